Source: an optimization exercise on an open RTL-to-GDS flow (aim: small area, a short achievable clock period and few clock cycles per item). Production flows keep margins and buffers that such runs may drop. The RTL was checked by simulation tests, not by an equivalence proof against the original design. Runs are listed by start time; runs that overlapped did not see each other's results, and the first one shown may already differ from the original design. Some runs may be left out. An edit can pass the tests and still lose a function that they never use. No activity file was given, so power comes from the tool's default toggle rates.

## design/flow/config.mk

```make
export PLATFORM = sky130hd
export DESIGN_NAME = chacha_stream
export DESIGN_NICKNAME = chacha_stream
export VERILOG_FILES = /design/flow/design.v
export SDC_FILE = /design/flow/constraint.sdc
export NUM_CORES = 4
export LEC_CHECK = 0
export CAP_MARGIN = 20
export CORE_MARGIN = 2
export CORE_UTILIZATION = 40
export SLEW_MARGIN = 20
```

## design/flow/constraint.sdc

```tcl
create_clock -name core_clock -period 15.0 [get_ports {clk}]
set_input_delay 3.0000 -clock core_clock [delete_from_list [all_inputs] [get_ports {clk}]]
set_output_delay 3.0000 -clock core_clock [all_outputs]
set_load 0.01 [all_outputs]
```

## design/flow/design.v

```verilog
module chacha_stream (
   input  logic       clk,
   input  logic       rst_n,
   input  logic       in_valid,
   input  logic       in_first,
   input  logic [1:0] in_sel,
   input  logic [7:0] in_data,
   output logic       in_ready,
   input  logic       start,
   input  logic       hold,
   output logic       busy,
   output logic       out_valid,
   input  logic       out_ready,
   output logic [7:0] out_data,
   output logic       out_last,
   output logic       ctr_wrap,
   output logic [1:0] dbg_state
);
   logic       s_idle;          
   logic       ov_q;            
   logic       bz_q;            
   logic       run_q;           
   logic       done_q;          
   logic [6:0] cnt;             
   logic [5:0] k;               
   logic       last_q;          
   logic       transfer;        
   logic       out_hs, last_hs;
   assign in_ready  = s_idle;
   assign busy      = bz_q;
   assign out_valid = ov_q;
   assign out_last  = last_q;
   assign dbg_state = {ov_q, bz_q};
   assign transfer = done_q && !ov_q;
   assign out_hs   = ov_q && out_ready;
   assign last_hs  = out_hs && last_q;
   logic [7:0] key_b   [32];
   logic [7:0] nonce_b [12];
   logic [7:0] ctr_b   [4];
   logic [5:0] kptr;            
   logic [3:0] nptr;            
   logic [2:0] cptr;            
   logic       wrap_q;
   logic [31:0] ctr_w, ctr_inc;
   assign ctr_w   = {ctr_b[3], ctr_b[2], ctr_b[1], ctr_b[0]};
   assign ctr_inc = ctr_w + 32'd1;
   logic       wr_beat;
   logic [5:0] kpos;
   logic [3:0] npos;
   logic [2:0] cpos;
   always_comb begin
      wr_beat = in_valid && s_idle;
      kpos    = in_first ? 6'd0 : kptr;
      npos    = in_first ? 4'd0 : nptr;
      cpos    = in_first ? 3'd0 : cptr;
   end
   always_ff @(posedge clk) begin
      if (!rst_n) begin
         for (int i = 0; i < 32; i++) key_b[i] <= '0;
         for (int i = 0; i < 12; i++) nonce_b[i] <= '0;
         for (int i = 0; i < 4; i++) ctr_b[i] <= '0;
         kptr   <= '0;
         nptr   <= '0;
         cptr   <= '0;
         wrap_q <= 1'b0;
      end else begin
         if (wr_beat && in_sel == 2'd0) begin
            kptr <= (kpos < 6'd32) ? kpos + 6'd1 : kpos;
            for (int i = 0; i < 32; i++) if (kpos == 6'(i)) key_b[i] <= in_data;
         end
         if (wr_beat && in_sel == 2'd1) begin
            nptr <= (npos < 4'd12) ? npos + 4'd1 : npos;
            for (int i = 0; i < 12; i++) if (npos == 4'(i)) nonce_b[i] <= in_data;
         end
         if (wr_beat && in_sel == 2'd2) begin
            cptr <= (cpos < 3'd4) ? cpos + 3'd1 : cpos;
            for (int i = 0; i < 4; i++) if (cpos == 3'(i)) ctr_b[i] <= in_data;
         end
         if (last_hs) begin
            ctr_b[0] <= ctr_inc[7:0];
            ctr_b[1] <= ctr_inc[15:8];
            ctr_b[2] <= ctr_inc[23:16];
            ctr_b[3] <= ctr_inc[31:24];
            if (&ctr_w) wrap_q <= 1'b1;
         end
      end
   end
   assign ctr_wrap = wrap_q;
   logic [7:0] in_byte [64];
   localparam logic [127:0] SIGMA = {32'h6b206574, 32'h79622d32, 32'h3320646e, 32'h61707865};
   always_comb begin
      for (int i = 0; i < 16; i++) in_byte[i] = SIGMA[8*i +: 8];
      for (int i = 0; i < 32; i++) in_byte[16 + i] = key_b[i];
      for (int i = 0; i < 4; i++) in_byte[48 + i] = ctr_b[i];
      for (int i = 0; i < 12; i++) in_byte[52 + i] = nonce_b[i];
   end
   logic [31:0] w [16];
   logic [31:0] ld [16];         
   always_comb begin
      for (int i = 0; i < 16; i++)
         ld[i] = {in_byte[4*i+3], in_byte[4*i+2], in_byte[4*i+1], in_byte[4*i]};
      if (!s_idle) ld[12] = ctr_inc;
   end
   logic        load_work;
   logic [1:0]  stp;
   logic        diag;
   assign load_work = s_idle || transfer;
   assign stp  = cnt[1:0];
   assign diag = cnt[2];
   function automatic logic [31:0] rotl(input logic [31:0] x, input int n);
      rotl = (x << n) | (x >> (32 - n));
   endfunction
   logic [31:0] xs [4];          
   logic [31:0] ys [4];          
   always_comb begin
      for (int j = 0; j < 4; j++) begin
         if (!stp[0]) begin
            xs[j] = w[j] + w[4 + j];
            ys[j] = w[12 + j] ^ xs[j];
         end else begin
            xs[j] = w[8 + j] + w[12 + j];
            ys[j] = w[4 + j] ^ xs[j];
         end
      end
   end
   always_ff @(posedge clk) begin
      if (load_work) begin
         for (int i = 0; i < 16; i++) w[i] <= ld[i];
      end else if (run_q) begin
         for (int j = 0; j < 4; j++) begin
            case (stp)
               2'd0: begin
                  w[j]      <= xs[j];
                  w[12 + j] <= rotl(ys[j], 16);
               end
               2'd1: begin
                  w[8 + j]  <= xs[j];
                  w[4 + j]  <= rotl(ys[j], 12);
               end
               2'd2: begin
                  w[j]      <= xs[j];
                  w[12 + j] <= rotl(ys[j], 8);
               end
               default: begin
                  w[8 + j] <= xs[(j + 2) % 4];
                  if (!diag) begin
                     w[4 + j]  <= rotl(ys[(j + 1) % 4], 7);
                     w[12 + j] <= w[12 + (j + 3) % 4];
                  end else begin
                     w[4 + j]  <= rotl(ys[(j + 3) % 4], 7);
                     w[12 + j] <= w[12 + (j + 1) % 4];
                  end
               end
            endcase
         end
      end
   end
   always_ff @(posedge clk) begin
      if (!rst_n) begin
         s_idle <= 1'b1;
         run_q  <= 1'b0;
         done_q <= 1'b0;
         ov_q   <= 1'b0;
         bz_q   <= 1'b0;
      end else begin
         if (s_idle && start) begin
            s_idle <= 1'b0;
            run_q  <= 1'b1;
            bz_q   <= 1'b1;
         end
         if (run_q && cnt == 7'd79) begin
            run_q  <= 1'b0;
            done_q <= 1'b1;
         end
         if (transfer) begin
            run_q  <= 1'b1;
            done_q <= 1'b0;
            ov_q   <= 1'b1;
            bz_q   <= 1'b0;
         end
         if (last_hs) begin
            ov_q   <= 1'b0;
            bz_q   <= 1'b1;
         end
      end
   end
   always_ff @(posedge clk) begin
      if (load_work)  cnt <= '0;
      else if (run_q) cnt <= cnt + 7'd1;
   end
   logic [31:0] ob [16];
   always_ff @(posedge clk) begin
      if (transfer) for (int i = 0; i < 16; i++) ob[i] <= w[i];
   end
   logic [7:0] od_q, nx_q, ns_q;
   logic       cy_q;
   logic [5:0] fidx;            
   logic [7:0] fx;
   logic [31:0] fw;
   logic [8:0] bsum;
   always_comb begin
      fidx = k + 6'd2;
      fw   = ob[fidx[5:2]];
      fx   = fw[8*fidx[1:0] +: 8];
      bsum = {1'b0, nx_q} + {1'b0, ns_q} + {8'd0, cy_q && (k[1:0] != 2'd3)};
   end
   always_ff @(posedge clk) begin
      if (transfer) begin
         {cy_q, od_q} <= {1'b0, w[0][7:0]} + {1'b0, in_byte[0]};
         nx_q   <= w[0][15:8];
         ns_q   <= in_byte[1];
         k      <= 6'd0;
         last_q <= 1'b0;
      end else if (out_hs) begin
         {cy_q, od_q} <= bsum;
         nx_q   <= fx;
         ns_q   <= in_byte[fidx];
         k      <= k + 6'd1;
         last_q <= (k == 6'd62);
      end
   end
   assign out_data = od_q;
endmodule
```

## design/flow/run.sh

```bash
#!/bin/bash
# synth_recipe.tcl (not shown) runs the flow's synth.tcl, then flattens the netlist and writes it again
# the make line also repeats each setting of config.mk as NAME=value (left out here)
make -C /OpenROAD-flow-scripts/flow DESIGN_CONFIG=/design/flow/config.mk WORK_HOME=/design/flow/orfs CLKGATE_MAP_FILE= SYNTH_SCRIPT=/design/flow/synth_recipe.tcl finish
```

==> results.ini, run 1 <==
[status]
outcome=finished clean

[timing]
min_period_ns=7.06
finalSetupViolations=0
setup_tns_ns=0
slew_headroom=0.0631
worst_slack_ns=7.94
slew_violations=0
fmax_mhz=142
finalHoldViolCount=0
grt_setup_unrepaired=false
fin_hold_ws_ns=0.458
finalClockSkew_ns=0.0468
finalCritPeriodShare=0.471
worst_pin_slew_ns=1.39

[route]
drt_wl_total_mm=561
drt-initial-drc-count=16400
final_antenna_net_count=0
drt-vias-per-instance=7.12
wire_per_inst_um=46.5
dr.pass1.iters=13
drc=0
vias=85900

[setup_path]
arrival_ns=7.57
cp_num_buf_inv=0
critical-path-top-delay-family=compound AO/OA/AOI/OAI gates
worstPathRequired_ns=15.50
path_class=reg -> reg
cp-end-kind=flop
cp_cell_sequence=ha_1 -> nand4_1 -> or3_4 -> or3_1 -> o32ai_2 -> o311ai_4 -> a21oi_4 -> a21oi_1 -> a311oi_2 -> a31oi_1 -> o31ai_2
cp_slowest_cell=o31ai_2
crit_fanout=8
worst_setup_path_start_kind=flop
critPathMaxStageDelay_ns=1.13

[finish]
fin_nets=9298
fin_util=0.452
fin_cells=12100
final_cell_mix=nand2_1, nor2_1, edfxtp_1, a21oi_1, o21ai_0
fin_area_um2=96800
drive_gt1_frac=0.0971
syn_to_final_growth_pct=12.5
final_common_cell=nand2_1

[global_route]
grt_pass1_wl_mm=719
grt_max_degree=156
grt_antenna_before_repair=78
overflow=0
grt_pass1_vias=74900
grt_usage=0.496

[clocking]
clk_latency_ns=0.88
cts_tree=built
cts_resized=0
h-tree-depth=4
numCtsBuffers=175
hold_buffers=0
clock_sinks=1466
root_buffer=clkbuf_16
clockBufferDepth=3
post_cts_buffers=0
cts.clk_slew.worst_paths_ns=0.06

[synthesis]
synth_cells=9144
synth_area_um2=86100
synth_edf_count=913
synth-seq-area-share=0.447
async_flop_share=0
synth_area_leaders=edfxtp_1, dfxtp_1, mux2i_1
yosysTopAreaCellShare=0.319
yosysTopAreaCell=edfxtp_1
synth_cell_types=115
synth.avg_cell_area_um2=9.41
yosys_most_used_dff=edfxtp_1
syn-num-nets=9449
synth-seq-cells=1466
yosysWarnings=10

[pwr]
fin_total_pwr_mw=18.6
pwr-share-comb=0.471
p_seq_frac=0.288
clockPowerShare=0.242
p_leak_nw=35.4
peakVddDrop_uv=201
switchingPower_mw=8.96
switching_share=0.480
p_int_mw=9.68
power-per-cell-area_nw_per_um2=193

[floorplan]
io_pins=32
die_w_um=468
die_h_um=468
core_area_um2=214000
die_area_um2=219000
rows=170
start_util=0.402

[placed_design]
dp.cells=11600
hpwl_mm=413
post-place-ws_ns=7.83
port_buffers=30
dpl_cell_area_um2=90600
place_congestion=1.11

[worst_hold_path]
holdCritPathClass=reg -> reg

[run]
cap_violations=0

state kept, by name, indices dropped and copies added, names as in the netlist:
| signal | count |
|---|---|
| s_idle | 1 |
| nx_q | 8 |
| nptr | 4 |
| od_q | 8 |
| bz_q | 1 |
| run_q | 1 |
| cptr | 3 |
| cnt | 7 |
| wrap_q | 1 |
| ov_q | 1 |
| ns_q | 8 |
| done_q | 1 |
| last_q | 1 |
| ob | 512 |
| key_b | 256 |
| nonce_b | 96 |
| w | 512 |
| ctr_b | 32 |
| cy_q | 1 |
| k | 6 |
| kptr | 6 |
path summary, 6_finish.rpt:
path                 start        to  slack, ns  cells past startpoint
hold reg to reg    w[8][2]  ob[8][2]       0.46                      0
setup reg to reg  w[6][20]   w[7][4]       7.94                     11
hold / removal     w[8][2]  ob[8][2]       0.46                      0
setup / recovery  w[6][20]   w[7][4]       7.94                     11
cell families after synthesis:
group	after synthesis	share of synthesized area
AOI/OAI and AO/OA	2651	0.201
xor gates and xnor gates	501	0.0589
adders and majority gates	288	0.0427
buffers and inverters	766	0.0343
DFF	1466	0.447
muxes	599	0.0724
and+or+nand+nor	2873	0.144
cell type report:
| type | instances | area (µm²) |
|---|---|---|
| Fill cell | 20600 | 117000 |
| Multi-Input combinational cell | 6912 | 45500 |
| Sequential cell | 1466 | 38500 |
| Clock buffer | 250 | 4990 |
| Tap cell | 2838 | 3550 |
| Timing Repair Buffer | 348 | 2820 |
| Clock inverter | 79 | 863 |
| Inverter | 90 | 365 |
| Antenna cell | 81 | 203 |
Yosys cell counts, types with 29 or more instances:
cell / instances
nand2_1: 1120
nor2_1: 937
edfxtp_1: 913
a21oi_1: 762
o21ai_0: 595
dfxtp_1: 553
clkbuf_1: 544
mux2i_1: 516
nand3_1: 358
ha_1: 278
xnor2_1: 276
a22oi_1: 188
xor2_1: 176
a221oi_1: 150
nor3_1: 124
a211oi_1: 118
a21o_1: 115
o211ai_1: 89
a222oi_1: 83
inv_1: 83
buf_1: 81
nand4_1: 80
a31oi_1: 72
mux2_2: 69
o22ai_1: 68
a22o_1: 63
and3_1: 52
buf_2: 46
o21a_1: 40
xnor3_1: 40
o21bai_1: 32
nand2b_1: 29
power by group through the flow:
stage	Sequential, mW	Clock [mW]	Combinational, mW
after global routing	5.31	4.63	8.69
after detailed placement	5.40	0	8.01
final	5.36	4.50	8.78
after CTS	5.31	4.48	8.04
after global placement	5.39	0	7.95
after floorplan	5.04	0	3.84
layer usage:
layer  wire length, µm  GRT usage  share of wire  vias up
met5               556          0        0.00099        -
met4             61100      0.437           0.11       34
met3             78400      0.205           0.14     1968
met2            219000      0.671           0.39     7590
met1            202000      0.600           0.36    42400
li1                  -          -              -    33900
worst reg2reg max path: stages, from the launching register on:
cell and delay, ns:
edfxtp_1 0.60, ha_1 0.57, nand4_1 0.41, or3_4 0.53, or3_1 0.40, o32ai_2 0.62, o311ai_4 0.31, a21oi_4 0.30
a21oi_1 0.08, a311oi_2 1.08, a31oi_1 0.67, o31ai_2 1.14
Testbench counts, summed over its fixed seeds: cycles 44,006, items 29,056.
==> run 2, diff against run 1 <==
--- a/design/flow/design.v
+++ b/design/flow/design.v
@@ -112,13 +112,8 @@
    endfunction
-   logic [31:0] xs [4];          
-   logic [31:0] ys [4];          
+   logic [31:0] r0 [4], r1 [4], r2 [4], r3 [4];
+   logic [31:0] xs [4], ys [4];
    always_comb begin
       for (int j = 0; j < 4; j++) begin
-         if (!stp[0]) begin
-            xs[j] = w[j] + w[4 + j];
-            ys[j] = w[12 + j] ^ xs[j];
-         end else begin
-            xs[j] = w[8 + j] + w[12 + j];
-            ys[j] = w[4 + j] ^ xs[j];
-         end
+         xs[j] = r0[j] + r1[j];
+         ys[j] = r3[j] ^ xs[j];
       end
@@ -127,26 +122,35 @@
       if (load_work) begin
-         for (int i = 0; i < 16; i++) w[i] <= ld[i];
+         for (int j = 0; j < 4; j++) begin
+            r0[j] <= ld[j];
+            r1[j] <= ld[4 + j];
+            r2[j] <= ld[8 + j];
+            r3[j] <= ld[12 + j];
+         end
       end else if (run_q) begin
          for (int j = 0; j < 4; j++) begin
+            r3[j] <= r1[j];
             case (stp)
                2'd0: begin
-                  w[j]      <= xs[j];
-                  w[12 + j] <= rotl(ys[j], 16);
+                  r0[j] <= r2[j];
+                  r1[j] <= rotl(ys[j], 16);
+                  r2[j] <= xs[j];
                end
                2'd1: begin
-                  w[8 + j]  <= xs[j];
-                  w[4 + j]  <= rotl(ys[j], 12);
+                  r0[j] <= r2[j];
+                  r1[j] <= rotl(ys[j], 12);
+                  r2[j] <= xs[j];
                end
                2'd2: begin
-                  w[j]      <= xs[j];
-                  w[12 + j] <= rotl(ys[j], 8);
+                  r0[j] <= r2[j];
+                  r1[j] <= rotl(ys[j], 8);
+                  r2[j] <= xs[j];
                end
                default: begin
-                  w[8 + j] <= xs[(j + 2) % 4];
+                  r1[j] <= rotl(ys[(j + 2) % 4], 7);
                   if (!diag) begin
-                     w[4 + j]  <= rotl(ys[(j + 1) % 4], 7);
-                     w[12 + j] <= w[12 + (j + 3) % 4];
+                     r0[j] <= r2[(j + 1) % 4];
+                     r2[j] <= xs[(j + 3) % 4];
                   end else begin
-                     w[4 + j]  <= rotl(ys[(j + 3) % 4], 7);
-                     w[12 + j] <= w[12 + (j + 1) % 4];
+                     r0[j] <= r2[(j + 3) % 4];
+                     r2[j] <= xs[(j + 1) % 4];
                   end
@@ -155,2 +159,10 @@
          end
+      end
+   end
+   always_comb begin
+      for (int j = 0; j < 4; j++) begin
+         w[j]      = r0[j];
+         w[4 + j]  = r1[j];
+         w[8 + j]  = r2[j];
+         w[12 + j] = r3[j];
       end
==> design/flow/flow/run.sh (new file) <==
#!/bin/bash
# Standard layout (standard.sh: standard synthesis, floorplan, place,
# CTS, route, finish), with timing repair asked to leave setup margin so the
# layout reaches a shorter period than the clock constraint requires.  The
# SDC (clock period, I/O delays, loads) is the standard flow's, unchanged.
export SETUP_SLACK_MARGIN=11
bash standard.sh > standard.log 2>&1
==> design/flow/standard.sh (new file) <==
#!/bin/bash
# synth_recipe.tcl (not shown) runs the flow's synth.tcl, then flattens the netlist and writes it again
# the make line also repeats each setting of config.mk as NAME=value (left out here)
make -C /OpenROAD-flow-scripts/flow DESIGN_CONFIG=/design/flow/config.mk WORK_HOME=/design/flow/orfs CLKGATE_MAP_FILE= SYNTH_SCRIPT=/design/flow/synth_recipe.tcl "${@:-finish}"
--- a/design/flow/config.mk
+++ b/design/flow/config.mk
@@ -9,3 +9,3 @@
 export CORE_MARGIN = 2
-export CORE_UTILIZATION = 40
+export CORE_UTILIZATION = 35
 export SLEW_MARGIN = 20
removed: design/flow/run.sh
==> run 2 against run 1 <==
  * First-iteration DRC count is 3.8% lower
  * Core utilization is 2.3 points lower
  * Still clean
  * Routed wire length is 10% lower
  * Via count is 10% lower
  * Setup slack better by 2.6 ns
  * Design area is 2.8% lower
  * Critical path type is now reg -> out
==> results.ini, run 2 <==
[synthesis]
yosysTopAreaCell=edfxtp_1  ; unchanged
netlist_top_cells_count=nand2_1, a21oi_1, edfxtp_1  ; was nand2_1, nor2_1, edfxtp_1
synth-seq-cells=1466  ; unchanged
async_flop_share=0  ; unchanged
yosysMostFrequentCell=nand2_1  ; unchanged
synth_area_um2=77200  ; was 86100 µm²
synth_edf_count=913  ; unchanged
yosys_most_used_dff=edfxtp_1  ; unchanged
synth_area_leaders=edfxtp_1, dfxtp_1, nand2_1  ; was edfxtp_1, dfxtp_1, mux2i_1
synth.avg_cell_area_um2=9.45  ; was 9.41 µm²
synth_cells=8170  ; was 9144
synth-seq-area-share=0.499  ; was 0.447
yosysTopAreaCellShare=0.355  ; was 0.319
yosysWarnings=14  ; was 10
syn-num-nets=8347  ; was 9449
synth_cell_types=116  ; was 115

[clocking]
cts.clk_slew.worst_paths_ns=0.06  ; about the same
clock_sinks=1466  ; unchanged
clk_latency_ns=0.87  ; was 0.88 ns
cts_tree=built  ; unchanged
root_buffer=clkbuf_16  ; unchanged
h-tree-depth=4  ; unchanged
numCtsBuffers=172  ; was 175
clockBufferDepth=3  ; unchanged

[global_route]
use_met2=0.586  ; was 0.671
grt_usage=0.433  ; was 0.496
grt_pass1_vias=68000  ; was 74.9k
overflow=0  ; unchanged
grt_use_met3=0.186  ; was 0.205
grt_max_degree=144  ; was 156
grt_antenna_before_repair=71  ; was 78
grt_util_met1=0.542  ; was 0.600
grt_pass1_wl_mm=646  ; was 719 mm
grt-busiest-layer=met2  ; unchanged

[setup_path]
cp_slowest_cell=edfxtp_1  ; was o31ai_2
critical-path-top-delay-family=flip-flops  ; was compound AO/OA/AOI/OAI gates
cp-end-kind=output port  ; was flop
worstPathRequired_ns=12.00  ; was 15.50 ns
r2r-end=ns_q[2]  ; was w[7][4]
path_class=reg -> out  ; was reg -> reg
worst_setup_path_start_kind=flop  ; unchanged
crit_fanout=1  ; was 8
critPathMaxStageDelay_ns=0.44  ; was 1.13 ns
cp_num_buf_inv=1  ; was 0
rrSetupSlack_ns=10.65  ; was 7.94 ns
rr_worst_depth=11  ; unchanged
arrival_ns=1.47  ; was 7.57 ns
cp_cell_sequence=buf_2  ; was ha_1 -> nand4_1 -> or3_4 -> or3_1 -> o32ai_2 -> o311ai_4 -> a21oi_4 -> a21oi_1 -> a311oi_2 -> a31oi_1 -> o31ai_2
reg2reg_from=k[2]  ; was w[6][20]

[route]
drt-initial-drc-count=15800  ; was 16.4k
drc=0  ; unchanged
drt-vias-per-instance=6.80  ; was 7.12
drt_wl_total_mm=503  ; was 561 mm
dr.pass1.iters=7  ; was 13
final_antenna_net_count=0  ; unchanged
vias=77100  ; was 85.9k
wire_per_inst_um=44.4  ; was 46.5 µm

[placed_design]
hpwl_mm=363  ; was 413 mm
port_buffers=30  ; unchanged
place_congestion=1.12  ; was 1.11

[timing]
finalCritPeriodShare=0.298  ; was 0.471
finalSetupViolations=0  ; unchanged
finalClockSkew_ns=0.0471  ; was 0.0468 ns
fmax_mhz=224  ; was 142 MHz
slew_violations=0  ; unchanged
min_period_ns=4.47  ; was 7.06 ns
slew_headroom=0.0644  ; was 0.0631
setup_tns_ns=0  ; unchanged
grt_setup_unrepaired=true  ; was false
finalHoldViolCount=0  ; unchanged
worst_pin_slew_ns=1.40  ; was 1.39 ns

[status]
outcome=finished clean  ; unchanged

[worst_hold_path]
holdPathEnd=ob[13][31]  ; was ob[8][2]
whs_path_depth=0  ; unchanged
hp-start=r3[1][31]  ; was w[8][2]
holdCritPathClass=reg -> reg  ; unchanged

[finish]
regMostFlops=ob
biggestRegsByFlops=ob (512), key_b (256)  ; was ob (512), w (512), key_b (256)
final_cell_mix=nand2_1, edfxtp_1, a21oi_1, nor2_1, dfxtp_1  ; was nand2_1, nor2_1, edfxtp_1, a21oi_1, o21ai_0
fin_nets=8457  ; was 9298
syn_to_final_growth_pct=21.9  ; was 12.5%
n_fill_cell=21100  ; was 20.6k
drive_gt1_frac=0.173  ; was 0.0971
final_common_cell=nand2_1  ; unchanged
largest_reg_flops=512

[floorplan]
die_h_um=474  ; was 468 µm
core_area_um2=220000  ; was 214000 µm²
start_util=0.352  ; was 0.402
rows=172  ; was 170
die_w_um=474  ; was 468 µm
die_area_um2=224000  ; was 219000 µm²
io_pins=32  ; unchanged

[pwr]
peakVddDrop_uv=120  ; was 201 µV
fin_total_pwr_mw=12.7  ; was 18.6 mW
power-per-cell-area_nw_per_um2=135  ; was 193 nW/µm²
p_leak_nw=33.5  ; was 35.4 nW

[run]
cap_violations=0  ; unchanged

## run 2: report_power, final
group	internal (mW)	switching, mW	leakage (nW)
sequential	4.53	0.303	13.4
combinational	1.06	2.39	17.2
clock	2.53	1.90	2.83
total	8.13	4.59	33.5
## run 2: how the worst max path moves through the flow
stage | from | endpoint | slack, ns | cells after the start
floorplan | out_ready | ns_q[2] | 10.55 | 10
global placement | in_first | key_b[22][3] | 8.47 | 10
detailed placement | in_first | key_b[22][4] | 8.40 | 10
CTS | od_q[0] | out_data[0] | 10.49 | 1
global route | od_q[0] | out_data[0] | 10.52 | 1
finish | od_q[0] | out_data[0] | 10.53 | 1
## run 2: cell type report
type	instances	area, µm²	area share
Antenna cell	34	85.1	0.000904
Timing Repair Buffer	542	5400	0.0574
Timing Repair inverter	2	17.5	0.000186
Tap cell	2871	3590	0.0382
Inverter	73	347	0.00368
Sequential cell	1466	38600	0.410
Multi-Input combinational cell	6023	40300	0.428
Clock buffer	253	5000	0.0531
Clock inverter	69	795	0.00844
## run 2: what timing repair did
item | CTS | global route
setup buffers | 177 | 72
cloned | 16 | 6
pin swaps | 111 | 84
gates resized for setup | 702 | 242
hold buffers | 0 | 0
endpoints found under the setup margin | 729 | 480
## run 2: through the flow
step                      cells  area [µm²]  hold slack, ns  utilization  setup WS, ns
after global routing      11300       94000           0.467        0.428         10.52
after floorplan            8170       77600           0.428            -         10.55
after global placement    10700       81200           0.442        0.370          8.47
final                     11300       94100           0.455        0.429         10.53
after detailed placement  10700       81300           0.444        0.370          8.40
after CTS                 11200       92100           0.453        0.420         10.49
## run 2: logic make-up after synthesis
group	after synthesis	share of synthesized area
flops	1466	0.499
xor+xnor	269	0.0336
compound gates	2516	0.206
simple gates	2666	0.147
buf+inv	690	0.0349
mux	403	0.0532
fa+ha+maj	160	0.0265
## run 2: layer usage
| layer | wire length (µm) | vias up |
|---|---|---|
| met5 | 176 | - |
| met4 | 46600 | 26 |
| met3 | 77000 | 1526 |
| met2 | 195000 | 6656 |
| met1 | 184000 | 38300 |
| li1 | - | 30600 |
Testbench counts for the RTL of run 2, summed over its fixed seeds: cycles 44,006, items 29,056.
==> run 3, diff against run 2 <==
--- a/design/flow/design.v
+++ b/design/flow/design.v
@@ -106,3 +106,3 @@
    logic        diag;
-   assign load_work = s_idle || transfer;
+   assign load_work = s_idle || done_q;
    assign stp  = cnt[1:0];
@@ -128,3 +128,3 @@
          end
-      end else if (run_q) begin
+      end else begin
          for (int j = 0; j < 4; j++) begin
@@ -186,5 +186,7 @@
          end
-         if (transfer) begin
+         if (done_q) begin
             run_q  <= 1'b1;
             done_q <= 1'b0;
+         end
+         if (transfer) begin
             ov_q   <= 1'b1;
@@ -213,3 +215,3 @@
    always_comb begin
-      fidx = k + 6'd2;
+      fidx = transfer ? 6'd1 : k + 6'd2;
       fw   = ob[fidx[5:2]];
@@ -222,3 +224,3 @@
          nx_q   <= w[0][15:8];
-         ns_q   <= in_byte[1];
+         ns_q   <= in_byte[fidx];
          k      <= 6'd0;
==> run 3 against run 2 <==
  * Still clean
  * Global-route usage increased by 1.4 points
  * Critical path depth rose by 13
  * Register-to-register slack got worse by 0.24 ns
  * Setup slack got worse by 0.12 ns
  * Core utilization rose by 0.90 points
  * Non-clock buffer count is 21 higher
  * Critical endpoint is now ns_q[1]
  * Largest cell class unchanged
==> results.ini, run 3 <==
[status]
outcome=finished clean  ; unchanged

[timing]
finalHoldViolCount=0  ; unchanged
finalCritPeriodShare=0.306  ; was 0.298
slew_violations=0  ; unchanged
slew_headroom=0.0441  ; was 0.0644
finalClockSkew_ns=0.0625  ; was 0.0471 ns
min_period_ns=4.59  ; was 4.47 ns
worst_slack_ns=10.41  ; was 10.53 ns
finalSetupViolations=0  ; unchanged
worst_pin_slew_ns=1.43  ; was 1.40 ns
setup_tns_ns=0  ; unchanged
grt_setup_unrepaired=true  ; unchanged
fin_hold_ws_ns=0.435  ; was 0.455 ns
fmax_mhz=218  ; was 224 MHz

[floorplan]
core_area_um2=202000  ; was 220000 µm²
io_pins=32  ; unchanged
die_w_um=454  ; was 474 µm
die_h_um=454  ; was 474 µm
rows=165  ; was 172
die_area_um2=206000  ; was 224000 µm²
start_util=0.352  ; about the same

[run]
cap_violations=0  ; unchanged

[route]
final_antenna_net_count=0  ; unchanged
drc=0  ; unchanged
top_layer=met5  ; unchanged
drt_wl_total_mm=479  ; was 503 mm
wl_met2_mm=186  ; was 195 mm
dr.pass1.iters=9  ; was 7
route.met3.wl_mm=68.5  ; was 77.0 mm
wire_per_inst_um=44.9  ; was 44.4 µm
drt-vias-per-instance=6.71  ; was 6.80
drt-initial-drc-count=13200  ; was 15.8k
wl_met1_mm=181  ; was 184 mm
vias=71500  ; was 77.1k

[setup_path]
critPathMostFrequentCell=buf_6
arrival_ns=5.16  ; was 1.47 ns
critPathMaxStageDelay_ns=0.98  ; was 0.44 ns
critical-path-top-delay-family=compound AO/OA/AOI/OAI gates  ; was flip-flops
path_class=reg -> reg  ; was reg -> out
cp-end-kind=flop  ; was output port
cp_cell_sequence=buf_6 -> nand2b_4 -> buf_12 -> buf_16 -> o21ai_4 -> nand3_4 -> buf_6 -> nor2_4 -> buf_6 -> a22o_1 -> a221oi_1 -> nand3_2 -> o211ai_1 -> nand3_2  ; was buf_2
crit_fanout=16  ; was 1
cp_num_buf_inv=5  ; was 1
worstPathRequired_ns=15.57  ; was 12.00 ns
worst_setup_path_start_kind=flop  ; unchanged
cp_slowest_cell=o211ai_1  ; was edfxtp_1

[synthesis]
synth-seq-area-share=0.489  ; was 0.499
synth_area_um2=71000  ; was 77200 µm²
synth_area_leaders=dfxtp_1, edfxtp_1, nand2_1  ; was edfxtp_1, dfxtp_1, nand2_1
synth_edf_count=537  ; was 913
synth-seq-cells=1466  ; unchanged
yosysTopAreaCell=dfxtp_1  ; was edfxtp_1
async_flop_share=0  ; unchanged
syn-num-nets=7803  ; was 8347
yosysMostFrequentCell=nand2_1  ; unchanged
yosysWarnings=14  ; unchanged
yosysTopAreaCellShare=0.262  ; was 0.355
synth_cell_types=108  ; was 116
yosys_most_used_dff=dfxtp_1  ; was edfxtp_1
netlist_top_cells_count=nand2_1, dfxtp_1, a21oi_1  ; was nand2_1, a21oi_1, edfxtp_1
synth_cells=7628  ; was 8170
synth.avg_cell_area_um2=9.31  ; was 9.45 µm²

[finish]
final_cell_mix=nand2_1, dfxtp_1, a21oi_1, edfxtp_1, nor2_1  ; was nand2_1, edfxtp_1, a21oi_1, nor2_1, dfxtp_1
drive_gt1_frac=0.180  ; was 0.173
largest_reg_flops=512  ; unchanged
syn_to_final_growth_pct=24.5  ; was 21.9%
regMostFlops=ob  ; unchanged
final_common_cell=nand2_1  ; unchanged
fin_nets=7942  ; was 8457
biggestRegsByFlops=ob (512), key_b (256)  ; unchanged

[global_route]
grt_pass1_wl_mm=612  ; was 646 mm
grt_max_degree=164  ; was 144
grt_antenna_before_repair=80  ; was 71
grt_pass1_vias=63200  ; was 68.0k
overflow=0  ; unchanged
grt_usage=0.447  ; was 0.433

[pwr]
power-per-cell-area_nw_per_um2=135  ; about the same
fin_total_pwr_mw=12.0  ; was 12.7 mW
peakVddDrop_uv=133  ; was 120 µV
p_leak_nw=31.8  ; was 33.5 nW

[clocking]
clockBufferDepth=3  ; unchanged
clk_latency_ns=0.90  ; was 0.87 ns
cts.clk_slew.worst_paths_ns=0.07  ; was 0.06 ns
h-tree-depth=4  ; unchanged
numCtsBuffers=169  ; was 172
clock_sinks=1466  ; unchanged
root_buffer=clkbuf_16  ; unchanged
cts_tree=built  ; unchanged
hold_buffers=0  ; unchanged

[placed_design]
port_buffers=30  ; unchanged
post-place-ws_ns=8.17  ; was 8.40 ns
place_congestion=1.08  ; was 1.12
hpwl_mm=337  ; was 363 mm

[worst_hold_path]
holdCritPathClass=reg -> reg  ; unchanged

-- run 3: cells by family (layout without fill, tap and decap cells) --
logic type | after synthesis | count (layout) | synth area share
AOI/OAI and AO/OA | 2232 | 2232 | 0.203
xor gates and xnor gates | 282 | 282 | 0.0378
adders and majority gates | 158 | 158 | 0.0285
buffers and inverters | 657 | 940 | 0.0368
DFF | 1466 | 1466 | 0.489
muxes | 396 | 396 | 0.0563
other | 0 | 67 | 0
and+or+nand+nor | 2437 | 2440 | 0.148
-- run 3: layout make-up --
| class | count | area, µm² |
|---|---|---|
| Tap cell | 2672 | 3340 |
| Timing Repair inverter | 4 | 35.0 |
| Timing Repair Buffer | 563 | 6250 |
| Multi-Input combinational cell | 5508 | 37700 |
| Sequential cell | 1466 | 34800 |
| Inverter | 55 | 269 |
| Clock inverter | 75 | 982 |
| Antenna cell | 67 | 168 |
| Clock buffer | 243 | 4830 |
| Fill cell | 19500 | 114000 |
-- run 3: stage by stage --
stage / util / instances / instance area, µm²
2_1_floorplan: - / 7628 / 71500
6_report: 0.438 / 10700 / 88400
3_3_place_gp: 0.373 / 10000 / 75300
3_5_place_dp: 0.373 / 10000 / 75300
4_1_cts: 0.427 / 10500 / 86200
5_1_grt: 0.437 / 10600 / 88300
-- run 3: layer usage --
layer	global-route usage	vias up
met1	0.567	35800
met3	0.187	1415
met4	0.331	34
met5	0.00793	-
met2	0.598	5877
li1	-	28400
-- run 3: power breakdown --
group          switching, mW  internal [mW]
clock network           1.90           2.51
logic                   2.19          0.840
registers              0.230           4.29
-- run 3: final timing paths --
check | endpoint | slack [ns] | depth (start not counted) | startpoint
worst max-delay path | ns_q[1] | 10.41 | 14 | ov_q
worst min-delay path | ob[3][16] | 0.43 | 0 | r0[3][16]
worst max register to register | ns_q[1] | 10.41 | 14 | ov_q
worst min register to register | ob[3][16] | 0.43 | 0 | r0[3][16]
-- run 3: what timing repair did --
action / CTS / global route
setup buffers: 148 / 89
endpoints found under the setup margin: 607 / 420
pin swaps: 82 / 70
resized for setup: 702 / 203
gates cloned: 22 / 6
Testbench counts for the RTL of run 3, summed over its fixed seeds: cycles 44,006, items 29,056.
==> run 4, diff against run 3 <==
--- a/design/flow/design.v
+++ b/design/flow/design.v
@@ -145,13 +145,8 @@
                   r1[j] <= rotl(ys[j], 8);
-                  r2[j] <= xs[j];
+                  r2[j] <= diag ? xs[(j + 3) % 4] : xs[(j + 1) % 4];
                end
                default: begin
+                  r0[j] <= r2[j];
                   r1[j] <= rotl(ys[(j + 2) % 4], 7);
-                  if (!diag) begin
-                     r0[j] <= r2[(j + 1) % 4];
-                     r2[j] <= xs[(j + 3) % 4];
-                  end else begin
-                     r0[j] <= r2[(j + 3) % 4];
-                     r2[j] <= xs[(j + 1) % 4];
-                  end
+                  r2[j] <= diag ? xs[(j + 1) % 4] : xs[(j + 3) % 4];
                end
--- a/design/flow/config.mk
+++ b/design/flow/config.mk
@@ -10,2 +10,4 @@
 export CORE_UTILIZATION = 35
+export CTS_CLUSTER_DIAMETER = 100
+export CTS_CLUSTER_SIZE = 20
 export SLEW_MARGIN = 20
==> run 4 against run 3 <==
  * Power is 15% lower
  * Critical path depth is 13 lower
  * Combinational power hardly changed
  * Clock power is 41% lower
  * Non-clock buffer count is 101 lower
  * Setup slack better by 0.23 ns
  * Synthesized area is 1.6% lower
  * Highest routed layer unchanged
  * Clock skew is 0.0095 ns lower
  * Flip-flop and latch count stayed put
  * First-iteration DRC count is 0.82% lower
  * Sequential share of layout area is 2.2 points higher
  * Largest power group unchanged
  * Synthesized cell count is 4.1% lower
==> results.ini, run 4 <==
[status]
outcome=finished clean  ; unchanged

[setup_path]
rrSetupSlack_ns=10.73  ; was 10.41 ns
cp_num_buf_inv=1  ; was 5
path_class=reg -> out  ; was reg -> reg
critical-path-top-delay-family=flip-flops  ; was compound AO/OA/AOI/OAI gates
cp_slowest_cell=dfxtp_4  ; was o211ai_1
cp.depth=1  ; was 14
rr_worst_depth=11  ; was 14
worstPathRequired_ns=12.00  ; was 15.57 ns
arrival_ns=1.36  ; was 5.16 ns
worst_setup_path_start_kind=flop  ; unchanged
critPathMaxStageDelay_ns=0.46  ; was 0.98 ns
crit_fanout=2  ; was 16
cp-end-kind=output port  ; was flop
cp_cell_sequence=buf_6  ; was buf_6 -> nand2b_4 -> buf_12 -> buf_16 -> o21ai_4 -> nand3_4 -> buf_6 -> nor2_4 -> buf_6 -> a22o_1 -> a221oi_1 -> nand3_2 -> o211ai_1 -> nand3_2

[timing]
worst_slack_ns=10.64  ; was 10.41 ns
fmax_mhz=229  ; was 218 MHz
slew_headroom=0.164  ; was 0.0441
slew_violations=0  ; unchanged
worst_pin_slew_ns=1.25  ; was 1.43 ns
finalCritPeriodShare=0.291  ; was 0.306
grt_setup_unrepaired=true  ; unchanged
finalSetupViolations=0  ; unchanged
setup_tns_ns=0  ; unchanged
min_period_ns=4.36  ; was 4.59 ns
finalHoldViolCount=0  ; unchanged
finalClockSkew_ns=0.0530  ; was 0.0625 ns
fin_hold_ws_ns=0.417  ; was 0.435 ns

[finish]
fin_nets=7478  ; was 7942
final_cell_mix=dfxtp_1, nand2_1, a21oi_1, edfxtp_1, nor2_1  ; was nand2_1, dfxtp_1, a21oi_1, edfxtp_1, nor2_1
final_common_cell=dfxtp_1  ; was nand2_1
drive_gt1_frac=0.175  ; was 0.180
regMostFlops=ob  ; unchanged
biggestRegsByFlops=ob (512), key_b (256)  ; unchanged
largest_reg_flops=512  ; unchanged
seq_area_um2=34800  ; about the same
syn_to_final_growth_pct=19.7  ; was 24.5%
n_fill_cell=19200  ; was 19.5k
multi_input_area_um2=37200  ; was 37700 µm²

[run]
cap_violations=0  ; unchanged

[floorplan]
die_h_um=451  ; was 454 µm
core_area_um2=199000  ; was 202000 µm²
start_util=0.351  ; was 0.352
rows=164  ; was 165
io_pins=32  ; unchanged
die_w_um=451  ; was 454 µm
die_area_um2=203000  ; was 206000 µm²

[synthesis]
yosysTopAreaCell=dfxtp_1  ; unchanged
synth_area_um2=69900  ; was 71000 µm²
yosys_most_used_dff=dfxtp_1  ; unchanged
synth-seq-area-share=0.497  ; was 0.489
async_flop_share=0  ; unchanged
synth-seq-cells=1466  ; unchanged
synth_area_leaders=dfxtp_1, edfxtp_1, nand2_1  ; unchanged
synth_edf_count=537  ; unchanged
synth_cells=7313  ; was 7628
yosysMostFrequentCell=nand2_1  ; unchanged
yosysTopAreaCellShare=0.266  ; was 0.262
syn-num-nets=7488  ; was 7803
yosysWarnings=14  ; unchanged
synth.avg_cell_area_um2=9.56  ; was 9.31 µm²
synth_cell_types=103  ; was 108
netlist_top_cells_count=nand2_1, dfxtp_1, a21oi_1  ; unchanged

[route]
drt_wl_total_mm=432  ; was 479 mm
wire_per_inst_um=43.0  ; was 44.9 µm
drc=0  ; unchanged
vias=69300  ; was 71.5k
final_antenna_net_count=0  ; unchanged
drt-vias-per-instance=6.88  ; was 6.71
drt-initial-drc-count=13100  ; was 13.2k
dr.pass1.iters=11  ; was 9

[worst_hold_path]
holdCritPathClass=reg -> reg  ; unchanged
whs_path_depth=0  ; unchanged

[global_route]
overflow=0  ; unchanged
grt_usage=0.403  ; was 0.447
grt_max_degree=150  ; was 164
grt_antenna_before_repair=48  ; was 80
grt_pass1_wl_mm=557  ; was 612 mm
grt_pass1_vias=60600  ; was 63.2k

[pwr]
peakVddDrop_uv=100  ; was 133 µV
fin_total_pwr_mw=10.1  ; was 12.0 mW
p_leak_nw=30.1  ; was 31.8 nW
power-per-cell-area_nw_per_um2=121  ; was 135 nW/µm²

[clocking]
h-tree-depth=3  ; was 4
root_buffer=clkbuf_16  ; unchanged
clock_sinks=1466  ; unchanged
clk_latency_ns=0.78  ; was 0.90 ns
cts_tree=built  ; unchanged
clockBufferDepth=3  ; unchanged
hold_buffers=0  ; unchanged
numCtsBuffers=86  ; was 169
cts.clk_slew.worst_paths_ns=0.09  ; was 0.07 ns

[placed_design]
place_congestion=1.10  ; was 1.08
hpwl_mm=306  ; was 337 mm
post-place-ws_ns=8.06  ; was 8.17 ns
port_buffers=30  ; unchanged

-- run 4: cell count changes in the layout (fill, tap and decap cells not counted), sizes merged, moves of 63 or more --
cell	before	now
mux2i	376	271
a22oi	202	265
nand2	1228	939
buf	538	439
clkbuf	252	158
and2	32	100
o21ai	466	293
-- run 4: layer usage --
metal,GRT usage,up-vias,wire (µm)
met2,0.545,6324,165000
met5,0,-,356
met1,0.508,34100,155000
met4,0.289,32,41200
met3,0.172,1571,70600
li1,-,27200,-
-- run 4: power by group --
part	switching, mW	leakage, nW	total, mW	internal, mW
registers	0.240	12.5	4.52	4.28
logic	2.17	16.4	3.02	0.853
clock network	1.48	1.21	2.60	1.12
total	3.89	30.1	10.1	6.26
-- run 4: area by class of cell --
| class | instances | share of cell area |
|---|---|---|
| tap | 2656 | 0.0397 |
| timing repair buffer | 462 | 0.0628 |
| inverter | 76 | 0.00413 |
| sequential | 1466 | 0.416 |
| antenna | 34 | 0.00102 |
| clock inverter | 11 | 0.00162 |
| multi-input combinational | 5207 | 0.445 |
| timing repair inverter | 4 | 0.000449 |
| clock buffer | 145 | 0.0289 |
-- run 4: worst paths after layout --
kind          endpoint      start
max reg2reg   r1[0][3]   r1[0][5]
max           ctr_wrap     wrap_q
min          ob[8][23]  r2[0][23]
min reg2reg  ob[8][23]  r2[0][23]
-- run 4: cells by family after synthesis --
logic type	share of synthesized area
and+or+nand+nor	0.146
AOI/OAI and AO/OA	0.213
DFF	0.497
buffers and inverters	0.0364
muxes	0.0437
xor gates and xnor gates	0.0350
adders and majority gates	0.0289
-- run 4: through the flow --
step / instance area [µm²] / std cells / utilization
after CTS: 80800 / 9941 / 0.406
after global placement: 73600 / 9658 / 0.370
after global routing: 83600 / 10000 / 0.420
after detailed placement: 73600 / 9658 / 0.370
final: 83600 / 10100 / 0.420
after floorplan: 70500 / 7313 / -
-- run 4: what timing repair did --
action,CTS,global route
resized for setup,691,369
endpoints found under the setup margin,747,497
cloned,13,16
endpoints found under the hold margin,0,0
pin swaps,69,164
setup buffers,114,70
Testbench counts for the RTL of run 4, summed over its fixed seeds: cycles 44,006, items 29,056.
==> run 5, diff against run 4 <==
--- a/design/flow/design.v
+++ b/design/flow/design.v
@@ -112,2 +112,21 @@
    endfunction
+   function automatic logic [31:0] add32(input logic [31:0] a, input logic [31:0] b);
+      logic [31:0] p0, g, p, gn, pn;
+      p0 = a ^ b;
+      g  = a & b;
+      p  = p0;
+      for (int d = 1; d < 32; d = d * 2) begin
+         gn = g;
+         pn = p;
+         for (int i = 0; i < 32; i++) begin
+            if ((i / d) % 2 == 1) begin
+               gn[i] = g[i] | (p[i] & g[(i / d) * d - 1]);
+               pn[i] = p[i] & p[(i / d) * d - 1];
+            end
+         end
+         g = gn;
+         p = pn;
+      end
+      add32 = p0 ^ {g[30:0], 1'b0};
+   endfunction
    logic [31:0] r0 [4], r1 [4], r2 [4], r3 [4];
@@ -116,3 +135,3 @@
       for (int j = 0; j < 4; j++) begin
-         xs[j] = r0[j] + r1[j];
+         xs[j] = add32(r0[j], r1[j]);
          ys[j] = r3[j] ^ xs[j];
==> run 5 against run 4 <==
  * Critical path depth increased by 1
  * Still clean
  * Critical path type unchanged
  * Design area decreased by 3.8%
  * Global-route usage decreased by 1.3 points
  * Sequential share of layout area increased by 1.6 points
==> results.ini, run 5 <==
[route]
dr.pass1.iters=7  ; was 11
vias=63800  ; was 69.3k
drt-vias-per-instance=6.69  ; was 6.88
drc=0  ; unchanged
wire_per_inst_um=41.3  ; was 43.0 µm
drt_wl_total_mm=394  ; was 432 mm
drt-initial-drc-count=11800  ; was 13.1k
final_antenna_net_count=0  ; unchanged

[synthesis]
synth_area_leaders=dfxtp_1, edfxtp_1, nand2_1  ; unchanged
synth-seq-area-share=0.520  ; was 0.497
synth_area_um2=66800  ; was 69900 µm²
synth_cells=6833  ; was 7313
synth-seq-cells=1466  ; unchanged
yosysTopAreaCellShare=0.279  ; was 0.266
netlist_top_cells_count=dfxtp_1, nand2_1, a21oi_1  ; was nand2_1, dfxtp_1, a21oi_1
yosys_most_used_dff=dfxtp_1  ; unchanged
yosysWarnings=14  ; unchanged
synth_cell_types=86  ; was 103
syn-num-nets=7020  ; was 7488
yosysMostFrequentCell=dfxtp_1  ; was nand2_1
async_flop_share=0  ; unchanged
synth.avg_cell_area_um2=9.77  ; was 9.56 µm²
yosysTopAreaCell=dfxtp_1  ; unchanged
synth_edf_count=537  ; unchanged

[timing]
worst_slack_ns=10.61  ; was 10.64 ns
fmax_mhz=228  ; was 229 MHz
finalCritPeriodShare=0.293  ; was 0.291
worst_pin_slew_ns=1.22  ; was 1.25 ns
slew_headroom=0.190  ; was 0.164
grt_setup_unrepaired=true  ; unchanged
min_period_ns=4.39  ; was 4.36 ns
finalClockSkew_ns=0.0866  ; was 0.0530 ns
setup_tns_ns=0  ; unchanged
slew_violations=0  ; unchanged
finalHoldViolCount=0  ; unchanged
finalSetupViolations=0  ; unchanged

[setup_path]
path_class=reg -> out  ; unchanged
critPathMaxStageDelay_ns=0.37  ; was 0.46 ns
rr_worst_depth=12  ; was 11
rrSetupSlack_ns=10.73  ; about the same
cp-end-kind=output port  ; unchanged
worstPathRequired_ns=12.00  ; about the same
arrival_ns=1.39  ; was 1.36 ns
cp_slowest_cell=dfxtp_4  ; unchanged
cp_num_buf_inv=2  ; was 1
cp_cell_sequence=buf_16 -> buf_6  ; was buf_6
crit_fanout=2  ; unchanged
worst_setup_path_start_kind=flop  ; unchanged
reg2reg_from=k[1]  ; was r1[0][5]
r2r-end=ns_q[7]  ; was r1[0][3]
critical-path-top-delay-family=flip-flops  ; unchanged

[floorplan]
start_util=0.352  ; was 0.351
die_h_um=441  ; was 451 µm
rows=160  ; was 164
io_pins=32  ; unchanged
core_area_um2=190000  ; was 199000 µm²
die_area_um2=194000  ; was 203000 µm²
die_w_um=441  ; was 451 µm

[clocking]
clk_latency_ns=0.82  ; was 0.78 ns
cts.clk_slew.worst_paths_ns=0.09  ; about the same
cts_tree=built  ; unchanged
hold_buffers=0  ; unchanged
numCtsBuffers=84  ; was 86
clock_sinks=1466  ; unchanged
clockBufferDepth=3  ; unchanged
root_buffer=clkbuf_16  ; unchanged
h-tree-depth=3  ; unchanged

[global_route]
overflow=0  ; unchanged
grt_pass1_vias=56900  ; was 60.6k
grt_pass1_wl_mm=512  ; was 557 mm
grt_usage=0.389  ; was 0.403
grt_max_degree=207  ; was 150
grt_antenna_before_repair=61  ; was 48

[placed_design]
port_buffers=30  ; unchanged
post-place-ws_ns=8.19  ; was 8.06 ns
place_congestion=1.08  ; was 1.10
hpwl_mm=267  ; was 306 mm

[finish]
multi_input_area_um2=34000  ; was 37200 µm²
syn_to_final_growth_pct=20.5  ; was 19.7%
largest_reg_flops=512  ; unchanged
seq_area_um2=34800  ; about the same
final_cell_mix=dfxtp_1, nand2_1, a21oi_1, edfxtp_1, nor2_1  ; unchanged
final_common_cell=dfxtp_1  ; unchanged
regMostFlops=ob  ; unchanged
fin_nets=7108  ; was 7478
n_fill_cell=18200  ; was 19.2k
biggestRegsByFlops=ob (512), key_b (256)  ; unchanged
drive_gt1_frac=0.169  ; was 0.175

[worst_hold_path]
whs_path_depth=0  ; unchanged
holdPathEnd=ob[11][6]  ; was ob[8][23]
hp-start=r2[3][6]  ; was r2[0][23]
holdCritPathClass=reg -> reg  ; unchanged

[pwr]
p_leak_nw=29.9  ; was 30.1 nW
fin_total_pwr_mw=9.82  ; was 10.1 mW
peakVddDrop_uv=102  ; was 100 µV
power-per-cell-area_nw_per_um2=122  ; was 121 nW/µm²

[status]
outcome=finished clean  ; unchanged

[run]
cap_violations=0  ; unchanged

[run 5: cell count changes in the layout (fill, tap and decap cells not counted), sizes merged, moves of 16 or more]
cell	delta
o211ai	-20
nor4	-21
buf	+51
a21o	-39
nand3	-28
fa	+16
nand4	-26
nand2	-51
a21oi	-69
nor3	-41
a22oi	-17
a211oi	-27
[run 5: layout make-up]
cell class / instances / area share
diodes: 43 / 0.00134
clock buffers: 143 / 0.0297
clock inverters: 8 / 0.00114
inverters: 89 / 0.00490
multi-input cells: 4767 / 0.423
flip-flops and latches: 1466 / 0.432
well taps: 2511 / 0.0391
repair buffers: 509 / 0.0684
repair inverters: 4 / 0.000467
[run 5: worst max-delay path by stage]
stage / from / to / slack, ns / depth (start not counted)
5_1_grt: s_idle / in_ready / 10.59 / 2
3_3_place_gp: in_first / nonce_b[1][6] / 8.24 / 8
4_1_cts: s_idle / in_ready / 10.58 / 2
3_5_place_dp: in_first / nonce_b[1][3] / 8.19 / 8
2_1_floorplan: in_first / key_b[31][0] / 10.53 / 12
6_report: s_idle / in_ready / 10.61 / 2
[run 5: metal layers]
layer	global-route usage	vias to the layer above	part of all wire
li1	-	25300	-
met3	0.136	1389	0.14
met5	0	-	0.00094
met1	0.490	31600	0.37
met2	0.541	5498	0.40
met4	0.302	30	0.096
[run 5: repair_timing]
| item | CTS | global route |
|---|---|---|
| gates cloned | 17 | 8 |
| resized for setup | 719 | 166 |
| setup endpoints to repair | 676 | 463 |
| pin swaps | 109 | 88 |
| setup buffers | 166 | 80 |
| hold endpoints to repair | 0 | 0 |
[run 5: worst reg2reg max path, stage by stage, from the launching register on]
cell and delay [ns]:
dfxtp_4 0.39, buf_4 0.13, buf_4 0.49, inv_1 0.22, o21ai_4 0.50, buf_4 0.40, buf_4 0.55, a22oi_1 0.30
o32ai_1 0.54, a31oi_1 0.08, o21ai_0 0.13, nor4_1 0.10, o21ai_2 0.22
[run 5: power breakdown]
| group | internal [mW] | switching, mW |
|---|---|---|
| combinational | 0.883 | 1.91 |
| sequential | 4.27 | 0.192 |
| clock | 1.10 | 1.45 |
| total | 6.26 | 3.56 |
[run 5: stage by stage]
step	cells	utilization	hold slack [ns]	instance area [µm²]
floorplan	6833	-	0.400	67200
global placement	9072	0.372	0.401	70600
detailed placement	9074	0.372	0.406	70600
CTS	9408	0.414	0.408	78600
global route	9506	0.423	0.422	80400
finish	9540	0.424	0.401	80400
[run 5: cell families (layout without fill, tap and decap cells)]
logic type | Yosys count | count (layout) | synth area share
simple gates | 2061 | 2066 | 0.135
fa+ha+maj | 170 | 170 | 0.0343
mux | 293 | 293 | 0.0443
compound gates | 1977 | 1978 | 0.197
buf+inv | 606 | 753 | 0.0352
other cells | 0 | 43 | 0
xor+xnor | 260 | 260 | 0.0346
flops | 1466 | 1466 | 0.520
Testbench counts for the RTL of run 5, summed over its fixed seeds: cycles 44,006, items 29,056.
==> run 6, diff against run 5 <==
--- a/design/flow/config.mk
+++ b/design/flow/config.mk
@@ -9,5 +9,5 @@
 export CORE_MARGIN = 2
-export CORE_UTILIZATION = 35
-export CTS_CLUSTER_DIAMETER = 100
-export CTS_CLUSTER_SIZE = 20
+export CORE_UTILIZATION = 45
+export CTS_CLUSTER_DIAMETER = 80
+export CTS_CLUSTER_SIZE = 16
 export SLEW_MARGIN = 20
==> run 6 against run 5 <==
  * Power grew 3.9%
  * Die area shrank 22%
  * Combinational power is 4% lower
  * Synthesized area unchanged
  * Via count up 1.9%
  * Core utilization is 12 points higher
  * Synthesized cell count is the same
  * Setup slack worse by 0.13 ns
  * Critical path type is now reg -> reg
  * Critical endpoint is now ns_q[3]
  * Largest cell class unchanged
==> results.ini, run 6 <==
[status]
outcome=finished clean  ; unchanged

[route]
vias=65000  ; was 63.8k
dr.pass1.iters=10  ; was 7
drt-vias-per-instance=7.25  ; was 6.69
drt-initial-drc-count=12900  ; was 11.8k
drc=0  ; unchanged
wire_per_inst_um=42.5  ; was 41.3 µm
final_antenna_net_count=0  ; unchanged
drt_wl_total_mm=381  ; was 394 mm

[global_route]
grt-busiest-layer=met2  ; unchanged
grt_use_met3=0.234  ; was 0.136
grt_antenna_before_repair=64  ; was 61
overflow=0  ; unchanged
grt_usage=0.482  ; was 0.389
grt_max_degree=155  ; was 207
grt_pass1_vias=57400  ; was 56.9k
grt_util_met1=0.597  ; was 0.490
grt_pass1_wl_mm=498  ; was 512 mm
use_met2=0.636  ; was 0.541

[finish]
biggestRegsByFlops=ob (512), key_b (256)  ; unchanged
largest_reg_flops=512  ; unchanged
final_cell_mix=dfxtp_1, nand2_1, a21oi_1, edfxtp_1, nor2_1  ; unchanged
fin_nets=7106  ; was 7108
syn_to_final_growth_pct=20.2  ; was 20.5%
n_fill_cell=13100  ; was 18.2k
drive_gt1_frac=0.169  ; about the same
regMostFlops=ob  ; unchanged
final_common_cell=dfxtp_1  ; unchanged

[floorplan]
io_pins=32  ; unchanged
die_h_um=389  ; was 441 µm
die_area_um2=151000  ; was 194000 µm²
die_w_um=389  ; was 441 µm
core_area_um2=147000  ; was 190000 µm²
rows=141  ; was 160
start_util=0.453  ; was 0.352

[synthesis]
async_flop_share=0  ; unchanged
yosysMostFrequentCell=dfxtp_1  ; unchanged
syn-num-nets=7020  ; unchanged
yosysTopAreaCellShare=0.279  ; unchanged
synth-seq-area-share=0.520  ; unchanged
yosysTopAreaCell=dfxtp_1  ; unchanged
synth_edf_count=537  ; unchanged
synth_cells=6833  ; unchanged
netlist_top_cells_count=dfxtp_1, nand2_1, a21oi_1  ; unchanged
yosys_most_used_dff=dfxtp_1  ; unchanged
synth_area_leaders=dfxtp_1, edfxtp_1, nand2_1  ; unchanged
synth_cell_types=86  ; unchanged
synth.avg_cell_area_um2=9.77  ; unchanged
synth_area_um2=66800  ; unchanged
synth-seq-cells=1466  ; unchanged
yosysWarnings=14  ; unchanged

[setup_path]
path_class=reg -> reg  ; was reg -> out
crit_fanout=8  ; was 2
worstPathRequired_ns=15.42  ; was 12.00 ns
cp-end-kind=flop  ; was output port
worst_setup_path_start_kind=flop  ; unchanged
arrival_ns=4.94  ; was 1.39 ns

[timing]
worst_pin_slew_ns=1.32  ; was 1.22 ns
worst_slack_ns=10.48  ; was 10.61 ns
finalHoldViolCount=0  ; unchanged
slew_violations=0  ; unchanged
fmax_mhz=221  ; was 228 MHz
grt_setup_unrepaired=true  ; unchanged
setup_tns_ns=0  ; unchanged
min_period_ns=4.52  ; was 4.39 ns
finalSetupViolations=0  ; unchanged
slew_headroom=0.114  ; was 0.190
finalClockSkew_ns=0.0633  ; was 0.0866 ns
finalCritPeriodShare=0.302  ; was 0.293

[placed_design]
hpwl_mm=252  ; was 267 mm
port_buffers=30  ; unchanged
place_congestion=1.13  ; was 1.08
post-place-ws_ns=8.27  ; was 8.19 ns

[pwr]
p_seq_frac=0.438  ; was 0.455
peakVddDrop_uv=95.8  ; was 102 µV
power-per-cell-area_nw_per_um2=127  ; was 122 nW/µm²
p_leak_nw=30.1  ; was 29.9 nW
pwr-share-comb=0.264  ; was 0.285
clockPowerShare=0.298  ; was 0.260
p_int_mw=6.57  ; was 6.26 mW
switchingPower_mw=3.63  ; was 3.56 mW
switching_share=0.356  ; was 0.363

[clocking]
cts.clk_slew.worst_paths_ns=0.08  ; was 0.09 ns
clockBufferDepth=3  ; unchanged
cts_tree=built  ; unchanged
hold_buffers=0  ; unchanged
h-tree-depth=3  ; unchanged
numCtsBuffers=109  ; was 84
root_buffer=clkbuf_16  ; unchanged
clock_sinks=1466  ; unchanged
clk_latency_ns=0.80  ; was 0.82 ns

[worst_hold_path]
holdCritPathClass=reg -> reg  ; unchanged

[run]
cap_violations=0  ; unchanged

[run 6: logic make-up (layout without fill, tap and decap cells)]
family          after synthesis  after routing  share of synthesized area
compound gates             1977           1979                      0.197
xor+xnor                    260            260                     0.0346
fa+ha+maj                   170            170                     0.0343
buf+inv                     606            767                     0.0352
flops                      1466           1466                      0.520
mux                         293            293                     0.0443
other cells                   0             35                          0
simple gates               2061           2070                      0.135
[run 6: final cells by class]
class	count	area, µm²	share of cell area
repair inverters	4	35.0	0.000437
flip-flops and latches	1466	34800	0.433
well taps	1930	2410	0.0301
clock inverters	22	310	0.00387
clock buffers	175	3050	0.0380
diodes	35	87.6	0.00109
inverters	89	405	0.00505
multi-input cells	4772	34000	0.424
repair buffers	477	5150	0.0642
[run 6: repair_timing]
| item | in CTS | in global routing |
|---|---|---|
| setup buffers | 149 | 76 |
| pin swaps | 110 | 77 |
| endpoints found under the setup margin | 799 | 476 |
| resized for setup | 684 | 228 |
| gates cloned | 21 | 8 |
[run 6: routing by layer]
layer	wire length, µm	part of all wire
met1	134000	0.35
met2	144000	0.38
met3	65100	0.17
met4	36900	0.097
met5	738	0.0019
[run 6: per-stage QoR]
step,area (µm²),total power [mW],hold slack (ns),instances,utilization
after global placement,69600,6.52,0.402,8481,0.472
after floorplan,67200,5.41,0.400,6833,-
after global routing,80200,10.2,0.424,8942,0.544
after CTS,78200,9.81,0.413,8850,0.530
after detailed placement,69600,6.54,0.405,8483,0.472
final,80300,10.2,0.398,8970,0.544
[run 6: power by group through the flow]
stage,Combinational [mW],Sequential (mW),Clock [mW]
after floorplan,0.980,4.43,0
after global placement,1.99,4.53,0
after detailed placement,2.00,4.54,0
after CTS,2.35,4.45,3.01
after global routing,2.63,4.46,3.15
final,2.70,4.47,3.04
[run 6: final timing paths]
check / cells past startpoint / start / slack (ns) / to
worst max register to register: 14 / k[1] / 10.48 / ns_q[3]
worst min-delay path: 1 / r2[2][19] / 0.40 / r0[2][19]
worst min register to register: 1 / r2[2][19] / 0.40 / r0[2][19]
worst max-delay path: 14 / k[1] / 10.48 / ns_q[3]
[run 6: critical path, stage by stage (launching register included)]
cell	delay, ns
dfxtp_4	0.41
buf_12	0.13
ha_4	0.18
nand3_4	0.11
xor2_4	0.33
or2_4	0.21
buf_12	0.20
nor2_1	0.09
buf_4	0.21
nand2_1	0.40
o21ai_0	0.15
a221oi_1	0.29
a31oi_2	0.44
a2111oi_4	0.57
nand4_1	0.39
==> run 7, diff against run 6 <==
--- a/design/flow/config.mk
+++ b/design/flow/config.mk
@@ -9,3 +9,3 @@
 export CORE_MARGIN = 2
-export CORE_UTILIZATION = 45
+export CORE_UTILIZATION = 50
 export CTS_CLUSTER_DIAMETER = 80
==> run 7 against run 6 <==
  * Synthesized area unchanged
  * Routed wire length up 0.17%
  * Flip-flop and latch count unchanged
  * Clock skew down 0.019 ns
  * Critical path depth down 1
  * Sequential power about the same
  * Count of clock-buffer cells in the layout up 4
  * Core utilization up 5.8 points
  * Worst hold slack better by 0.018 ns
  * Maximum frequency up 0.45%
  * Critical path type unchanged
  * Largest power group unchanged
==> results.ini, run 7 <==
[placed_design]
dp.cells=8329  ; was 8483
dpl_cell_area_um2=69500  ; was 69600 µm²
post-place-ws_ns=8.35  ; was 8.27 ns
place_congestion=1.11  ; was 1.13
port_buffers=30  ; unchanged
hpwl_mm=253  ; was 252 mm

[synthesis]
synth_area_um2=66800  ; unchanged
syn-num-nets=7020  ; unchanged
yosysTopAreaCellShare=0.279  ; unchanged
synthAdderAreaFrac=0.0343  ; unchanged
yosysWarnings=14  ; unchanged
synth_area_leaders=dfxtp_1, edfxtp_1, nand2_1  ; unchanged
yosys.area_share.simple=0.135  ; unchanged
yosysTopAreaCell=dfxtp_1  ; unchanged
yosys_most_used_dff=dfxtp_1  ; unchanged
async_flop_share=0  ; unchanged
synth.avg_cell_area_um2=9.77  ; unchanged
synth_comb_area_leader=compound AO/OA/AOI/OAI gates  ; unchanged
netlist_top_cells_count=dfxtp_1, nand2_1, a21oi_1  ; unchanged
yosysMostFrequentCell=dfxtp_1  ; unchanged
synth_cell_types=86  ; unchanged
synth-seq-cells=1466  ; unchanged
synth-compound-area-share=0.197  ; unchanged
synth-seq-area-share=0.520  ; unchanged
synth_edf_count=537  ; unchanged
synth_cells=6833  ; unchanged
synthXorXnorAreaFrac=0.0346  ; unchanged
muxShareOfSynthArea=0.0443  ; unchanged

[global_route]
grt_usage=0.531  ; was 0.482
grt_pass1_wl_mm=492  ; was 498 mm
grt_pass1_vias=56900  ; was 57.4k
grt_max_degree=129  ; was 155
overflow=0  ; unchanged
grt_antenna_before_repair=65  ; was 64

[floorplan]
io_pins=32  ; unchanged
die_w_um=369  ; was 389 µm
core_area_um2=133000  ; was 147000 µm²
die_h_um=369  ; was 389 µm
rows=134  ; was 141
die_area_um2=136000  ; was 151000 µm²
start_util=0.502  ; was 0.453

[setup_path]
critPathMostFrequentCell=buf_4  ; was buf_12
rrSetupSlack_ns=10.50  ; was 10.48 ns
cp_cell_sequence=ha_4 -> xnor2_1 -> buf_4 -> nor2_1 -> nand2_4 -> buf_4 -> nor3_4 -> buf_12 -> a22o_1 -> a222oi_1 -> o22ai_1 -> nor4_4 -> nand3_2  ; was buf_12 -> ha_4 -> nand3_4 -> xor2_4 -> or2_4 -> buf_12 -> nor2_1 -> buf_4 -> nand2_1 -> o21ai_0 -> a221oi_1 -> a31oi_2 -> a2111oi_4 -> nand4_1
worst_setup_path_start_kind=flop  ; unchanged
r2r-end=ns_q[6]  ; was ns_q[3]
rr_worst_depth=13  ; was 14
path_class=reg -> reg  ; unchanged
crit_fanout=16  ; was 8
critical-path-top-delay-family=simple AND/OR/NAND/NOR gates  ; was compound AO/OA/AOI/OAI gates
cp_num_buf_inv=3  ; unchanged
cp.depth=13  ; was 14
reg2reg_from=k[1]  ; unchanged
critPathMaxStageDelay_ns=0.88  ; was 0.57 ns
cp_slowest_cell=nor4_4  ; was a2111oi_4
worstPathRequired_ns=15.47  ; was 15.42 ns
cp-end-kind=flop  ; unchanged
arrival_ns=4.97  ; was 4.94 ns

[pwr]
p_leak_nw=30.2  ; was 30.1 nW
peakVddDrop_uv=134  ; was 95.8 µV
fin_total_pwr_mw=10.1  ; was 10.2 mW
power-per-cell-area_nw_per_um2=126  ; was 127 nW/µm²

[timing]
worst_pin_slew_ns=1.40  ; was 1.32 ns
min_period_ns=4.50  ; was 4.52 ns
finalClockSkew_ns=0.0440  ; was 0.0633 ns
worst_slack_ns=10.50  ; was 10.48 ns
slew_violations=0  ; unchanged
finalSetupViolations=0  ; unchanged
slew_headroom=0.0673  ; was 0.114
fmax_mhz=222  ; was 221 MHz
setup_tns_ns=0  ; unchanged
grt_setup_unrepaired=true  ; unchanged
finalCritPeriodShare=0.300  ; was 0.302
finalHoldViolCount=0  ; unchanged
fin_hold_ws_ns=0.417  ; was 0.398 ns

[worst_hold_path]
hp-start=r2[0][8]  ; was r2[2][19]
holdCritPathClass=reg -> reg  ; unchanged
holdPathEnd=ob[8][8]  ; was r0[2][19]
whs_path_depth=0  ; was 1

[clocking]
clockBufferDepth=3  ; unchanged
h-tree-depth=3  ; unchanged
clock_sinks=1466  ; unchanged
root_buffer=clkbuf_16  ; unchanged
cts_tree=built  ; unchanged
clk_latency_ns=0.78  ; was 0.80 ns
numCtsBuffers=106  ; was 109
cts.clk_slew.worst_paths_ns=0.09  ; was 0.08 ns
hold_buffers=0  ; unchanged

[route]
wire_per_inst_um=43.1  ; was 42.5 µm
vias=65900  ; was 65.0k
drt-initial-drc-count=13200  ; was 12.9k
drt_wl_total_mm=382  ; was 381 mm
dr.pass1.iters=9  ; was 10
final_antenna_net_count=0  ; unchanged
drt-vias-per-instance=7.44  ; was 7.25
drc=0  ; unchanged

[finish]
multi_input_area_um2=33900  ; was 34000 µm²
fin_util=0.602  ; was 0.544
drive_gt1_frac=0.170  ; was 0.169
largest_reg_flops=512  ; unchanged
syn_to_final_growth_pct=19.9  ; was 20.2%
fin_nets=7116  ; was 7106
regMostFlops=ob  ; unchanged
fin_area_um2=80100  ; was 80300 µm²
final_common_cell=dfxtp_1  ; unchanged
seq_area_um2=34800  ; about the same
fin_cells=8859  ; was 8970
n_fill_cell=11200  ; was 13.1k
biggestRegsByFlops=ob (512), key_b (256)  ; unchanged
final_cell_mix=dfxtp_1, nand2_1, a21oi_1, edfxtp_1, nor2_1  ; unchanged

[run]
cap_violations=0  ; unchanged

[status]
outcome=finished clean  ; unchanged

run 7: cell counts after synthesis:
No cell type changed its count.
run 7: cells by family after synthesis:
group,Yosys count
AND/OR/NAND/NOR,2061
adder cells (fa/ha/maj),170
multiplexers,293
AO/OA/AOI/OAI,1977
buffers and inverters,606
flip-flops,1466
XOR/XNOR,260
run 7: worst max path at each step:
stage / to / from
6_report: ns_q[6] / k[1]
3_3_place_gp: nonce_b[1][3] / in_first
5_1_grt: out_data[3] / od_q[3]
4_1_cts: out_data[6] / od_q[6]
2_1_floorplan: key_b[31][0] / in_first
3_5_place_dp: key_b[26][3] / in_first
run 7: metal layers:
| layer | vias to the layer above | global-route usage | wire, µm | share of wire |
|---|---|---|---|---|
| li1 | 25400 | - | - | - |
| met5 | - | 0 | 410 | 0.0011 |
| met3 | 1822 | 0.259 | 66400 | 0.17 |
| met4 | 38 | 0.406 | 37800 | 0.099 |
| met1 | 32000 | 0.657 | 132000 | 0.35 |
| met2 | 6560 | 0.700 | 145000 | 0.38 |
run 7: area by class of cell:
type	instances	area share
Tap cell	1768	0.0276
Antenna cell	74	0.00231
Timing Repair inverter	3	0.000328
Multi-Input combinational cell	4768	0.424
Clock inverter	17	0.00277
Clock buffer	179	0.0375
Sequential cell	1466	0.434
Timing Repair Buffer	495	0.0666
Inverter	89	0.00484
run 7: repair_timing:
action	CTS	global route
endpoints found under the setup margin	844	507
gates cloned	16	14
endpoints found under the hold margin	0	0
pin swaps	103	111
setup buffers	145	84
resized for setup	684	232
run 7: report_power, final:
part           total (mW)  internal [mW]  switching [mW]
Combinational        2.69          0.811            1.88
Clock                2.93           1.41            1.52
Sequential           4.46           4.27           0.190
Total                10.1           6.49            3.59
==> run 8, diff against run 7 <==
--- a/design/flow/design.v
+++ b/design/flow/design.v
@@ -58,4 +58,2 @@
       if (!rst_n) begin
-         for (int i = 0; i < 32; i++) key_b[i] <= '0;
-         for (int i = 0; i < 12; i++) nonce_b[i] <= '0;
          for (int i = 0; i < 4; i++) ctr_b[i] <= '0;
@@ -68,3 +66,2 @@
             kptr <= (kpos < 6'd32) ? kpos + 6'd1 : kpos;
-            for (int i = 0; i < 32; i++) if (kpos == 6'(i)) key_b[i] <= in_data;
          end
@@ -72,3 +69,2 @@
             nptr <= (npos < 4'd12) ? npos + 4'd1 : npos;
-            for (int i = 0; i < 12; i++) if (npos == 4'(i)) nonce_b[i] <= in_data;
          end
@@ -88,2 +84,13 @@
    assign ctr_wrap = wrap_q;
+   logic [7:0] wdata;
+   logic       ksel, nsel;
+   assign wdata = in_data & {8{rst_n}};
+   assign ksel  = wr_beat && in_sel == 2'd0;
+   assign nsel  = wr_beat && in_sel == 2'd1;
+   always_ff @(posedge clk) begin
+      for (int i = 0; i < 32; i++)
+         if (!rst_n || (ksel && kpos == 6'(i))) key_b[i] <= wdata;
+      for (int i = 0; i < 12; i++)
+         if (!rst_n || (nsel && npos == 4'(i))) nonce_b[i] <= wdata;
+   end
    logic [7:0] in_byte [64];
--- a/design/flow/config.mk
+++ b/design/flow/config.mk
@@ -9,5 +9,5 @@
 export CORE_MARGIN = 2
-export CORE_UTILIZATION = 50
-export CTS_CLUSTER_DIAMETER = 80
-export CTS_CLUSTER_SIZE = 16
+export CORE_UTILIZATION = 40
+export CTS_CLUSTER_DIAMETER = 90
+export CTS_CLUSTER_SIZE = 18
 export SLEW_MARGIN = 20
==> run 8 against run 7 <==
  * Still clean
  * Routed wire length down 1.0%
  * Synthesized area fell by 2.1%
  * Via count fell by 13%
  * Non-clock buffer count is 32 lower
  * Flip-flop and latch count did not move
  * Sequential share of layout area is 5.3 points higher
  * Combinational power increased by 150%
  * Critical path depth is 11 lower
  * Synthesized cell count shrank 14%
  * Largest cell class unchanged
==> results.ini, run 8 <==
[pwr]
peakVddDrop_uv=123  ; was 134 µV
switchingPower_mw=6.52  ; was 3.59 mW
power-per-cell-area_nw_per_um2=186  ; was 126 nW/µm²
pwr-share-comb=0.454  ; was 0.267
clockPowerShare=0.190  ; was 0.290
p_int_mw=8.11  ; was 6.49 mW
switching_share=0.446  ; was 0.356
p_leak_nw=27.6  ; was 30.2 nW
fin_total_pwr_mw=14.6  ; was 10.1 mW
p_seq_frac=0.356  ; was 0.443

[synthesis]
yosys_most_used_dff=edfxtp_1  ; was dfxtp_1
synth_edf_count=889  ; was 537
synth-seq-area-share=0.585  ; was 0.520
yosysTopAreaCellShare=0.408  ; was 0.279
syn-num-nets=6088  ; was 7020
synth-seq-cells=1466  ; unchanged
yosysMostFrequentCell=edfxtp_1  ; was dfxtp_1
yosysWarnings=14  ; unchanged
netlist_top_cells_count=edfxtp_1, nand2_1, dfxtp_1  ; was dfxtp_1, nand2_1, a21oi_1
synth_cells=5901  ; was 6833
synth.avg_cell_area_um2=11.1  ; was 9.77 µm²
yosysTopAreaCell=edfxtp_1  ; was dfxtp_1
synth_area_um2=65400  ; was 66800 µm²
async_flop_share=0  ; unchanged
synth_area_leaders=edfxtp_1, dfxtp_1, nand2_1  ; was dfxtp_1, edfxtp_1, nand2_1
synth_cell_types=98  ; was 86

[route]
final_antenna_net_count=0  ; unchanged
drt-initial-drc-count=10900  ; was 13.2k
drt-vias-per-instance=6.88  ; was 7.44
vias=57400  ; was 65.9k
wire_per_inst_um=45.3  ; was 43.1 µm
drc=0  ; unchanged
dr.pass1.iters=9  ; unchanged
drt_wl_total_mm=378  ; was 382 mm

[global_route]
use_met2=0.612  ; was 0.700
grt_max_degree=159  ; was 129
grt_pass1_vias=51700  ; was 56.9k
grt-busiest-layer=met2  ; unchanged
grt_use_met3=0.159  ; was 0.259
overflow=0  ; unchanged
grt_pass1_wl_mm=487  ; was 492 mm
grt_util_met1=0.569  ; was 0.657
grt_usage=0.437  ; was 0.531
grt_antenna_before_repair=58  ; was 65

[setup_path]
rrSetupSlack_ns=10.84  ; was 10.50 ns
reg2reg_from=k[1]  ; unchanged
cp-end-kind=output port  ; was flop
arrival_ns=1.37  ; was 4.97 ns
worst_setup_path_start_kind=flop  ; unchanged
rr_worst_depth=12  ; was 13
r2r-end=ns_q[2]  ; was ns_q[6]
worstPathRequired_ns=12.00  ; was 15.47 ns
crit_fanout=3  ; was 16
path_class=reg -> out  ; was reg -> reg

[floorplan]
die_h_um=408  ; was 369 µm
rows=148  ; was 134
die_area_um2=167000  ; was 136000 µm²
die_w_um=408  ; was 369 µm
core_area_um2=163000  ; was 133000 µm²
start_util=0.402  ; was 0.502
io_pins=32  ; unchanged

[finish]
final_common_cell=edfxtp_1  ; was dfxtp_1
regMostFlops=ob  ; unchanged
final_cell_mix=edfxtp_1, nand2_1, dfxtp_1, a21oi_1, buf_4  ; was dfxtp_1, nand2_1, a21oi_1, edfxtp_1, nor2_1
syn_to_final_growth_pct=20.2  ; was 19.9%
largest_reg_flops=512  ; unchanged
fin_nets=6241  ; was 7116
seq_area_um2=38300  ; was 34800 µm²
n_fill_cell=14800  ; was 11.2k
biggestRegsByFlops=ob (512), key_b (256)  ; unchanged
multi_input_area_um2=29200  ; was 33900 µm²
drive_gt1_frac=0.182  ; was 0.170

[clocking]
cts.clk_slew.worst_paths_ns=0.08  ; was 0.09 ns
clk_latency_ns=0.79  ; was 0.78 ns
root_buffer=clkbuf_16  ; unchanged
hold_buffers=0  ; unchanged
numCtsBuffers=96  ; was 106
cts_tree=built  ; unchanged
h-tree-depth=3  ; unchanged
clockBufferDepth=3  ; unchanged
clock_sinks=1466  ; unchanged

[timing]
worst_pin_slew_ns=1.21  ; was 1.40 ns
finalCritPeriodShare=0.291  ; was 0.300
grt_setup_unrepaired=true  ; unchanged
slew_violations=0  ; unchanged
fmax_mhz=229  ; was 222 MHz
min_period_ns=4.37  ; was 4.50 ns
finalHoldViolCount=0  ; unchanged
slew_headroom=0.192  ; was 0.0673
setup_tns_ns=0  ; unchanged
finalClockSkew_ns=0.0444  ; was 0.0440 ns
finalSetupViolations=0  ; unchanged

[status]
outcome=finished clean  ; unchanged

[run]
cap_violations=0  ; unchanged

[placed_design]
place_congestion=1.10  ; was 1.11
hpwl_mm=266  ; was 253 mm
port_buffers=30  ; unchanged

[worst_hold_path]
hp-start=r2[0][1]  ; was r2[0][8]
whs_path_depth=0  ; unchanged
holdPathEnd=ob[8][1]  ; was ob[8][8]
holdCritPathClass=reg -> reg  ; unchanged

## run 8: kinds of logic after synthesis
| logic type | after synthesis | share of synthesized area |
|---|---|---|
| muxes | 85 | 0.0132 |
| DFF | 1466 | 0.585 |
| buffers and inverters | 512 | 0.0305 |
| and+or+nand+nor | 1570 | 0.108 |
| adders and majority gates | 170 | 0.0351 |
| xor gates and xnor gates | 264 | 0.0365 |
| AOI/OAI and AO/OA | 1834 | 0.192 |
## run 8: cell type report
cell class / instances / area share
clock buffer: 156 / 0.0341
tap: 2175 / 0.0346
timing repair inverter: 3 / 0.000334
multi-input combinational: 3925 / 0.372
inverter: 99 / 0.00516
clock inverter: 19 / 0.00320
sequential: 1466 / 0.487
antenna: 32 / 0.00102
timing repair buffer: 463 / 0.0626
## run 8: per-stage QoR
step	std cells	utilization	hold WS [ns]	setup WS, ns	cell area [µm²]
2_1_floorplan	5901	-	0.400	10.62	65900
3_3_place_gp	7918	0.427	0.402	8.57	69400
3_5_place_dp	7919	0.427	0.407	8.56	69400
4_1_cts	8254	0.476	0.418	10.59	77300
5_1_grt	8311	0.483	0.431	10.61	78600
6_report	8338	0.484	0.420	10.63	78600
## run 8: power groups by stage
stage / Combinational, mW / Sequential [mW] / Clock [mW]
3_5_place_dp: 5.13 / 5.25 / 0
5_1_grt: 6.54 / 5.21 / 2.90
6_report: 6.64 / 5.21 / 2.78
4_1_cts: 6.01 / 5.17 / 2.77
2_1_floorplan: 2.32 / 4.98 / 0
3_3_place_gp: 5.11 / 5.24 / 0
## run 8: how the worst max path moves through the flow
stage                          from          end  slack [ns]  cells past startpoint
final                          ov_q    out_valid       10.63                      2
after global routing           ov_q    out_valid       10.61                      2
after CTS                      ov_q    out_valid       10.59                      2
after detailed placement       ov_q      ns_q[1]        8.56                     13
after global placement         ov_q      ns_q[1]        8.57                     13
after floorplan           out_ready  ctr_b[0][0]       10.62                      7
## run 8: per-layer routing
layer	wire length (µm)	up-vias
met1	142000	28900
met4	29800	30
met5	490	-
met3	53100	1088
met2	153000	4722
li1	-	22600
## run 8: critical path, cell delays in order (launching register included)
cell	delay [ns]
dfxtp_4	0.36
buf_6	0.12
buf_6	0.11
## run 8: repair_timing
| action | in CTS | in global routing |
|---|---|---|
| endpoints found under the setup margin | 1119 | 455 |
| resized for setup | 624 | 132 |
| pin swaps | 108 | 58 |
| gates cloned | 8 | 5 |
| setup buffers | 152 | 47 |
Testbench counts for the RTL of run 8, summed over its fixed seeds: cycles 44,006, items 29,056.
==> run 9, diff against run 8 <==
--- a/design/flow/config.mk
+++ b/design/flow/config.mk
@@ -9,5 +9,5 @@
 export CORE_MARGIN = 2
-export CORE_UTILIZATION = 40
-export CTS_CLUSTER_DIAMETER = 90
-export CTS_CLUSTER_SIZE = 18
+export CORE_UTILIZATION = 35
+export CTS_CLUSTER_DIAMETER = 100
+export CTS_CLUSTER_SIZE = 20
 export SLEW_MARGIN = 20
==> run 9 against run 8 <==
  * Non-clock buffer count is 11 higher
  * Clock skew increased by 0.030 ns
  * Die area increased by 14%
  * Maximum frequency grew 1.1%
  * Still clean on timing, DRC and antenna
  * Critical endpoint is now r1[3][3]
  * First-iteration DRC count up 1.0%
  * Synthesized cell count is the same
  * Critical path depth rose by 13
==> results.ini, run 9 <==
[setup_path]
cp_cell_sequence=ha_4 -> inv_2 -> fa_2 -> nand2b_4 -> a21oi_4 -> o211a_4 -> a211oi_4 -> buf_12 -> buf_12 -> buf_12 -> nor3_1 -> o31ai_2 -> xnor2_4 -> o22ai_1 -> a21oi_2  ; was buf_6 -> buf_6
rr_worst_depth=15  ; was 12
cp-startpoint=r1[1][0]  ; was ov_q
crit_fanout=6  ; was 3
cp_slowest_cell=xnor2_4  ; was dfxtp_4
critPathMaxStageDelay_ns=0.59  ; was 0.36 ns
worstPathRequired_ns=15.60  ; was 12.00 ns
path_class=reg -> reg  ; was reg -> out
critPathMostFrequentCell=buf_12  ; was buf_6
arrival_ns=4.92  ; was 1.37 ns
worst_setup_path_start_kind=flop  ; unchanged
reg2reg_from=r1[1][0]  ; was k[1]
cp-end-kind=flop  ; was output port

[finish]
multi_input_area_um2=29100  ; was 29200 µm²
final_cell_mix=edfxtp_1, nand2_1, dfxtp_1, a21oi_1, buf_4  ; unchanged
seq_area_um2=38300  ; about the same
regMostFlops=ob  ; unchanged
biggestRegsByFlops=ob (512), key_b (256)  ; unchanged
drive_gt1_frac=0.183  ; was 0.182
fin_nets=6241  ; unchanged
fin_cells=8646  ; was 8338
syn_to_final_growth_pct=20.5  ; was 20.2%
fin_area_um2=78800  ; was 78600 µm²
fin_util=0.425  ; was 0.484
final_common_cell=edfxtp_1  ; unchanged
n_fill_cell=17400  ; was 14.8k
largest_reg_flops=512  ; unchanged

[route]
vias=57900  ; was 57.4k
wire_per_inst_um=45.1  ; was 45.3 µm
drt-vias-per-instance=6.70  ; was 6.88
drt-initial-drc-count=11000  ; was 10.9k
dr.pass1.iters=9  ; unchanged
drc=0  ; unchanged
drt_wl_total_mm=390  ; was 378 mm
final_antenna_net_count=0  ; unchanged

[synthesis]
synth-seq-area-share=0.585  ; unchanged
yosys_most_used_dff=edfxtp_1  ; unchanged
synth-seq-cells=1466  ; unchanged
synthXorXnorAreaFrac=0.0365  ; unchanged
synth_edf_count=889  ; unchanged
yosysMostFrequentCell=edfxtp_1  ; unchanged
muxShareOfSynthArea=0.0132  ; unchanged
yosysWarnings=14  ; unchanged
synth_area_leaders=edfxtp_1, dfxtp_1, nand2_1  ; unchanged
syn-num-nets=6088  ; unchanged
synth_area_um2=65400  ; unchanged
netlist_top_cells_count=edfxtp_1, nand2_1, dfxtp_1  ; unchanged
synth_comb_area_leader=compound AO/OA/AOI/OAI gates  ; unchanged
synth_cells=5901  ; unchanged
yosysTopAreaCell=edfxtp_1  ; unchanged
synthAdderAreaFrac=0.0351  ; unchanged
async_flop_share=0  ; unchanged
synth.avg_cell_area_um2=11.1  ; unchanged
yosysTopAreaCellShare=0.408  ; unchanged
yosys.area_share.simple=0.108  ; unchanged
synth_cell_types=98  ; unchanged
synth-compound-area-share=0.192  ; unchanged

[placed_design]
dpl_cell_area_um2=70000  ; was 69400 µm²
port_buffers=30  ; unchanged
post-place-ws_ns=8.72  ; was 8.56 ns
place_congestion=1.06  ; was 1.10
dp.cells=8225  ; was 7919
hpwl_mm=268  ; was 266 mm

[pwr]
fin_total_pwr_mw=14.6  ; about the same
p_leak_nw=27.5  ; was 27.6 nW
clockPowerShare=0.179  ; was 0.190
power-per-cell-area_nw_per_um2=185  ; was 186 nW/µm²
pwr-share-comb=0.464  ; was 0.454
peakVddDrop_uv=118  ; was 123 µV
switchingPower_mw=6.60  ; was 6.52 mW
p_int_mw=7.99  ; was 8.11 mW
switching_share=0.452  ; was 0.446
p_seq_frac=0.357  ; was 0.356

[global_route]
grt_usage=0.393  ; was 0.437
grt_max_degree=148  ; was 159
grt_pass1_wl_mm=498  ; was 487 mm
overflow=0  ; unchanged
grt_pass1_vias=52100  ; was 51.7k
grt_antenna_before_repair=50  ; was 58

[floorplan]
die_area_um2=190000  ; was 167000 µm²
core_area_um2=186000  ; was 163000 µm²
rows=158  ; was 148
die_h_um=436  ; was 408 µm
io_pins=32  ; unchanged
start_util=0.352  ; was 0.402
die_w_um=436  ; was 408 µm

[timing]
finalClockSkew_ns=0.0743  ; was 0.0444 ns
finalCritPeriodShare=0.288  ; was 0.291
fin_hold_ws_ns=0.387  ; was 0.420 ns
slew_headroom=0.0923  ; was 0.192
setup_tns_ns=0  ; unchanged
worst_slack_ns=10.68  ; was 10.63 ns
finalHoldViolCount=0  ; unchanged
worst_pin_slew_ns=1.36  ; was 1.21 ns
grt_setup_unrepaired=true  ; unchanged
finalSetupViolations=0  ; unchanged
slew_violations=0  ; unchanged
min_period_ns=4.32  ; was 4.37 ns
fmax_mhz=232  ; was 229 MHz

[clocking]
cts_tree=built  ; unchanged
root_buffer=clkbuf_16  ; unchanged
cts.clk_slew.worst_paths_ns=0.08  ; about the same
numCtsBuffers=86  ; was 96
clockBufferDepth=3  ; unchanged
hold_buffers=0  ; unchanged
clock_sinks=1466  ; unchanged
h-tree-depth=3  ; unchanged
clk_latency_ns=0.83  ; was 0.79 ns

[worst_hold_path]
whs_path_depth=0  ; unchanged
holdCritPathClass=reg -> reg  ; unchanged
hp-start=r2[1][20]  ; was r2[0][1]

[status]
outcome=finished clean  ; unchanged

[run]
cap_violations=0  ; unchanged

==> run 9: cell counts after synthesis <==
No cell type changed its count.
==> run 9: power by group through the flow <==
stage | Sequential [mW] | Clock (mW) | Combinational, mW
6_report | 5.21 | 2.61 | 6.78
5_1_grt | 5.21 | 2.73 | 6.67
4_1_cts | 5.17 | 2.61 | 6.13
3_5_place_dp | 5.25 | 0 | 5.24
3_3_place_gp | 5.24 | 0 | 5.23
2_1_floorplan | 4.98 | 0 | 2.32
==> run 9: path summary, 6_finish.rpt <==
path / end / slack [ns]
setup / recovery: r1[3][3] / 10.68
hold / removal: ob[9][20] / 0.39
setup reg to reg: r1[3][3] / 10.68
hold reg to reg: ob[9][20] / 0.39
==> run 9: per-layer routing <==
layer  vias to the layer above  part of all wire  wire (µm)  track usage
li1                      22600                 -          -            -
met1                     29100              0.37     145000        0.505
met2                      4987              0.40     157000        0.556
met3                      1178              0.14      54300        0.138
met4                        36             0.085      33000        0.262
met5                         -           0.00074        290            0
==> run 9: cell families (layout without fill, tap and decap cells) <==
| family | after synthesis | after routing |
|---|---|---|
| compound gates | 1834 | 1834 |
| simple gates | 1570 | 1571 |
| flops | 1466 | 1466 |
| buf+inv | 512 | 734 |
| xor+xnor | 264 | 264 |
| fa+ha+maj | 170 | 170 |
| mux | 85 | 85 |
| other cells | 0 | 42 |
==> run 9: repair_timing <==
action                                  in CTS  in global routing
gates cloned                                14                  6
endpoints found under the setup margin    1157                456
setup buffers                              144                 57
gates resized for setup                    593                150
endpoints found under the hold margin        0                  0
pin swaps                                  124                 85
==> run 9: critical path, delay by kind of cell (launching register included) <==
family                     cells  cell delay [ns]
adders and majority gates      2             0.52
and+or+nand+nor                2             0.42
AOI/OAI and AO/OA              6             1.67
DFF                            1             0.37
buffers and inverters          4             0.52
xor gates and xnor gates       1             0.59
==> run 9: cell type report <==
type	count	share of cell area
Multi-Input combinational cell	3924	0.369
Clock inverter	16	0.00230
Clock buffer	142	0.0304
Timing Repair Buffer	474	0.0658
Sequential cell	1466	0.486
Inverter	99	0.00522
Tap cell	2480	0.0394
Timing Repair inverter	3	0.000333
Antenna cell	42	0.00133
==> run 10, diff against run 9 <==
--- a/design/flow/config.mk
+++ b/design/flow/config.mk
@@ -9,3 +9,3 @@
 export CORE_MARGIN = 2
-export CORE_UTILIZATION = 35
+export CORE_UTILIZATION = 40
 export CTS_CLUSTER_DIAMETER = 100
==> run 10 against run 9 <==
  * Clock power about the same
  * Maximum frequency grew 0.92%
  * Sequential power is essentially flat
  * Synthesized cell count is the same
  * Setup slack improved by 0.039 ns
  * Die area shrank 12%
  * Sequential share of layout area about the same
  * Cell count fell by 3.3%
  * Synthesized area is the same
  * First-iteration DRC count decreased by 0.27%
  * Highest routed layer unchanged
==> results.ini, run 10 <==
[status]
outcome=finished clean  ; unchanged

[synthesis]
yosys_most_used_dff=edfxtp_1  ; unchanged
synth-seq-cells=1466  ; unchanged
netlist_top_cells_count=edfxtp_1, nand2_1, dfxtp_1  ; unchanged
yosysWarnings=14  ; unchanged
synth_comb_area_leader=compound AO/OA/AOI/OAI gates  ; unchanged
synth-seq-area-share=0.585  ; unchanged
yosysTopAreaCell=edfxtp_1  ; unchanged
async_flop_share=0  ; unchanged
synth_area_leaders=edfxtp_1, dfxtp_1, nand2_1  ; unchanged
synth-compound-area-share=0.192  ; unchanged
synthAdderAreaFrac=0.0351  ; unchanged
yosysMostFrequentCell=edfxtp_1  ; unchanged
muxShareOfSynthArea=0.0132  ; unchanged
syn-num-nets=6088  ; unchanged
synthXorXnorAreaFrac=0.0365  ; unchanged
synth.avg_cell_area_um2=11.1  ; unchanged
synth_cells=5901  ; unchanged
synth_cell_types=98  ; unchanged
synth_area_um2=65400  ; unchanged
yosys.area_share.simple=0.108  ; unchanged
synth_edf_count=889  ; unchanged
yosysTopAreaCellShare=0.408  ; unchanged

[setup_path]
cp_slowest_cell=edfxtp_1  ; was xnor2_4
path_class=reg -> out  ; was reg -> reg
critPathMaxStageDelay_ns=0.37  ; was 0.59 ns
cp.depth=1  ; was 15
cp-end-kind=output port  ; was flop
critical-path-top-delay-family=flip-flops  ; was compound AO/OA/AOI/OAI gates
worst_setup_path_start_kind=flop  ; unchanged
cp_cell_sequence=buf_2  ; was ha_4 -> inv_2 -> fa_2 -> nand2b_4 -> a21oi_4 -> o211a_4 -> a211oi_4 -> buf_12 -> buf_12 -> buf_12 -> nor3_1 -> o31ai_2 -> xnor2_4 -> o22ai_1 -> a21oi_2
rr_worst_depth=12  ; was 15
cp_num_buf_inv=1  ; was 4
arrival_ns=1.28  ; was 4.92 ns
worstPathRequired_ns=12.00  ; was 15.60 ns
crit_fanout=1  ; was 6

[timing]
finalHoldViolCount=0  ; unchanged
min_period_ns=4.28  ; was 4.32 ns
worst_slack_ns=10.72  ; was 10.68 ns
finalCritPeriodShare=0.285  ; was 0.288
slew_violations=0  ; unchanged
setup_tns_ns=0  ; unchanged
finalClockSkew_ns=0.0355  ; was 0.0743 ns
worst_pin_slew_ns=1.41  ; was 1.36 ns
finalSetupViolations=0  ; unchanged
grt_setup_unrepaired=true  ; unchanged
fmax_mhz=234  ; was 232 MHz
slew_headroom=0.0626  ; was 0.0923

[global_route]
grt_pass1_vias=51700  ; was 52.1k
grt_antenna_before_repair=55  ; was 50
overflow=0  ; unchanged
grt_usage=0.442  ; was 0.393
grt_pass1_wl_mm=491  ; was 498 mm
grt_max_degree=159  ; was 148

[floorplan]
io_pins=32  ; unchanged
die_h_um=408  ; was 436 µm
die_area_um2=167000  ; was 190000 µm²
rows=148  ; was 158
start_util=0.402  ; was 0.352
core_area_um2=163000  ; was 186000 µm²
die_w_um=408  ; was 436 µm

[finish]
fin_util=0.484  ; was 0.425
fin_cells=8360  ; was 8646
regMostFlops=ob  ; unchanged
syn_to_final_growth_pct=20.4  ; was 20.5%
drive_gt1_frac=0.187  ; was 0.183
n_fill_cell=14800  ; was 17.4k
final_common_cell=edfxtp_1  ; unchanged
largest_reg_flops=512  ; unchanged
final_cell_mix=edfxtp_1, nand2_1, dfxtp_1, a21oi_1, buf_4  ; unchanged
fin_nets=6262  ; was 6241
biggestRegsByFlops=ob (512), key_b (256)  ; unchanged
fin_area_um2=78700  ; was 78800 µm²

[placed_design]
post-place-ws_ns=8.56  ; was 8.72 ns
port_buffers=30  ; unchanged
dpl_cell_area_um2=69400  ; was 70000 µm²
place_congestion=1.10  ; was 1.06
hpwl_mm=266  ; was 268 mm
dp.cells=7919  ; was 8225

[clocking]
cts.clk_slew.worst_paths_ns=0.09  ; was 0.08 ns
h-tree-depth=3  ; unchanged
numCtsBuffers=85  ; was 86
cts_tree=built  ; unchanged
clk_latency_ns=0.77  ; was 0.83 ns
root_buffer=clkbuf_16  ; unchanged
clockBufferDepth=3  ; unchanged
clock_sinks=1466  ; unchanged

[route]
vias=58000  ; was 57.9k
drt-vias-per-instance=6.94  ; was 6.70
wire_per_inst_um=45.7  ; was 45.1 µm
drt-initial-drc-count=11000  ; about the same
final_antenna_net_count=0  ; unchanged
dr.pass1.iters=6  ; was 9
drc=0  ; unchanged
drt_wl_total_mm=382  ; was 390 mm

[worst_hold_path]
holdCritPathClass=reg -> reg  ; unchanged
whs_path_depth=0  ; unchanged

[pwr]
power-per-cell-area_nw_per_um2=183  ; was 185 nW/µm²
peakVddDrop_uv=120  ; was 118 µV
p_leak_nw=27.7  ; was 27.5 nW

[run]
cap_violations=0  ; unchanged

## run 10: cell counts after synthesis
No cell type changed its count.
## run 10: cells by family (layout without fill, tap and decap cells)
| group | count (synthesis) | in the layout |
|---|---|---|
| AND/OR/NAND/NOR | 1570 | 1572 |
| flip-flops | 1466 | 1466 |
| adder cells (fa/ha/maj) | 170 | 170 |
| buffers and inverters | 512 | 752 |
| multiplexers | 85 | 85 |
| AO/OA/AOI/OAI | 1834 | 1834 |
| XOR/XNOR | 264 | 264 |
| other | 0 | 42 |
## run 10: final timing paths
kind	start	end	slack, ns
worst min register to register	r2[3][7]	ob[11][7]	0.42
worst max-delay path	od_q[4]	out_data[4]	10.72
worst min-delay path	r2[3][7]	ob[11][7]	0.42
worst max register to register	r1[0][9]	r1[0][12]	10.79
## run 10: report_power, final
part	switching [mW]	internal [mW]
Clock	1.45	1.13
Combinational	4.56	2.08
Sequential	0.471	4.74
Total	6.49	7.94
## run 10: per-stage QoR
stage          power (mW)  hold slack (ns)
2_1_floorplan        7.31            0.400
3_3_place_gp         10.4            0.402
3_5_place_dp         10.4            0.407
4_1_cts              13.8            0.409
5_1_grt              14.4            0.432
6_report             14.4            0.418
## run 10: per-layer routing
metal  up-vias  routed length [µm]  track usage
met5         -                 299            0
met1     29300              142000        0.575
li1      22700                   -            -
met4        42               29500        0.274
met2      4897              155000        0.620
met3      1097               55300        0.162
## run 10: final cells by class
cell class                 instances  area, µm²  share of cell area
sequential                      1466      38300               0.487
multi-input combinational       3925      29300               0.373
timing repair buffer             495       5300              0.0672
tap                             2175       2720              0.0346
clock buffer                     145       2440              0.0310
inverter                          99        405             0.00515
clock inverter                    10        110             0.00140
antenna                           42        105             0.00133
timing repair inverter             3       26.3            0.000334
## run 10: timing repair
item                       in CTS  in global routing
hold buffers                    0                  0
pin swaps                     112                 68
gates cloned                   14                  4
resized for setup             642                146
setup endpoints to repair    1121                306
setup buffers                 155                 71

-- re-timing with driven ports --
How much do the figures lean on ideal ports? The routed layouts below were timed once more, with nothing changed but the port constraints. Step 1 (the two cells are an assumption about what drives the block):
set clk [get_ports {clk}]
set_driving_cell -lib_cell sky130_fd_sc_hd__clkbuf_16 $clk
set_driving_cell -lib_cell sky130_fd_sc_hd__buf_2 [delete_from_list [all_inputs] $clk]
Step 2 times the ports against the registers' clock, not the clock port: input delays grow and output delays shrink by t, the midpoint of the rising clock arrivals with the driver on. a / b / c = no drivers / after step 1 / after step 2; a / b = the first two.
run	t, ns	setup slack, ns	worst register clock-pin slew, ns	pins driven straight from the clock port
run 1	0.956	7.936 / 7.936 / 7.665	0.07 / 0.07	1
run 2	0.940	10.531 / 10.439 / 9.957	0.07 / 0.07	1
run 3	0.967	10.412 / 10.412 / 10.003	0.08 / 0.08	1
run 4	0.843	10.642 / 10.553 / 9.994	0.10 / 0.10	1
run 5	0.859	10.611 / 10.528 / 10.155	0.12 / 0.12	1
run 6	0.859	10.476 / 10.476 / 10.114	0.09 / 0.09	1
run 7	0.846	10.496 / 10.496 / 10.207	0.09 / 0.09	1
run 8	0.852	10.634 / 10.546 / 10.123	0.10 / 0.10	1
run 9	0.875	10.682 / 10.610 / 10.080	0.10 / 0.10	1
run 10	0.837	10.721 / 10.636 / 10.139	0.10 / 0.10	1
After both steps every run listed still meets setup and hold. For run 4, which loses most, drivers alone change the setup slack by -0.089 ns; drivers and shift together by -0.648 ns.
